What follows belongs to an exercise in optimizing a design on an open flow for small area; a production flow would make more cautious choices.
The RTL was checked by simulation tests, not by an equivalence proof against the original design.
Order is by start time. A run may have started before the one above it ended, and the first run may already hold edits.
Some runs may be left out. An edit can pass the tests and still lose a function that they never use.
Power figures rest on the tool's default switching activity, not on a simulated workload.

$ cat design/flow/design.v
module rv32i_datapath_core #(
  parameter int unsigned     XLEN     = 32,
  parameter logic [XLEN-1:0] RESET_PC = '0
) (
  input  logic            clk,
  input  logic            reset_ni,
  input  logic            pc_stall,
  input  logic [XLEN-1:0] pc_next,
  output logic [XLEN-1:0] pc,
  output logic [XLEN-1:0] pc_plus4,
  input  logic            rf_we,
  input  logic [4:0]      rf_waddr,
  input  logic [XLEN-1:0] rf_wdata,
  input  logic [4:0]      rf_raddr1,
  input  logic [4:0]      rf_raddr2,
  output logic [XLEN-1:0] rf_rdata1,
  output logic [XLEN-1:0] rf_rdata2,
  input  logic [XLEN-1:0] alu_a,
  input  logic [XLEN-1:0] alu_b,
  input  logic [3:0]      alu_op,
  input  logic            alu_us,
  output logic [XLEN-1:0] alu_y,
  output logic            alu_zero
);
  localparam int unsigned NREGS = 32;
  localparam logic [3:0] OP_ADD   = 4'd0;
  localparam logic [3:0] OP_SUB   = 4'd1;
  localparam logic [3:0] OP_AND   = 4'd2;
  localparam logic [3:0] OP_OR    = 4'd3;
  localparam logic [3:0] OP_XOR   = 4'd4;
  localparam logic [3:0] OP_SLL   = 4'd5;
  localparam logic [3:0] OP_SRL   = 4'd6;
  localparam logic [3:0] OP_SRA   = 4'd7;
  localparam logic [3:0] OP_SLT   = 4'd8;
  localparam logic [3:0] OP_PASSB = 4'd9;
  localparam logic [3:0] OP_BEQ   = 4'd10;
  localparam logic [3:0] OP_BNE   = 4'd11;
  localparam logic [3:0] OP_BLT   = 4'd12;
  localparam logic [3:0] OP_BGE   = 4'd13;
  always_ff @(posedge clk or negedge reset_ni) begin
    if (!reset_ni) begin
      pc <= RESET_PC;
    end else if (!pc_stall) begin
      pc <= pc_next;
    end
  end
  assign pc_plus4 = pc + XLEN'(4);
  logic [XLEN-1:0] regs [NREGS];
  logic            wr_en;
  assign wr_en = rf_we && (rf_waddr != 5'd0);
  always_ff @(posedge clk or negedge reset_ni) begin
    if (!reset_ni) begin
      for (int i = 0; i < int'(NREGS); i++) begin
        regs[i] <= '0;
      end
    end else if (wr_en) begin
      regs[rf_waddr] <= rf_wdata;
    end
  end
  always_comb begin
    rf_rdata1 = '0;
    rf_rdata2 = '0;
    if (rf_raddr1 != 5'd0) begin
      rf_rdata1 = (wr_en && (rf_waddr == rf_raddr1)) ? rf_wdata : regs[rf_raddr1];
    end
    if (rf_raddr2 != 5'd0) begin
      rf_rdata2 = (wr_en && (rf_waddr == rf_raddr2)) ? rf_wdata : regs[rf_raddr2];
    end
  end
  logic [XLEN-1:0] sum;
  logic [XLEN-1:0] diff;
  logic [4:0]      shamt;
  logic            lt;
  assign sum   = alu_a + alu_b;
  assign diff  = alu_a - alu_b;
  assign shamt = alu_b[4:0];
  assign lt    = alu_us ? (alu_a < alu_b) : ($signed(alu_a) < $signed(alu_b));
  always_comb begin
    alu_y    = '0;
    alu_zero = 1'b0;
    unique case (alu_op)
      OP_ADD:   alu_y = sum;
      OP_SUB:   alu_y = diff;
      OP_AND:   alu_y = alu_a & alu_b;
      OP_OR:    alu_y = alu_a | alu_b;
      OP_XOR:   alu_y = alu_a ^ alu_b;
      OP_SLL:   alu_y = alu_a << shamt;
      OP_SRL:   alu_y = alu_a >> shamt;
      OP_SRA:   alu_y = XLEN'($signed(alu_a) >>> shamt);
      OP_SLT:   alu_y = XLEN'(lt);
      OP_PASSB: alu_y = alu_b;
      OP_BEQ, OP_BNE, OP_BLT, OP_BGE: alu_y = diff;
      default:  alu_y = '0;
    endcase
    unique case (alu_op)
      OP_BEQ:  alu_zero = (alu_a == alu_b);
      OP_BNE:  alu_zero = (alu_a != alu_b);
      OP_BLT:  alu_zero = lt;
      OP_BGE:  alu_zero = !lt;
      4'd14, 4'd15: alu_zero = 1'b0;
      default: alu_zero = (alu_y == '0);
    endcase
  end
endmodule
$ cat design/flow/run.sh
#!/bin/bash
# synth_recipe.tcl (not shown) runs the flow's synth.tcl, then flattens the netlist and writes it again
# the make line also repeats each setting of config.mk as NAME=value (left out here)
make -C /OpenROAD-flow-scripts/flow DESIGN_CONFIG=/design/flow/config.mk WORK_HOME=/design/flow/orfs CLKGATE_MAP_FILE= SYNTH_SCRIPT=/design/flow/synth_recipe.tcl finish
$ cat design/flow/config.mk
export PLATFORM = sky130hd
export DESIGN_NAME = rv32i_datapath_core
export DESIGN_NICKNAME = rv32i_datapath_core
export VERILOG_FILES = /design/flow/design.v
export SDC_FILE = /design/flow/constraint.sdc
export NUM_CORES = 4
export LEC_CHECK = 0
export CAP_MARGIN = 20
export CORE_MARGIN = 2
export CORE_UTILIZATION = 40
export SLEW_MARGIN = 20
$ cat design/flow/constraint.sdc
create_clock -name core_clock -period 8.0 [get_ports {clk}]
set_input_delay 1.6000 -clock core_clock [delete_from_list [all_inputs] [get_ports {clk}]]
set_output_delay 1.6000 -clock core_clock [all_outputs]
set_load 0.01 [all_outputs]
==> flow_summary.json, run 1 <==
{
  "setup_slack_ns": 0.219,
  "syn_inst": 5517,
  "yosysTopAreaCell": "dfrtp_1",
  "dr.first_iter.drc_count": 10500,
  "clkTransAtPathRegs_ns": 0.06,
  "grt_first_pass_wirelength_mm": 438,
  "dpl_worst_slack_ns": -0.328,
  "post-route-period-util_pct": 97.3,
  "die_area_um2": 154000,
  "maxSlewHeadroom_pct": 8.99,
  "pwr_density_cell_nw_per_um2": 217,
  "synth.area.top_cells": "dfrtp_1, mux2_2, a22oi_1, a221oi_1, a22o_1",
  "min_path_type": "flip-flop to flip-flop",
  "portBuffers": 312,
  "nNetsFinal": 6178,
  "fmax_mhz": 129,
  "fillers": 13700,
  "rsz0062_at_grt": "no",
  "drc": 0,
  "drive_gt1_share_pct": 32.6,
  "hold_viol_final": 0,
  "switching_share_pct": 31.4,
  "endpoint_kind": "primary output",
  "cts.sinks": 1024,
  "tns_ns": 0,
  "num_vias": 58600,
  "synthTopCellsByCount": "mux2_2, dfrtp_1, clkbuf_1, a22oi_1, nor2_1",
  "io_pins": 313,
  "critPathArrivalTime_ns": 6.18,
  "seqPwrFrac_pct": 45.3,
  "ant_nets": 0,
  "yosysSeqAreaShare_pct": 42.5,
  "routedWlPerCell_um": 39.5,
  "ys_async_sr_fraction_pct": 100,
  "cts_root_buffer": "clkbuf_16",
  "setup_viol": 0,
  "cts_tree": "built",
  "synth_warnings": 2,
  "die_h_um": 392,
  "grt_pass1_vias": 56200,
  "slew_violations": 0,
  "p_sw_mw": 4.96,
  "path_class": "input pin to primary output",
  "tightest_slew_ns": 1.36,
  "rows": 142,
  "antenna_found_initial": 15,
  "crit_top_cell": "or4_1",
  "grt_overflow": 0,
  "critPathMaxFanout": 2,
  "coreArea_um2": 150000,
  "worstHoldStart": "regs[15][29]",
  "grt_max_degree": 196,
  "regArea_um2": 25600,
  "multi_input_area_um2": 33000,
  "syn_to_final_growth_pct": 20.5,
  "crit_path_start": "alu_a[12]",
  "outcome": "timing/DRC/antenna clean",
  "drv_cap": 0,
  "grt.total_usage_pct": 40.1,
  "combPwrFrac_pct": 21.4,
  "synth_top_area_share_pct": 42.5,
  "cts_buffers": 104,
  "power.leakage_nw": 30.9,
  "synth.avg_cell_area_um2": 10.9,
  "wl_mm": 317,
  "synth.most_common_cell": "mux2_2",
  "insertion_delay_ns": 0.73,
  "finalClockSkew_ns": 0,
  "clkPwrFrac_pct": 33.4,
  "clock_path_buffers": 3,
  "cp.required_ns": 6.40,
  "synth_edf_count": 0,
  "r2r-start": "pc[2]",
  "cpPeakStageDelay_ns": 0.60,
  "ys_seq_elements": 1024,
  "yosys_most_used_dff": "dfrtp_1",
  "cp_cell_sequence": "clkdlybuf4s50_1 > buf_12 > inv_1 > ha_1 > or4_1 > nand2b_1 > a21oi_2 > nor3_1 > xor2_1 > a221o_1 > or4_1 > nor4_4 > buf_4 > and4_1 > nand4bb_1 > o41ai_2 > dlygate4sd2_1",
  "fin_util_pct": 48.6,
  "cp-start-kind": "input pin",
  "gp_congestion": 1.02,
  "vdd_drop_max_mv": 0.191,
  "start_util_pct": 40.3,
  "post_drt_via_cell_ratio": 7.28,
  "firstDrtPassIters": 13,
  "total_power_mw": 15.8,
  "p_int_mw": 10.8,
  "h-tree-depth": 3,
  "final.min_clock_period_ns": 7.78,
  "syn_area_um2": 60400,
  "hpwl_mm": 201,
  "dieWidth_um": 392,
  "ys_types": 94,
  "slowest_stage": "or4_1"
}
cell families (layout without fill, tap and decap cells):
group                    after synthesis  in the layout  share of synthesized area, %
flip-flops                          1024           1024                          42.5
adder cells (fa/ha/maj)              100            100                          2.10
AND/OR/NAND/NOR                      976            976                          8.11
buffers and inverters                639           1137                          4.23
AO/OA/AOI/OAI                       1564           1564                          20.0
multiplexers                        1162           1162                          22.3
XOR/XNOR                              52             52                         0.755
other                                  0             10                             0
cells in the final DEF (no fill, tap or decap), types with 41 or more instances in the layout:
cell,n
nor2_4,78
a22oi_1,428
mux4_2,41
buf_4,482
nand4_1,149
a221oi_1,270
mux2_2,1054
a222oi_1,65
clkbuf_16,104
inv_1,102
a21oi_1,186
nor3_1,102
nor2_1,199
mux2i_1,65
nand3_1,111
a22o_1,253
ha_1,97
clkdlybuf4s50_1,290
nand2_1,138
dfrtp_1,1024
o21ai_0,79
path summary, 6_finish.rpt:
kind	end	slack [ns]	cells after the start
max reg2reg	pc[2]	7.09	1
min reg2reg	regs[15][29]	0.54	1
max in group asynchronous	regs[30][16]	5.28	3
max	alu_zero	0.22	17
min	regs[15][29]	0.54	1
min in group asynchronous	regs[29][24]	0.90	1
per-stage QoR:
stage                     hold slack [ns]  std cells  area (µm²)
after floorplan                     0.501       5517       60400
after CTS                           0.536       8029       72700
after global routing                0.543       8036       72700
final                               0.537       8041       72800
after detailed placement            0.518       7834       69100
after global placement              0.514       7831       69000
worst max-delay path, delay by kind of cell:
family                   cells  cell delay [ns]
buffers and inverters        5             1.19
adder cells (fa/ha/maj)      1             0.30
XOR/XNOR                     1             0.15
AO/OA/AOI/OAI                3             0.88
AND/OR/NAND/NOR              7             2.06
state kept, by name, indices dropped and copies added (netlist names):
signal,flops
pc,32
regs,992
cell type report:
cell class	instances	area share, %
Multi-Input combinational cell	3854	45.4
Antenna cell	10	0.0344
Timing Repair Buffer	837	10.4
Clock buffer	151	4.15
Tap cell	2016	3.47
Sequential cell	1024	35.2
Inverter	105	0.542
Clock inverter	44	0.825
routing by layer:
metal	GRT usage, %	routed length (µm)	vias up
met4	30.6	30200	10
met5	0.191	98	-
met1	49.4	113000	29200
met3	12.6	40500	1772
met2	58.3	133000	5183
li1	-	-	22400
repair_timing:
item                       4_1_cts  5_1_grt
gates resized for setup          8        2
cloned                           0        0
setup endpoints to repair        1        1
hold buffers                     0        0
setup buffers                    0        0
power by group through the flow:
stage / logic (mW) / registers, mW / clock network (mW)
6_report: 3.38 / 7.15 / 5.27
5_1_grt: 3.56 / 7.21 / 5.46
4_1_cts: 3.32 / 7.07 / 5.26
3_5_place_dp: 3.30 / 7.15 / 0
3_3_place_gp: 3.25 / 7.13 / 0
2_1_floorplan: 1.89 / 6.82 / 0
==> inputs of run 2 (changes only) <==
==> design/flow/design.v (replaced) <==
module rv32i_aoi222 (
  input  logic a1, a2, b1, b2, c1, c2,
  output logic y
);
  assign y = ~((a1 & a2) | (b1 & b2) | (c1 & c2));
endmodule
module rv32i_rd_slice (
  input  logic [32:0] d,
  input  logic [32:0] s,
  output logic        y
);
  logic [10:0] t;
  for (genvar k = 0; k < 11; k++) begin : g_aoi
    rv32i_aoi222 u_aoi (
      .a1(s[3*k]),   .a2(d[3*k]),
      .b1(s[3*k+1]), .b2(d[3*k+1]),
      .c1(s[3*k+2]), .c2(d[3*k+2]),
      .y (t[k])
    );
  end
  assign y = ~&t;
endmodule
module rv32i_rd_sel (
  input  logic [4:0]  raddr,
  input  logic        we,
  input  logic [4:0]  waddr,
  input  logic [31:1] valid,
  output logic [31:1] sel,
  output logic        byp
);
  assign byp = we && (waddr != 5'd0) && (waddr == raddr);
  for (genvar i = 1; i < 32; i++) begin : g_sel
    assign sel[i] = (raddr == 5'(i)) && valid[i] && !byp;
  end
endmodule
module rv32i_wr_dec (
  input  logic        we,
  input  logic [4:0]  waddr,
  output logic [31:1] wsel
);
  for (genvar i = 1; i < 32; i++) begin : g_wsel
    assign wsel[i] = we && (waddr == 5'(i));
  end
endmodule
module rv32i_pc_inc (
  input  logic [31:0] pc,
  output logic [31:0] pc_plus4
);
  assign pc_plus4 = {pc[31:2] + 30'd1, pc[1:0]};
endmodule
module rv32i_alu (
  input  logic [31:0] a,
  input  logic [31:0] b,
  input  logic [3:0]  op,
  input  logic        us,
  output logic [31:0] y,
  output logic        zero
);
  logic        sub;
  logic [31:0] bb, p, g, s;
  logic [32:0] c;
  assign sub = op[3] | (op == 4'd1);
  assign bb  = b ^ {32{sub}};
  assign p   = a ^ bb;
  assign g   = a & bb;
  logic [31:0] gl [6];
  logic [31:0] pl [6];
  always_comb begin
    gl[0] = g;
    pl[0] = p;
    gl[0][0] = g[0] | (p[0] & sub);
    for (int l = 0; l < 5; l++) begin
      for (int i = 0; i < 32; i++) begin
        if (i[l]) begin
          gl[l+1][i] = gl[l][i] | (pl[l][i] & gl[l][((i >> l) << l) - 1]);
          pl[l+1][i] = pl[l][i] & pl[l][((i >> l) << l) - 1];
        end else begin
          gl[l+1][i] = gl[l][i];
          pl[l+1][i] = pl[l][i];
        end
      end
    end
  end
  assign c = {gl[5], sub};
  assign s = p ^ c[31:0];
  logic lt;
  assign lt = p[31] ? s[31] : (us ? b[31] : a[31]);
  logic        left, fill;
  logic [31:0] x;
  logic [31:0] r [6];
  logic [4:0]  sh;
  assign sh   = b[4:0];
  assign left = (op == 4'd5);
  assign fill = (op == 4'd7) & a[31];
  for (genvar i = 0; i < 32; i++) begin : g_rev
    assign x[i] = left ? a[31-i] : a[i];
  end
  always_comb begin
    r[0] = x;
    for (int l = 0; l < 5; l++) begin
      for (int i = 0; i < 32; i++) begin
        if (i + (1 << l) < 32) r[l+1][i] = sh[l] ? r[l][i + (1 << l)] : r[l][i];
        else                   r[l+1][i] = sh[l] ? fill : r[l][i];
      end
    end
  end
  logic sel_s, sel_p, sel_g, sel_b, sel_r, sel_l, sel_lt;
  assign sel_s  = (op == 4'd0) || (op == 4'd1) || (op >= 4'd10 && op <= 4'd13);
  assign sel_p  = (op == 4'd3) || (op == 4'd4);
  assign sel_g  = (op == 4'd2) || (op == 4'd3);
  assign sel_b  = (op == 4'd9);
  assign sel_r  = (op == 4'd6) || (op == 4'd7);
  assign sel_l  = (op == 4'd5);
  assign sel_lt = (op == 4'd8);
  for (genvar i = 0; i < 32; i++) begin : g_y
    if (i == 0) begin : g_b0
      assign y[i] = (sel_s & s[i]) | (sel_p & p[i]) | (sel_g & g[i]) | (sel_b & b[i]) |
                    (sel_r & r[5][i]) | (sel_l & r[5][31-i]) | (sel_lt & lt);
    end else begin : g_bn
      assign y[i] = (sel_s & s[i]) | (sel_p & p[i]) | (sel_g & g[i]) | (sel_b & b[i]) |
                    (sel_r & r[5][i]) | (sel_l & r[5][31-i]);
    end
  end
  logic z;
  assign z = (y == 32'd0);
  always_comb begin
    case (op)
      4'd11:        zero = !z;
      4'd12:        zero = lt;
      4'd13:        zero = !lt;
      4'd14, 4'd15: zero = 1'b0;
      default:      zero = z;
    endcase
  end
endmodule
module rv32i_datapath_core #(
  parameter int unsigned     XLEN     = 32,
  parameter logic [XLEN-1:0] RESET_PC = '0
) (
  input  logic            clk,
  input  logic            reset_ni,
  input  logic            pc_stall,
  input  logic [XLEN-1:0] pc_next,
  output logic [XLEN-1:0] pc,
  output logic [XLEN-1:0] pc_plus4,
  input  logic            rf_we,
  input  logic [4:0]      rf_waddr,
  input  logic [XLEN-1:0] rf_wdata,
  input  logic [4:0]      rf_raddr1,
  input  logic [4:0]      rf_raddr2,
  output logic [XLEN-1:0] rf_rdata1,
  output logic [XLEN-1:0] rf_rdata2,
  input  logic [XLEN-1:0] alu_a,
  input  logic [XLEN-1:0] alu_b,
  input  logic [3:0]      alu_op,
  input  logic            alu_us,
  output logic [XLEN-1:0] alu_y,
  output logic            alu_zero
);
  localparam int unsigned NREGS = 32;
  always_ff @(posedge clk or negedge reset_ni) begin
    if (!reset_ni) begin
      pc <= RESET_PC;
    end else if (!pc_stall) begin
      pc <= pc_next;
    end
  end
  rv32i_pc_inc u_pc_inc (.pc(pc), .pc_plus4(pc_plus4));
  logic [NREGS-1:1] wsel;
  logic [NREGS-1:1] valid;
  logic [XLEN-1:0]  regs [NREGS-1:1];
  rv32i_wr_dec u_wr_dec (.we(rf_we), .waddr(rf_waddr), .wsel(wsel));
  always_ff @(posedge clk or negedge reset_ni) begin
    if (!reset_ni) begin
      valid <= '0;
    end else begin
      valid <= valid | wsel;
    end
  end
  for (genvar i = 1; i < NREGS; i++) begin : g_word
    always_ff @(posedge clk) begin
      if (wsel[i]) begin
        regs[i] <= rf_wdata;
      end
    end
  end
  logic [NREGS-1:1] rsel1, rsel2;
  logic             byp1, byp2;
  rv32i_rd_sel u_rd_sel1 (.raddr(rf_raddr1), .we(rf_we), .waddr(rf_waddr), .valid(valid),
                          .sel(rsel1), .byp(byp1));
  rv32i_rd_sel u_rd_sel2 (.raddr(rf_raddr2), .we(rf_we), .waddr(rf_waddr), .valid(valid),
                          .sel(rsel2), .byp(byp2));
  for (genvar j = 0; j < XLEN; j++) begin : g_rd
    logic [32:0] d;
    assign d[0] = rf_wdata[j];
    assign d[32] = 1'b0;
    for (genvar i = 1; i < NREGS; i++) begin : g_d
      assign d[i] = regs[i][j];
    end
    rv32i_rd_slice u_rd1 (.d(d), .s({1'b0, rsel1, byp1}), .y(rf_rdata1[j]));
    rv32i_rd_slice u_rd2 (.d(d), .s({1'b0, rsel2, byp2}), .y(rf_rdata2[j]));
  end
  rv32i_alu u_alu (.a(alu_a), .b(alu_b), .op(alu_op), .us(alu_us), .y(alu_y), .zero(alu_zero));
endmodule
--- a/design/flow/config.mk
+++ b/design/flow/config.mk
@@ -9,3 +9,4 @@
 export CORE_MARGIN = 2
-export CORE_UTILIZATION = 40
+export CORE_UTILIZATION = 55
 export SLEW_MARGIN = 20
+export SYNTH_HIERARCHICAL = 1
==> run 2 against run 1 <==
  * The layout now fails its checks (negative setup slack)
  * Wire length down 32%
  * Core utilization rose by 21 points
  * Combinational power down 42%
  * Synthesized cell count down 42%
  * Critical path depth rose by 8
  * Final area decreased by 17%
  * Non-clock buffer count shrank 143
  * Setup slack worse by 0.23 ns
  * Register-to-register slack barely moved
  * Area after synthesis decreased by 20%
  * Critical path type unchanged
  * Largest power group unchanged
==> flow_summary.json, run 2 <==
{
  "outcome": "complete, but fails checks",
  "violations": "negative setup slack",
  "synth_edf_count": 992,
  "hold_ws_ns": 0.494,
  "grt_overflow": 0,
  "routedWlPerCell_um": 40.8,
  "power.leakage_nw": 20.0,
  "multi_input_area_um2": 17800,
  "h-tree-depth": 3,
  "hold_viol_final": 0,
  "synthTopCellsByCount": "edfxtp_1, a222oi_1, nand4_1, nand2_1, nand3_1",
  "firstDrtPassIters": 15,
  "drive_gt1_share_pct": 19.0,
  "cts_root_buffer": "clkbuf_16",
  "setup_slack_ns": -0.00936,
  "clock_path_buffers": 3,
  "ys_seq_elements": 1055,
  "yosysTopAreaCell": "edfxtp_1",
  "worstRegToRegCells": 1,
  "cts_tree": "built",
  "post_drt_via_cell_ratio": 8.20,
  "synth_fa_ha_area_share_pct": 1.06,
  "drc": 0,
  "drv_cap": 0,
  "p_sw_mw": 3.31,
  "synth.avg_cell_area_um2": 15.1,
  "regArea_um2": 31400,
  "gp_congestion": 1.04,
  "grt_max_degree": 64,
  "cp.required_ns": 6.40,
  "dieWidth_um": 301,
  "r2r-start": "pc[18]",
  "yosys_most_used_dff": "edfxtp_1",
  "reg.largest.list": "regs x992, pc x32, valid x31",
  "holdBufCountCts": 0,
  "yosys.area_share.simple_pct": 9.38,
  "hpwl_mm": 126,
  "wl_mm": 215,
  "place_area_um2": 56900,
  "coreArea_um2": 87000,
  "design_area_um2": 60300,
  "cts.sinks": 1055,
  "insertion_delay_ns": 0.69,
  "post-place-cells": 5068,
  "fillers": 5898,
  "clkTransAtPathRegs_ns": 0.06,
  "pwr_density_cell_nw_per_um2": 214,
  "min_path_type": "flip-flop to flip-flop",
  "ys_types": 91,
  "synth_warnings": 12,
  "critPathMaxFanout": 15,
  "synthXorXnorAreaFrac_pct": 1.50,
  "antenna_found_initial": 17,
  "path_class": "input pin to primary output",
  "synth.mux.area_fraction_pct": 3.19,
  "slew_violations": 0,
  "rows": 108,
  "final_common_cell": "edfxtp_1",
  "switching_share_pct": 25.7,
  "whs_path_depth": 1,
  "num_vias": 43200,
  "portBuffers": 312,
  "cts_buffers": 101,
  "endpoint_kind": "primary output",
  "syn_to_final_growth_pct": 24.5,
  "cp-start-kind": "input pin",
  "nNetsFinal": 4220,
  "grt_first_pass_wirelength_mm": 299,
  "busiest_layer": "met2",
  "finalNonFillerCells": 5267,
  "final.min_clock_period_ns": 8.01,
  "synth.most_common_cell": "edfxtp_1",
  "whs_endpoint": "valid[24]",
  "tightest_slew_ns": 1.15,
  "setup_viol": 1,
  "final_cell_mix": "edfxtp_1, a222oi_1, buf_4, clkdlybuf4s50_1, nand4_1",
  "r2r_slack_ns": 7.10,
  "maxSlewHeadroom_pct": 23.2,
  "io_pins": 313,
  "fmax_mhz": 125,
  "clkPwrFrac_pct": 36.3,
  "start_util_pct": 55.7,
  "critPathArrivalTime_ns": 6.41,
  "yosysSeqAreaShare_pct": 64.7,
  "grt_pass1_vias": 42600,
  "tns_ns": -0.00936,
  "finalClockSkew_ns": 0,
  "synth_top_area_share_pct": 61.5,
  "ant_nets": 0,
  "synth_comb_area_leader": "compound AO/OA/AOI/OAI gates",
  "timing.rr.end": "pc[18]",
  "dr.first_iter.drc_count": 11200,
  "synth_compound_area_share_pct": 18.9,
  "vdd_drop_max_mv": 0.216,
  "grt_use_met3_pct": 20.0,
  "die_h_um": 301,
  "rsz0062_at_grt": "yes",
  "synth.area.top_cells": "edfxtp_1, a222oi_1, dfrtp_1, nand4_1, mux4_2",
  "p_int_mw": 9.58,
  "regMostFlops": "regs",
  "use_met1_pct": 57.8,
  "grt.total_usage_pct": 46.5,
  "syn_inst": 3201,
  "die_area_um2": 90500,
  "syn_area_um2": 48500,
  "combPwrFrac_pct": 15.3,
  "post-route-period-util_pct": 100,
  "ys_async_sr_fraction_pct": 5.97,
  "worstHoldStart": "valid[24]",
  "seqPwrFrac_pct": 48.4,
  "grtUsageMet2_pct": 68.3,
  "largest_reg_flops": 992
}
-- run 2: changes by cell type after synthesis, moves of 75 or more --
cell / before / now
a221oi_1: 270 / 12
nor2_1: 277 / 105
a22o_1: 253 / 2
clkbuf_1: 430 / 63
mux2_2: 1054 / 5
a22oi_1: 429 / 30
edfxtp_1: 0 / 992
inv_1: 102 / 27
dfrtp_1: 1024 / 63
a222oi_1: 65 / 725
a21oi_1: 187 / 58
-- run 2: cell type report --
class,instances,share of cell area [%]
timing repair buffer,694,10.7
clock buffer,125,4.37
clock inverter,55,0.879
tap,1155,2.40
antenna,5,0.0207
inverter,28,0.174
multi-input combinational,2150,29.4
sequential,1055,52.0
-- run 2: kinds of logic after synthesis --
logic type      count (synthesis)
simple gates                  808
fa+ha+maj                      38
flops                        1055
xor+xnor                       83
compound gates                996
buf+inv                       123
other cells                     1
mux                            97
-- run 2: worst max-delay path, cell delays in order --
cell	delay [ns]
dlygate4sd2_1	0.24
nand2b_4	0.15
nor2_4	0.12
nor2_4	0.06
buf_12	0.16
buf_4	0.15
xnor2_2	0.12
ha_2	0.32
o211ai_1	0.12
o211ai_1	0.52
nand2_1	0.19
nand2_2	0.11
inv_2	0.05
fa_2	0.37
xor2_2	0.16
o2bb2ai_1	0.09
a221oi_2	0.24
o21a_1	0.15
o21ai_1	0.06
a21o_1	0.18
or4b_4	0.50
nor4b_4	0.31
and2_1	0.18
o211ai_1	0.10
buf_2	0.15
-- run 2: worst max path at each step --
stage | from | end | cells after the start
final | alu_op[1] | alu_zero | 25
after global routing | alu_op[1] | alu_zero | 25
after CTS | alu_op[3] | alu_zero | 23
after detailed placement | alu_op[1] | alu_zero | 24
after global placement | alu_op[1] | alu_zero | 24
after floorplan | alu_op[1] | alu_zero | 23
-- run 2: modules after synthesis (local to each module, per instance) --
module / flops+latches / area (µm²) / cells / times used
rv32i_datapath_core: 1055 / 32100 / 1123 / 1
rv32i_alu: 0 / 5790 / 801 / 1
rv32i_rd_sel: 0 / 596 / 96 / 2
rv32i_pc_inc: 0 / 571 / 79 / 1
rv32i_wr_dec: 0 / 230 / 46 / 1
rv32i_rd_slice: 0 / 23.8 / 4 / 64
rv32i_aoi222: 0 / 10.0 / 1 / 704
-- run 2: repair_timing --
action | 4_1_cts | 5_1_grt
pin swaps | 14 | 6
cloned | 0 | 0
gates resized for setup | 19 | 9
setup endpoints to repair | 2 | 1
setup buffers | 8 | 3
-- run 2: metal layers --
layer	up-vias	share of wire (%)
li1	16500	-
met1	20800	33
met2	4738	43
met3	1116	18
met4	21	6.6
met5	-	0.15
-- run 2: metrics by stage --
| stage | setup WS (ns) | util, % | power [mW] |
|---|---|---|---|
| 2_1_floorplan | 0.0344 | - | 7.14 |
| 3_3_place_gp | -1.04 | 65.4 | 8.19 |
| 3_5_place_dp | -1.02 | 65.4 | 8.22 |
| 4_1_cts | 0.0117 | 69.2 | 12.8 |
| 5_1_grt | -0.195 | 69.3 | 13.2 |
| 6_report | -0.00936 | 69.3 | 12.9 |
-- run 2: power groups by stage --
| stage | clock [mW] | combinational [mW] | sequential, mW |
|---|---|---|---|
| CTS | 4.65 | 1.90 | 6.24 |
| global placement | 0 | 1.85 | 6.34 |
| global route | 4.87 | 2.03 | 6.25 |
| finish | 4.68 | 1.97 | 6.24 |
| detailed placement | 0 | 1.87 | 6.35 |
| floorplan | 0 | 0.802 | 6.34 |
==> inputs of run 3 (changes only) <==
--- a/design/flow/design.v
+++ b/design/flow/design.v
@@ -6,5 +6,11 @@
 endmodule
+module rv32i_aoi22 (
+  input  logic a1, a2, b1, b2,
+  output logic y
+);
+  assign y = ~((a1 & a2) | (b1 & b2));
+endmodule
 module rv32i_rd_slice (
-  input  logic [32:0] d,
-  input  logic [32:0] s,
+  input  logic [31:0] d,
+  input  logic [31:0] s,
   output logic        y
@@ -12,3 +18,3 @@
   logic [10:0] t;
-  for (genvar k = 0; k < 11; k++) begin : g_aoi
+  for (genvar k = 0; k < 10; k++) begin : g_aoi
     rv32i_aoi222 u_aoi (
@@ -20,3 +26,10 @@
   end
+  rv32i_aoi22 u_aoi_l (.a1(s[30]), .a2(d[30]), .b1(s[31]), .b2(d[31]), .y(t[10]));
   assign y = ~&t;
+endmodule
+module rv32i_and3 (
+  input  logic a, b, c,
+  output logic y
+);
+  assign y = a & b & c;
 endmodule
@@ -30,5 +43,13 @@
 );
+  logic [3:0] lo;
+  logic [7:0] hi;
   assign byp = we && (waddr != 5'd0) && (waddr == raddr);
+  for (genvar k = 0; k < 4; k++) begin : g_lo
+    assign lo[k] = (raddr[1:0] == 2'(k));
+  end
+  for (genvar k = 0; k < 8; k++) begin : g_hi
+    assign hi[k] = (raddr[4:2] == 3'(k)) && !byp;
+  end
   for (genvar i = 1; i < 32; i++) begin : g_sel
-    assign sel[i] = (raddr == 5'(i)) && valid[i] && !byp;
+    rv32i_and3 u_a (.a(lo[i % 4]), .b(hi[i / 4]), .c(valid[i]), .y(sel[i]));
   end
@@ -50,14 +71,9 @@
 endmodule
-module rv32i_alu (
-  input  logic [31:0] a,
-  input  logic [31:0] b,
-  input  logic [3:0]  op,
-  input  logic        us,
-  output logic [31:0] y,
-  output logic        zero
-);
-  logic        sub;
-  logic [31:0] bb, p, g, s;
+module rv32i_alu_add (
+  input  logic [31:0] a, b,
+  input  logic        sub,
+  output logic [31:0] p, g, s
+);
+  logic [31:0] bb;
   logic [32:0] c;
-  assign sub = op[3] | (op == 4'd1);
   assign bb  = b ^ {32{sub}};
@@ -85,23 +101,54 @@
   assign s = p ^ c[31:0];
+endmodule
+module rv32i_mux2i (
+  input  logic a, b, s,
+  output logic y
+);
+  assign y = ~(s ? b : a);
+endmodule
+module rv32i_aoi21 (
+  input  logic a1, a2, b1,
+  output logic y
+);
+  assign y = ~((a1 & a2) | b1);
+endmodule
+module rv32i_alu_shr (
+  input  logic [31:0] a,
+  input  logic [4:0]  sh,
+  input  logic        left, fill,
+  output logic [31:0] r
+);
+  logic [31:0] v [6];
+  logic [4:0]  shn, fk;
+  for (genvar i = 0; i < 32; i++) begin : g_rev
+    rv32i_mux2i u_m (.a(a[i]), .b(a[31-i]), .s(left), .y(v[0][i]));
+  end
+  for (genvar l = 0; l < 5; l++) begin : g_st
+    assign shn[l] = ~sh[l];
+    assign fk[l]  = sh[l] & ((l % 2 == 0) ? ~fill : fill);
+    for (genvar i = 0; i < 32; i++) begin : g_b
+      if (i + (1 << l) < 32) begin : g_m
+        rv32i_mux2i u_m (.a(v[l][i]), .b(v[l][i + (1 << l)]), .s(sh[l]), .y(v[l+1][i]));
+      end else begin : g_f
+        rv32i_aoi21 u_f (.a1(shn[l]), .a2(v[l][i]), .b1(fk[l]), .y(v[l+1][i]));
+      end
+    end
+  end
+  assign r = v[5];
+endmodule
+module rv32i_alu (
+  input  logic [31:0] a,
+  input  logic [31:0] b,
+  input  logic [3:0]  op,
+  input  logic        us,
+  output logic [31:0] y,
+  output logic        zero
+);
+  logic        sub;
+  logic [31:0] p, g, s, r;
+  assign sub = op[3] | (op == 4'd1);
+  rv32i_alu_add u_add (.a(a), .b(b), .sub(sub), .p(p), .g(g), .s(s));
   logic lt;
   assign lt = p[31] ? s[31] : (us ? b[31] : a[31]);
-  logic        left, fill;
-  logic [31:0] x;
-  logic [31:0] r [6];
-  logic [4:0]  sh;
-  assign sh   = b[4:0];
-  assign left = (op == 4'd5);
-  assign fill = (op == 4'd7) & a[31];
-  for (genvar i = 0; i < 32; i++) begin : g_rev
-    assign x[i] = left ? a[31-i] : a[i];
-  end
-  always_comb begin
-    r[0] = x;
-    for (int l = 0; l < 5; l++) begin
-      for (int i = 0; i < 32; i++) begin
-        if (i + (1 << l) < 32) r[l+1][i] = sh[l] ? r[l][i + (1 << l)] : r[l][i];
-        else                   r[l+1][i] = sh[l] ? fill : r[l][i];
-      end
-    end
-  end
+  rv32i_alu_shr u_shr (.a(a), .sh(b[4:0]), .left(op == 4'd5), .fill((op == 4'd7) & a[31]), .r(r));
   logic sel_s, sel_p, sel_g, sel_b, sel_r, sel_l, sel_lt;
@@ -114,9 +161,10 @@
   assign sel_lt = (op == 4'd8);
+  logic [31:0] t1, t2;
   for (genvar i = 0; i < 32; i++) begin : g_y
+    rv32i_aoi222 u_t1 (.a1(sel_s), .a2(s[i]), .b1(sel_p), .b2(p[i]), .c1(sel_g), .c2(g[i]), .y(t1[i]));
+    rv32i_aoi222 u_t2 (.a1(sel_b), .a2(b[i]), .b1(sel_r), .b2(r[i]), .c1(sel_l), .c2(r[31-i]), .y(t2[i]));
     if (i == 0) begin : g_b0
-      assign y[i] = (sel_s & s[i]) | (sel_p & p[i]) | (sel_g & g[i]) | (sel_b & b[i]) |
-                    (sel_r & r[5][i]) | (sel_l & r[5][31-i]) | (sel_lt & lt);
+      assign y[i] = ~(t1[i] & t2[i] & ~(sel_lt & lt));
     end else begin : g_bn
-      assign y[i] = (sel_s & s[i]) | (sel_p & p[i]) | (sel_g & g[i]) | (sel_b & b[i]) |
-                    (sel_r & r[5][i]) | (sel_l & r[5][31-i]);
+      assign y[i] = ~(t1[i] & t2[i]);
     end
@@ -193,5 +241,4 @@
   for (genvar j = 0; j < XLEN; j++) begin : g_rd
-    logic [32:0] d;
+    logic [31:0] d;
     assign d[0] = rf_wdata[j];
-    assign d[32] = 1'b0;
     for (genvar i = 1; i < NREGS; i++) begin : g_d
@@ -199,4 +246,4 @@
     end
-    rv32i_rd_slice u_rd1 (.d(d), .s({1'b0, rsel1, byp1}), .y(rf_rdata1[j]));
-    rv32i_rd_slice u_rd2 (.d(d), .s({1'b0, rsel2, byp2}), .y(rf_rdata2[j]));
+    rv32i_rd_slice u_rd1 (.d(d), .s({rsel1, byp1}), .y(rf_rdata1[j]));
+    rv32i_rd_slice u_rd2 (.d(d), .s({rsel2, byp2}), .y(rf_rdata2[j]));
   end
--- a/design/flow/config.mk
+++ b/design/flow/config.mk
@@ -7,6 +7,11 @@
 export LEC_CHECK = 0
-export CAP_MARGIN = 20
+export CAP_MARGIN = 5
 export CORE_MARGIN = 2
-export CORE_UTILIZATION = 55
-export SLEW_MARGIN = 20
+export CORE_UTILIZATION = 40
+export CTS_BUF_LIST = sky130_fd_sc_hd__clkbuf_4 sky130_fd_sc_hd__clkbuf_8
+export CTS_CLUSTER_DIAMETER = 50
+export CTS_CLUSTER_SIZE = 16
+export PLACE_DENSITY = 0.75
+export SETUP_SLACK_MARGIN = 0.3
+export SLEW_MARGIN = 5
 export SYNTH_HIERARCHICAL = 1
==> run 3 against run 2 <==
  * Now clean on timing, DRC and antenna
  * Non-clock buffer count down 51
  * Critical endpoint unchanged
  * Sequential share of layout area increased by 3.1 points
  * Critical path type unchanged
  * Register-to-register slack is essentially flat
  * Via count is 11% lower
  * Fmax up 3.6%
  * Count of clock-buffer cells in the layout is 32 lower
==> flow_summary.json, run 3 <==
{
  "outcome": "timing/DRC/antenna clean",
  "syn_inst": 2900,
  "crit_top_cell": "buf_4",
  "wl_mm": 180,
  "synth_edf_count": 992,
  "timing.rr.end": "pc[13]",
  "holdBufCountCts": 0,
  "final_cell_mix": "edfxtp_1, a222oi_1, buf_4, clkdlybuf4s50_1, mux2i_1",
  "cts_buffers": 84,
  "post_drt_via_cell_ratio": 7.43,
  "start_util_pct": 40.2,
  "syn_to_final_growth_pct": 20.4,
  "grt_first_pass_wirelength_mm": 252,
  "critPathArrivalTime_ns": 6.13,
  "critPathMaxFanout": 4,
  "gp_congestion": 0.929,
  "post-route-period-util_pct": 96.7,
  "rows": 126,
  "cp_top_family": "compound AO/OA/AOI/OAI gates",
  "die_h_um": 348,
  "yosysSeqAreaShare_pct": 66.4,
  "r2r-start": "pc[13]",
  "clock_path_buffers": 3,
  "whs_path_depth": 1,
  "post-place-cells": 5026,
  "grt_overflow": 0,
  "worstHoldStart": "valid[10]",
  "pwr_density_cell_nw_per_um2": 193,
  "synth_warnings": 14,
  "slowest_stage": "a222oi_1",
  "synth_top_area_share_pct": 63.0,
  "h-tree-depth": 3,
  "place_area_um2": 54900,
  "hold_ws_ns": 0.488,
  "grt.total_usage_pct": 28.3,
  "coreArea_um2": 118000,
  "fmax_mhz": 129,
  "die_area_um2": 121000,
  "portBuffers": 312,
  "ys_types": 71,
  "maxSlewHeadroom_pct": 8.42,
  "hpwl_mm": 109,
  "antenna_found_initial": 11,
  "setup_viol": 0,
  "cts_root_buffer": "clkbuf_8",
  "whs_endpoint": "valid[10]",
  "yosys_most_used_dff": "edfxtp_1",
  "min_path_type": "flip-flop to flip-flop",
  "regArea_um2": 31400,
  "cp_cell_sequence": "dlygate4sd2_1 > nand2b_4 > o21bai_4 > buf_4 > mux2i_1 > fa_1 > nand2b_4 > a21o_4 > a21oi_4 > buf_6 > a31oi_4 > buf_6 > o21bai_4 > a21oi_2 > xnor2_1 > a222oi_1 > nand4_1 > nor4_2 > buf_4 > nand4_1 > buf_4 > a211o_1 > o2111ai_2 > buf_2",
  "synth.avg_cell_area_um2": 16.3,
  "grt_max_degree": 64,
  "endpoint_kind": "primary output",
  "yosysTopAreaCell": "edfxtp_1",
  "regMostFlops": "regs",
  "nNetsFinal": 3799,
  "drc": 0,
  "dieWidth_um": 348,
  "fillers": 9841,
  "ys_seq_elements": 1055,
  "syn_area_um2": 47300,
  "power.leakage_nw": 19.0,
  "drv_cap": 0,
  "grt_pass1_vias": 38200,
  "routedWlPerCell_um": 34.7,
  "worstRegToRegCells": 1,
  "clkTransAtPathRegs_ns": 0.08,
  "synth.most_common_cell": "edfxtp_1",
  "finalNonFillerCells": 5187,
  "insertion_delay_ns": 0.70,
  "hold_viol_final": 0,
  "synth.area.top_cells": "edfxtp_1, a222oi_1, mux2i_1, dfrtp_1, nand4_1",
  "reg.largest.list": "regs x992, pc x32, valid x31",
  "fin_util_pct": 48.4,
  "tightest_slew_ns": 1.37,
  "ant_nets": 0,
  "ys_async_sr_fraction_pct": 5.97,
  "cpPeakStageDelay_ns": 0.40,
  "vdd_drop_max_mv": 0.142,
  "dr.first_iter.drc_count": 9760,
  "path_class": "input pin to primary output",
  "r2r_slack_ns": 7.11,
  "finalClockSkew_ns": 0,
  "path_buf_inv": 7,
  "cts_tree": "built",
  "cp-start-kind": "input pin",
  "num_vias": 38500,
  "design_area_um2": 56900,
  "firstDrtPassIters": 14,
  "synthTopCellsByCount": "edfxtp_1, a222oi_1, mux2i_1, nand4_1, nand3_1",
  "drive_gt1_share_pct": 20.8,
  "final_common_cell": "edfxtp_1",
  "final.min_clock_period_ns": 7.73,
  "largest_reg_flops": 992,
  "rsz0062_at_grt": "yes",
  "cts.sinks": 1055,
  "slew_violations": 0,
  "io_pins": 313,
  "multi_input_area_um2": 16100,
  "cp.required_ns": 6.40
}
run 3: changes by cell type in the layout (fill, tap and decap cells not counted), moves of 55 or more:
cell	delta
a22oi_2	+63
mux2i_1	+134
nand2_1	-91
clkbuf_16	-100
clkbuf_8	+84
conb_1	-128
and3_2	+55
nor2_1	-55
run 3: logic make-up after synthesis:
family	Yosys count	synth area share, %
XOR/XNOR	92	1.70
multiplexers	197	4.53
adder cells (fa/ha/maj)	38	1.09
flip-flops	1055	66.4
AO/OA/AOI/OAI	880	18.5
AND/OR/NAND/NOR	595	7.35
buffers and inverters	43	0.514
run 3: worst max path at each step:
stage	from	cells after the start	endpoint
after floorplan	alu_op[1]	20	alu_zero
after global placement	alu_op[1]	24	alu_zero
after detailed placement	alu_op[1]	24	alu_zero
after CTS	alu_op[1]	25	alu_zero
after global routing	alu_op[1]	26	alu_zero
final	alu_op[1]	24	alu_zero
run 3: cell type report:
type | count | area share (%)
clock inverters | 23 | 0.481
flip-flops and latches | 1055 | 55.1
diodes | 12 | 0.0528
repair buffers | 643 | 10.3
well taps | 1536 | 3.38
inverters | 23 | 0.152
multi-input cells | 1802 | 28.4
clock buffers | 93 | 2.17
run 3: what timing repair did:
action / 4_1_cts / 5_1_grt
setup endpoints to repair: 1 / 26
setup buffers: 24 / 7
gates resized for setup: 22 / 22
endpoints found under the hold margin: 0 / 0
gates cloned: 1 / 1
pin swaps: 22 / 25
run 3: modules after synthesis (local to each module, per instance), a selection:
module / cells / times used / flops+latches / cell area, µm²
rv32i_datapath_core: 1122 / 1 / 1055 / 32100
rv32i_aoi21: 1 / 31 / 0 / 8.76
rv32i_aoi22: 1 / 64 / 0 / 12.5
rv32i_pc_inc: 89 / 1 / 0 / 621
rv32i_alu_add: 211 / 1 / 0 / 1730
rv32i_mux2i: 1 / 161 / 0 / 10.0
run 3: layer usage:
metal	track usage [%]	routed length, µm
met5	1.04	256
met4	14.7	10800
met3	10.5	31000
met2	43.6	79000
met1	34.7	58800
run 3: through the flow:
stage / setup TNS (ns) / setup slack [ns] / total power [mW]
floorplan: 0 / 0.925 / 7.08
global placement: -0.475 / -0.475 / 8.04
detailed placement: -0.472 / -0.472 / 8.06
CTS: 0 / 0.307 / 10.9
global route: 0 / 0.119 / 11.2
finish: 0 / 0.266 / 11.0
run 3: report_power, final:
part	leakage, nW	total [mW]	internal [mW]	switching, mW
clock	0.786	2.93	1.12	1.80
sequential	9.66	6.23	6.15	0.0820
combinational	8.54	1.81	0.845	0.968
==> inputs of run 4 (changes only) <==
==> design/flow/flow/run.sh (new file) <==
#!/bin/bash
# Standard ORFS layout (standard.sh, standard synthesis unchanged) with:
# - port buffers of the smallest buffer cell instead of ORFS's default pick;
# - clock tree from clkbuf_4/clkbuf_8 with small sink clusters, without dummy
#   balancing loads.
set -euo pipefail
bash standard.sh \
  "BUFFER_PORTS_ARGS=-buffer_cell sky130_fd_sc_hd__buf_1" \
  "CTS_ARGS=-sink_clustering_enable -repair_clock_nets -dont_use_dummy_load -buf_list {sky130_fd_sc_hd__clkbuf_4 sky130_fd_sc_hd__clkbuf_8} -sink_clustering_size 16 -sink_clustering_max_diameter 50" \
  finish > standard.log 2>&1
==> design/flow/standard.sh (new file) <==
#!/bin/bash
# synth_recipe.tcl (not shown) runs the flow's synth.tcl, then flattens the netlist and writes it again
# the make line also repeats each setting of config.mk as NAME=value (left out here)
make -C /OpenROAD-flow-scripts/flow DESIGN_CONFIG=/design/flow/config.mk WORK_HOME=/design/flow/orfs CLKGATE_MAP_FILE= SYNTH_SCRIPT=/design/flow/synth_recipe.tcl "${@:-finish}"
--- a/design/flow/config.mk
+++ b/design/flow/config.mk
@@ -10,5 +10,2 @@
 export CORE_UTILIZATION = 40
-export CTS_BUF_LIST = sky130_fd_sc_hd__clkbuf_4 sky130_fd_sc_hd__clkbuf_8
-export CTS_CLUSTER_DIAMETER = 50
-export CTS_CLUSTER_SIZE = 16
 export PLACE_DENSITY = 0.75
removed: design/flow/run.sh
==> run 4 against run 3 <==
  * Still clean on timing, DRC and antenna
  * First-iteration DRC count grew 8.1%
  * Worst hold slack lost 0.010 ns
  * Sequential power is essentially flat
  * Core utilization shrank 3.2 points
  * Power shrank 6.4%
  * Area after synthesis is the same
  * Clock power shrank 12%
  * Global-route usage shrank 1.1 points
  * Critical endpoint unchanged
==> flow_summary.json, run 4 <==
{
  "finalClockSkew_ns": 0,
  "synth_warnings": 14,
  "start_util_pct": 40.2,
  "wl_mm": 174,
  "syn_area_um2": 47300,
  "slew_violations": 0,
  "largest_reg_flops": 992,
  "h-tree-depth": 3,
  "vdd_drop_max_mv": 0.141,
  "insertion_delay_ns": 0.65,
  "syn_inst": 2900,
  "setup_viol": 0,
  "cp.required_ns": 6.40,
  "tns_ns": 0,
  "critPathMaxFanout": 4,
  "yosysTopAreaCell": "edfxtp_1",
  "hpwl_mm": 104,
  "coreArea_um2": 118000,
  "io_pins": 313,
  "ys_seq_elements": 1055,
  "rows": 126,
  "drive_gt1_share_pct": 16.6,
  "fmax_mhz": 132,
  "cts.sinks": 1055,
  "grt_max_degree": 64,
  "fin_util_pct": 45.2,
  "gp_congestion": 0.945,
  "ys_types": 71,
  "r2r_slack_ns": 7.12,
  "cpPeakStageDelay_ns": 0.46,
  "firstDrtPassIters": 17,
  "grt_pass1_vias": 36300,
  "synth_edf_count": 992,
  "setup_slack_ns": 0.401,
  "crit_end": "alu_zero",
  "num_vias": 37600,
  "ant_nets": 0,
  "post-route-period-util_pct": 95.0,
  "place_area_um2": 51500,
  "cts_tree": "built",
  "syn_to_final_growth_pct": 12.4,
  "synth.avg_cell_area_um2": 16.3,
  "endpoint_kind": "primary output",
  "yosys_most_used_dff": "edfxtp_1",
  "design_area_um2": 53100,
  "pwr_density_cell_nw_per_um2": 193,
  "cp-start-kind": "input pin",
  "synth.area.top_cells": "edfxtp_1, a222oi_1, mux2i_1, dfrtp_1, nand4_1",
  "outcome": "timing/DRC/antenna clean",
  "cp_cell_sequence": "buf_1 > nand2b_4 > o21bai_4 > buf_6 > xor2_2 > inv_1 > fa_2 > nand2b_4 > a21o_2 > a21oi_4 > a31oi_4 > buf_4 > o21bai_4 > a21oi_2 > xnor2_1 > a222oi_1 > nand4_1 > nor4_2 > nand4_1 > a211o_1 > o2111ai_2 > buf_2",
  "post-place-cells": 4855,
  "reg.largest.list": "regs x992, pc x32, valid x31",
  "final.min_clock_period_ns": 7.60,
  "grt_first_pass_wirelength_mm": 243,
  "routedWlPerCell_um": 35.0,
  "crit_path_start": "alu_op[1]",
  "drc": 0,
  "antenna_found_initial": 5,
  "final_cell_mix": "edfxtp_1, a222oi_1, buf_1, mux2i_1, nand4_1",
  "final_common_cell": "edfxtp_1",
  "ys_async_sr_fraction_pct": 5.97,
  "grt.total_usage_pct": 27.2,
  "die_h_um": 348,
  "timing.rr.end": "pc[6]",
  "grt_overflow": 0,
  "cts_root_buffer": "clkbuf_8",
  "critPathArrivalTime_ns": 6.00,
  "dpl_worst_slack_ns": 0.307,
  "synth_top_area_share_pct": 63.0,
  "nNetsFinal": 3619,
  "clock_path_buffers": 3,
  "die_area_um2": 121000,
  "post_drt_via_cell_ratio": 7.56,
  "r2r-start": "pc[6]",
  "rsz0062_at_grt": "no",
  "fillers": 10300,
  "dieWidth_um": 348,
  "drv_cap": 0,
  "min_path_type": "flip-flop to flip-flop",
  "hold_ws_ns": 0.478,
  "finalNonFillerCells": 4966,
  "portBuffers": 312,
  "dr.first_iter.drc_count": 10500,
  "slowest_stage": "a222oi_1",
  "path_class": "input pin to primary output",
  "worstRegToRegCells": 1,
  "maxSlewHeadroom_pct": 6.78,
  "yosysSeqAreaShare_pct": 66.4,
  "synth.most_common_cell": "edfxtp_1",
  "hold_viol_final": 0,
  "total_power_mw": 10.3,
  "clkTransAtPathRegs_ns": 0.07,
  "tightest_slew_ns": 1.40,
  "regMostFlops": "regs",
  "synthTopCellsByCount": "edfxtp_1, a222oi_1, mux2i_1, nand4_1, nand3_1",
  "power.leakage_nw": 17.1,
  "cts_buffers": 83
}
[run 4: changes by cell type in the layout (fill, tap and decap cells not counted), moves of 7 or more]
cell and delta:
buf_1 +303, clkdlybuf4s50_1 -300, buf_4 -164, buf_12 -15, and3_1 -10, and3_2 +10
diode_2 -9, clkbuf_4 -7
[run 4: cell families (layout without fill, tap and decap cells)]
group | Yosys count | count (layout) | share of synthesized area (%)
DFF | 1055 | 1055 | 66.4
AOI/OAI and AO/OA | 880 | 880 | 18.5
and+or+nand+nor | 595 | 595 | 7.35
muxes | 197 | 197 | 4.53
xor gates and xnor gates | 92 | 92 | 1.70
buffers and inverters | 43 | 570 | 0.514
adders and majority gates | 38 | 38 | 1.09
other | 0 | 3 | 0
[run 4: layout make-up]
| type | instances | area, µm² | share of cell area (%) |
|---|---|---|---|
| Timing Repair Buffer | 464 | 2420 | 4.55 |
| Inverter | 23 | 86.3 | 0.162 |
| Clock buffer | 83 | 1140 | 2.15 |
| Antenna cell | 3 | 7.51 | 0.0141 |
| Multi-Input combinational cell | 1802 | 16200 | 30.5 |
| Sequential cell | 1055 | 31400 | 59.0 |
| Tap cell | 1536 | 1920 | 3.62 |
[run 4: where the power goes]
group / switching [mW] / leakage (nW) / internal [mW]
clock network: 1.66 / 0.597 / 0.928
logic: 0.939 / 6.81 / 0.512
registers: 0.0813 / 9.66 / 6.14
total: 2.68 / 17.1 / 7.58
[run 4: worst max-delay path, delay by kind of cell]
family | cells | cell delay (ns)
adders and majority gates | 1 | 0.37
and+or+nand+nor | 5 | 1.16
buffers and inverters | 5 | 0.64
AOI/OAI and AO/OA | 9 | 1.95
xor gates and xnor gates | 2 | 0.29
[run 4: metal layers]
metal / vias up / track usage [%] / wire [µm]
li1: 14700 / - / -
met1: 18200 / 35.1 / 58000
met2: 3931 / 41.3 / 75500
met3: 733 / 7.90 / 29500
met4: 4 / 14.5 / 10700
met5: - / 0.480 / 59
[run 4: repair_timing]
| action | in CTS | in global routing |
|---|---|---|
| pin swaps | 0 | 37 |
| setup buffers | 0 | 21 |
| gates cloned | 0 | 3 |
| hold buffers | 0 | 0 |
| endpoints found under the setup margin | 1 | 1 |
| gates resized for setup | 1 | 45 |
[run 4: modules after synthesis (local to each module, per instance)]
module / cells inside / cell area (µm²) / times used
rv32i_rd_slice: 4 / 23.8 / 64
rv32i_aoi22: 1 / 12.5 / 64
rv32i_wr_dec: 46 / 230 / 1
rv32i_aoi222: 1 / 10.0 / 704
rv32i_mux2i: 1 / 10.0 / 161
rv32i_and3: 1 / 6.26 / 62
rv32i_pc_inc: 89 / 621 / 1
rv32i_alu_shr: 10 / 50.0 / 1
rv32i_alu: 82 / 454 / 1
rv32i_alu_add: 211 / 1730 / 1
rv32i_aoi21: 1 / 8.76 / 31
rv32i_rd_sel: 31 / 214 / 2
rv32i_datapath_core: 1122 / 32100 / 1
[run 4: worst min-delay path by stage]
| stage | from | to | cells after the start |
|---|---|---|---|
| 6_report | valid[27] | valid[27] | 1 |
| 5_1_grt | valid[24] | valid[24] | 1 |
| 4_1_cts | valid[27] | valid[27] | 1 |
| 3_5_place_dp | valid[27] | valid[27] | 1 |
| 3_3_place_gp | valid[18] | valid[18] | 1 |
| 2_1_floorplan | valid[10] | valid[10] | 1 |
==> inputs of run 5 (changes only) <==
--- a/design/flow/design.v
+++ b/design/flow/design.v
@@ -65,2 +65,9 @@
 endmodule
+module rv32i_ha (
+  input  logic a, b,
+  output logic s, c
+);
+  assign s = a ^ b;
+  assign c = a & b;
+endmodule
 module rv32i_pc_inc (
@@ -69,3 +76,29 @@
 );
-  assign pc_plus4 = {pc[31:2] + 30'd1, pc[1:0]};
+  logic [4:0] ao, ci;
+  logic [30:2] c;
+  for (genvar k = 0; k < 5; k++) begin : g_grp
+    assign ao[k] = &pc[2+6*k +: 6];
+  end
+  assign ci[0] = 1'b1;
+  for (genvar k = 1; k < 5; k++) begin : g_ci
+    assign ci[k] = ci[k-1] & ao[k-1];
+  end
+  for (genvar k = 0; k < 5; k++) begin : g_rip
+    for (genvar i = 0; i < 6; i++) begin : g_b
+      localparam int B = 2 + 6*k + i;
+      if (i == 0) begin : g_f
+        if (k == 0) begin : g_0
+          assign pc_plus4[B] = ~pc[B];
+          assign c[B] = pc[B];
+        end else begin : g_n
+          rv32i_ha u_ha (.a(pc[B]), .b(ci[k]), .s(pc_plus4[B]), .c(c[B]));
+        end
+      end else if (B == 31) begin : g_t
+        assign pc_plus4[B] = pc[B] ^ c[B-1];
+      end else begin : g_r
+        rv32i_ha u_ha (.a(pc[B]), .b(c[B-1]), .s(pc_plus4[B]), .c(c[B]));
+      end
+    end
+  end
+  assign pc_plus4[1:0] = pc[1:0];
 endmodule
@@ -108,3 +141,3 @@
 endmodule
-module rv32i_aoi21 (
+module rv32i_oai21 (
   input  logic a1, a2, b1,
@@ -112,3 +145,3 @@
 );
-  assign y = ~((a1 & a2) | b1);
+  assign y = ~((a1 | a2) & b1);
 endmodule
@@ -121,3 +154,3 @@
   logic [31:0] v [6];
-  logic [4:0]  shn, fk;
+  logic [4:0]  fk;
   for (genvar i = 0; i < 32; i++) begin : g_rev
@@ -126,4 +159,3 @@
   for (genvar l = 0; l < 5; l++) begin : g_st
-    assign shn[l] = ~sh[l];
-    assign fk[l]  = sh[l] & ((l % 2 == 0) ? ~fill : fill);
+    assign fk[l]  = ~(sh[l] & ((l % 2 == 0) ? fill : ~fill));
     for (genvar i = 0; i < 32; i++) begin : g_b
@@ -132,3 +164,3 @@
       end else begin : g_f
-        rv32i_aoi21 u_f (.a1(shn[l]), .a2(v[l][i]), .b1(fk[l]), .y(v[l+1][i]));
+        rv32i_oai21 u_f (.a1(sh[l]), .a2(v[l][i]), .b1(fk[l]), .y(v[l+1][i]));
       end
==> run 5 against run 4 <==
  * Cell count fell by 0.77%
  * Non-clock buffer count grew 17
  * Critical path depth unchanged
  * Sequential share of layout area rose by 0.31 points
  * Register-to-register slack improved by 0.03 ns
  * Final area decreased by 0.52%
  * Largest power group unchanged
  * Combinational power hardly changed
  * Area after synthesis fell by 0.64%
  * Clock skew is the same
  * Largest cell class unchanged
  * Critical endpoint unchanged
  * Still clean
==> flow_summary.json, run 5 <==
{
  "crit_path_start": "alu_op[1]",
  "min_path_type": "flip-flop to flip-flop",
  "synth_fa_ha_area_share_pct": 1.81,
  "ys_async_sr_fraction_pct": 5.97,
  "grt_first_pass_wirelength_mm": 239,
  "cts_root_buffer": "clkbuf_8",
  "critPathMaxFanout": 6,
  "power.leakage_nw": 17.2,
  "rows": 125,
  "yosys_most_used_dff": "edfxtp_1",
  "yosysTopAreaCell": "edfxtp_1",
  "die_h_um": 347,
  "tightest_slew_ns": 1.34,
  "top_layer": "met5",
  "r2r_slack_ns": 7.15,
  "firstDrtPassIters": 14,
  "grt.total_usage_pct": 26.9,
  "grt_max_degree": 64,
  "wl_met2_mm": 78.3,
  "dr_wl_met3_mm": 25.7,
  "synth.most_common_cell": "edfxtp_1",
  "synthXorXnorAreaFrac_pct": 1.16,
  "final_cell_mix": "edfxtp_1, a222oi_1, buf_1, mux2i_1, buf_4",
  "grt_pass1_vias": 36400,
  "cpPeakStageDelay_ns": 0.41,
  "cts_buffers": 80,
  "ys_types": 70,
  "antenna_found_initial": 9,
  "die_area_um2": 120000,
  "syn_inst": 2857,
  "endpoint_kind": "primary output",
  "holdBufCountCts": 0,
  "synth_warnings": 14,
  "regMostFlops": "regs",
  "synth.mux.area_fraction_pct": 4.58,
  "cts.sinks": 1055,
  "worstRegToRegCells": 1,
  "pwr_density_cell_nw_per_um2": 193,
  "wl_met1_mm": 54.2,
  "slew_violations": 0,
  "grt_overflow": 0,
  "synth.avg_cell_area_um2": 16.4,
  "yosysSeqAreaShare_pct": 66.8,
  "portBuffers": 312,
  "slowest_stage": "fa_1",
  "gp_congestion": 0.955,
  "synth_compound_area_share_pct": 18.3,
  "largest_reg_flops": 992,
  "synth_edf_count": 992,
  "wl_mm": 170,
  "timing.rr.end": "pc[13]",
  "dr.first_iter.drc_count": 8685,
  "final_common_cell": "edfxtp_1",
  "fmax_mhz": 132,
  "start_util_pct": 40.4,
  "crit_end": "alu_zero",
  "tns_ns": 0,
  "cp_cell_sequence": "buf_6 > nand2b_4 > o21bai_4 > buf_12 > buf_12 > xor2_2 > ha_1 > o211ai_1 > buf_4 > a21oi_1 > o21a_1 > o21ai_0 > nand2b_1 > fa_1 > xor2_1 > a222oi_1 > nand4_1 > nor4_2 > nand4_1 > a211o_1 > o2111ai_2 > buf_2",
  "place_area_um2": 51300,
  "io_pins": 313,
  "outcome": "timing/DRC/antenna clean",
  "design_area_um2": 52900,
  "syn_to_final_growth_pct": 12.6,
  "num_vias": 37100,
  "synth_comb_area_leader": "compound AO/OA/AOI/OAI gates",
  "synth.area.top_cells": "edfxtp_1, a222oi_1, mux2i_1, dfrtp_1, nand4_1",
  "path_class": "input pin to primary output",
  "ys_seq_elements": 1055,
  "cts_tree": "built",
  "cp-start-kind": "input pin",
  "hpwl_mm": 104,
  "setup_viol": 0,
  "dieWidth_um": 347,
  "critPathArrivalTime_ns": 6.00,
  "syn_area_um2": 47000,
  "yosys.area_share.simple_pct": 6.84,
  "h-tree-depth": 3,
  "nNetsFinal": 3619,
  "ant_nets": 0,
  "cp.required_ns": 6.40,
  "reg.largest.list": "regs x992, pc x32, valid x31",
  "rsz0062_at_grt": "yes",
  "finalClockSkew_ns": 0,
  "synthTopCellsByCount": "edfxtp_1, a222oi_1, mux2i_1, nand4_1, nand3_1",
  "coreArea_um2": 116000,
  "post-route-period-util_pct": 95.0,
  "r2r-start": "pc[13]",
  "drive_gt1_share_pct": 15.5,
  "insertion_delay_ns": 0.68,
  "clkTransAtPathRegs_ns": 0.06,
  "routedWlPerCell_um": 34.5,
  "drc": 0,
  "maxSlewHeadroom_pct": 10.3,
  "drv_cap": 0,
  "final.min_clock_period_ns": 7.60,
  "clock_path_buffers": 3,
  "post_drt_via_cell_ratio": 7.52,
  "hold_viol_final": 0,
  "synth_top_area_share_pct": 63.4,
  "vdd_drop_max_mv": 0.157
}
[run 5: layer usage]
layer / track usage (%) / vias up
li1: - / 14600
met1: 31.7 / 17800
met2: 43.5 / 3788
met3: 7.83 / 824
met4: 16.9 / 8
met5: 0 / -
[run 5: timing repair]
item	in CTS	in global routing
setup buffers	12	14
gates resized for setup	9	27
gates cloned	0	1
setup endpoints to repair	1	1
endpoints found under the hold margin	0	0
pin swaps	11	23
[run 5: per-stage QoR]
stage / util, % / power (mW) / std cells / hold WS [ns] / setup slack (ns)
global route: 45.4 / 10.4 / 4925 / 0.491 / 0.172
finish: 45.4 / 10.2 / 4928 / 0.481 / 0.397
CTS: 45.2 / 10.1 / 4908 / 0.478 / 0.303
detailed placement: 44.1 / 7.68 / 4816 / 0.463 / 0.181
floorplan: - / 7.06 / 2857 / 0.445 / 0.459
global placement: 44.1 / 7.66 / 4816 / 0.458 / 0.244
[run 5: final cells by class]
cell class                 instances  area (µm²)
sequential                      1055       31400
inverter                          25        93.8
multi-input combinational       1759       15800
tap                             1524        1910
clock buffer                      80        1100
fill                           10100       63500
timing repair buffer             481        2560
antenna                            4        10.0
[run 5: where the power goes]
group | internal [mW] | switching, mW
registers | 6.14 | 0.0761
logic | 0.513 | 0.916
clock network | 0.896 | 1.64
[run 5: worst min-delay path by stage]
stage | start | endpoint | slack [ns] | cells past startpoint
floorplan | valid[10] | valid[10] | 0.45 | 1
global placement | valid[14] | valid[14] | 0.46 | 1
detailed placement | valid[17] | valid[17] | 0.46 | 1
CTS | valid[18] | valid[18] | 0.48 | 1
global route | valid[18] | valid[18] | 0.49 | 1
finish | valid[18] | valid[18] | 0.48 | 1
[run 5: logic make-up after synthesis]
| logic type | Yosys count |
|---|---|
| flip-flops | 1055 |
| AO/OA/AOI/OAI | 878 |
| AND/OR/NAND/NOR | 556 |
| multiplexers | 198 |
| adder cells (fa/ha/maj) | 65 |
| XOR/XNOR | 62 |
| buffers and inverters | 43 |
[run 5: per-module statistics from Yosys (local to each module, per instance), a selection]
module               copies in the design  area (µm²)  cells
rv32i_aoi222                          704        10.0      1
rv32i_alu_add                           1        1730    216
rv32i_ha                               28        12.5      1
rv32i_oai21                            31        5.00      1
rv32i_alu_shr                           1        23.8      5
rv32i_datapath_core                     1       32100   1122
rv32i_mux2i                           161        10.0      1
rv32i_rd_sel                            2         214     31
rv32i_rd_slice                         64        23.8      4
[run 5: critical path, delay by kind of cell]
family / cells / cell delay [ns]
AOI/OAI and AO/OA: 8 / 1.65
and+or+nand+nor: 5 / 1.04
buffers and inverters: 5 / 0.73
adders and majority gates: 2 / 0.69
xor gates and xnor gates: 2 / 0.28
==> inputs of run 6 (changes only) <==
==> design/flow/flow/run.sh (replaced) <==
#!/bin/bash
# Standard ORFS layout (standard.sh, standard synthesis unchanged) with:
# - port buffers of the smallest buffer cell instead of ORFS's default pick;
# - clock tree from clkbuf_4 with small sink clusters, without dummy
#   balancing loads.
set -euo pipefail
bash standard.sh \
  "BUFFER_PORTS_ARGS=-buffer_cell sky130_fd_sc_hd__buf_1" \
  "CTS_ARGS=-sink_clustering_enable -repair_clock_nets -dont_use_dummy_load -buf_list {sky130_fd_sc_hd__clkbuf_4} -sink_clustering_size 10 -sink_clustering_max_diameter 40" \
  finish > standard.log 2>&1
--- a/design/flow/config.mk
+++ b/design/flow/config.mk
@@ -11,3 +11,3 @@
 export PLACE_DENSITY = 0.75
-export SETUP_SLACK_MARGIN = 0.3
+export SETUP_SLACK_MARGIN = 0.2
 export SLEW_MARGIN = 5
==> run 6 against run 5 <==
  * Still clean on timing, DRC and antenna
  * Combinational power barely moved
  * Worst hold slack improved by 0.0023 ns
  * Power decreased by 1.3%
  * Final area is 0.47% lower
  * Die area unchanged
  * Non-clock buffer count decreased by 12
  * Global-route usage up 0.16 points
  * Synthesized cell count did not move
  * Sequential power hardly changed
  * Clock power fell by 4%
==> flow_summary.json, run 6 <==
{
  "synth_comb_area_leader": "compound AO/OA/AOI/OAI gates",
  "dr.first_iter.drc_count": 9026,
  "final_common_cell": "edfxtp_1",
  "rows": 125,
  "synth_fa_ha_area_share_pct": 1.81,
  "io_pins": 313,
  "grt_first_pass_wirelength_mm": 240,
  "r2r_slack_ns": 7.15,
  "pwr_density_cell_nw_per_um2": 191,
  "ys_seq_elements": 1055,
  "vdd_drop_max_mv": 0.194,
  "min_path_type": "flip-flop to flip-flop",
  "drive_gt1_share_pct": 16.4,
  "start_util_pct": 40.4,
  "regMostFlops": "regs",
  "clock_path_buffers": 3,
  "critPathMaxFanout": 8,
  "portBuffers": 312,
  "synth_compound_area_share_pct": 18.3,
  "grt.total_usage_pct": 27.1,
  "syn_area_um2": 47000,
  "synth.mux.area_fraction_pct": 4.58,
  "hold_viol_final": 0,
  "post-route-period-util_pct": 95.6,
  "p_sw_mw": 2.67,
  "synth_warnings": 14,
  "die_h_um": 347,
  "slowest_stage": "a222oi_1",
  "hold_ws_ns": 0.483,
  "synth.most_common_cell": "edfxtp_1",
  "dpl_worst_slack_ns": 0.181,
  "rsz0062_at_grt": "yes",
  "p_int_mw": 7.39,
  "die_area_um2": 120000,
  "insertion_delay_ns": 0.97,
  "firstDrtPassIters": 15,
  "reg.largest.list": "regs x992, pc x32, valid x31",
  "ant_nets": 0,
  "fmax_mhz": 131,
  "largest_reg_flops": 992,
  "synth.area.top_cells": "edfxtp_1, a222oi_1, mux2i_1, dfrtp_1, nand4_1",
  "setup_viol": 0,
  "combPwrFrac_pct": 14.0,
  "grt_pass1_vias": 36700,
  "nNetsFinal": 3657,
  "clkPwrFrac_pct": 24.1,
  "drv_cap": 0,
  "cts_tree": "built",
  "yosys.area_share.simple_pct": 6.84,
  "clkTransAtPathRegs_ns": 0.06,
  "finalClockSkew_ns": 0,
  "cp_top_family": "compound AO/OA/AOI/OAI gates",
  "cp_cell_sequence": "clkbuf_2 > o21bai_4 > buf_12 > buf_12 > buf_4 > xor2_2 > ha_1 > nand3_2 > o22ai_1 > o21ai_2 > a31oi_4 > o21ai_2 > o21a_1 > xnor2_1 > a222oi_1 > nand4_1 > nor4_2 > buf_4 > nand4_1 > a211o_1 > o2111ai_2 > buf_2",
  "outcome": "timing/DRC/antenna clean",
  "hpwl_mm": 104,
  "endpoint_kind": "primary output",
  "maxSlewHeadroom_pct": 13.8,
  "syn_inst": 2857,
  "synthTopCellsByCount": "edfxtp_1, a222oi_1, mux2i_1, nand4_1, nand3_1",
  "post_drt_via_cell_ratio": 7.52,
  "yosysTopAreaCell": "edfxtp_1",
  "cp.required_ns": 6.40,
  "path_class": "input pin to primary output",
  "h-tree-depth": 4,
  "fin_util_pct": 45.2,
  "num_vias": 37400,
  "dieWidth_um": 347,
  "synth_top_area_share_pct": 63.4,
  "antenna_found_initial": 8,
  "wl_mm": 171,
  "yosys_most_used_dff": "edfxtp_1",
  "cts_root_buffer": "clkbuf_4",
  "synth.avg_cell_area_um2": 16.4,
  "synth_edf_count": 992,
  "slew_violations": 0,
  "tightest_slew_ns": 1.29,
  "switching_share_pct": 26.5,
  "power.leakage_nw": 17.1,
  "syn_to_final_growth_pct": 12.0,
  "holdBufCountCts": 0,
  "grt_max_degree": 64,
  "seqPwrFrac_pct": 61.8,
  "synthXorXnorAreaFrac_pct": 1.16,
  "grt_overflow": 0,
  "ys_async_sr_fraction_pct": 5.97,
  "gp_congestion": 0.955,
  "ys_types": 70,
  "cts.sinks": 1055,
  "critPathArrivalTime_ns": 6.05,
  "cp-start-kind": "input pin",
  "final.min_clock_period_ns": 7.65,
  "routedWlPerCell_um": 34.4,
  "cts_buffers": 130,
  "tns_ns": 0,
  "cpPeakStageDelay_ns": 0.48,
  "final_cell_mix": "edfxtp_1, a222oi_1, buf_1, mux2i_1, nand4_1",
  "total_power_mw": 10.1,
  "path_buf_inv": 6,
  "yosysSeqAreaShare_pct": 66.8,
  "drc": 0,
  "setup_slack_ns": 0.348,
  "coreArea_um2": 116000
}
-- run 6: per-module statistics from Yosys, one instance, submodules excluded, excerpt --
module	cells	times used
rv32i_alu_add	216	1
rv32i_alu_shr	5	1
rv32i_and3	1	62
rv32i_aoi22	1	64
rv32i_datapath_core	1122	1
rv32i_ha	1	28
rv32i_mux2i	1	161
rv32i_pc_inc	18	1
rv32i_rd_sel	31	2
rv32i_rd_slice	4	64
rv32i_wr_dec	46	1
-- run 6: stage by stage --
step / cell area (µm²) / instances
6_report: 52600 / 4970
5_1_grt: 52600 / 4966
4_1_cts: 52300 / 4947
3_5_place_dp: 51300 / 4816
3_3_place_gp: 51300 / 4816
2_1_floorplan: 47000 / 2857
-- run 6: power by group through the flow --
stage / Sequential [mW] / Combinational [mW] / Clock, mW
floorplan: 6.33 / 0.731 / 0
global placement: 6.33 / 1.33 / 0
detailed placement: 6.34 / 1.34 / 0
CTS: 6.22 / 1.35 / 2.42
global route: 6.23 / 1.48 / 2.63
finish: 6.22 / 1.41 / 2.43
-- run 6: cell families (layout without fill, tap and decap cells) --
| family | Yosys count | count (layout) |
|---|---|---|
| AO/OA/AOI/OAI | 878 | 878 |
| XOR/XNOR | 62 | 62 |
| adder cells (fa/ha/maj) | 65 | 65 |
| buffers and inverters | 43 | 624 |
| flip-flops | 1055 | 1055 |
| multiplexers | 198 | 198 |
| other | 0 | 8 |
| AND/OR/NAND/NOR | 556 | 556 |
-- run 6: path summary, 6_finish.rpt --
kind / end / depth (start not counted) / start
worst max-delay path: alu_zero / 22 / alu_op[3]
max in group asynchronous: valid[6] / 2 / reset_ni
worst min register to register: valid[18] / 1 / valid[18]
worst min-delay path: valid[18] / 1 / valid[18]
worst max register to register: pc[13] / 1 / pc[13]
min in group asynchronous: pc[19] / 2 / reset_ni
-- run 6: timing repair --
item | CTS | global route
setup buffers | 1 | 14
resized for setup | 2 | 32
endpoints found under the setup margin | 1 | 1
pin swaps | 7 | 26
-- run 6: final cells by class --
cell class / instances / area (µm²)
inverter: 25 / 93.8
tap: 1524 / 1910
multi-input combinational: 1759 / 15800
sequential: 1055 / 31400
timing repair buffer: 469 / 2450
fill: 10100 / 63700
clock buffer: 130 / 976
antenna: 8 / 20.0
-- run 6: routing by layer --
layer / share of wire, % / vias up / global-route usage (%)
li1: - / 14700 / -
met1: 32 / 18000 / 31.6
met2: 46 / 3754 / 43.5
met3: 15 / 853 / 8.57
met4: 7.1 / 6 / 16.8
met5: 0.080 / - / 0.680

## separate check: timing with driven ports
No port has a modelled driver above. Below, the same layouts with a new extraction and two added sets of constraints.
Step 1 assumes that a clkbuf_16 drives the clock port and a buf_2 every other input.
Step 2 times the ports against the registers' clock, not the clock port: input delays grow and output delays shrink by t, the midpoint of the rising clock arrivals with the driver on.
a / b / c = no drivers / after step 1 / after step 2; a / b = the first two.
run	t (ns)	setup slack, ns	clock arrival spread, ns
run 1	0.827	0.219 / 0.193 / 0.193	0.060 / 0.061
run 2	0.774	-0.009 / -0.038 / -0.038	0.048 / 0.047
run 3	0.810	0.266 / 0.240 / 0.240	0.080 / 0.080
run 4	0.764	0.401 / 0.376 / 0.376	0.123 / 0.123
run 5	0.780	0.397 / 0.363 / 0.363	0.104 / 0.104
run 6	1.079	0.348 / 0.315 / 0.315	0.147 / 0.147
For run 5, which loses most, drivers alone change the setup slack by -0.034 ns; drivers and shift together by -0.034 ns.
